Source: an optimization exercise on an open RTL-to-GDS flow (aim: small area). Production flows keep margins and buffers that such runs may drop. The RTL was checked by simulation tests, not by an equivalence proof against the original design. The runs stand in the order in which they began. Some may have run side by side, so a run need not build on the results above it, and the first need not be the original design. Some runs may be left out. An edit can pass the tests and still lose a function that they never use. No activity file was given, so power comes from the tool's default toggle rates.

### flow/config.mk
export PLATFORM = sky130hd
export DESIGN_NAME = qrd_out_collector
export DESIGN_NICKNAME = qrd_out_collector
export VERILOG_FILES = /design/flow/design.v
export SDC_FILE = /design/flow/constraint.sdc
export NUM_CORES = 4
export LEC_CHECK = 0
export CAP_MARGIN = 20
export CORE_MARGIN = 2
export CORE_UTILIZATION = 40
export SLEW_MARGIN = 20
### flow/constraint.sdc
create_clock -name core_clock -period 5.0 [get_ports {clk}]
set_input_delay 1.0000 -clock core_clock [delete_from_list [all_inputs] [get_ports {clk}]]
set_output_delay 1.0000 -clock core_clock [all_outputs]
set_load 0.01 [all_outputs]
### flow/design.v
module qrd_oc_screen #(
  parameter int DW  = 17,
  parameter int TOL = 16
) (
  input  logic [DW-1:0] i_x,
  output logic          o_bad
);
  logic [DW:0] w_ext;
  logic [DW:0] w_mag;
  assign w_ext = {i_x[DW-1], i_x};
  assign w_mag = i_x[DW-1] ? ((DW+1)'(0) - w_ext) : w_ext;
  assign o_bad = (w_mag > (DW+1)'(TOL));
endmodule
module qrd_out_collector #(
  parameter int DW      = 17,
  parameter int LATENCY = 6,
  parameter int TOL     = 16,
  parameter int CNT_W   = 12
) (
  input  logic                clk,
  input  logic                rst_n,
  input  logic                i_start,
  input  logic [CNT_W-1:0]    i_stream_len,
  input  logic [DW-1:0]       i_lane0,
  input  logic [DW-1:0]       i_lane1,
  input  logic [DW-1:0]       i_lane2,
  input  logic [DW-1:0]       i_lane3,
  output logic                o_mat_valid,
  input  logic                i_mat_ready,
  output logic [16*DW-1:0]    o_mat_data,
  output logic                o_mat_tri_err,
  output logic                o_busy,
  output logic                o_done,
  output logic                o_ovf
);
  localparam int NUM_LANES = 4;
  localparam int MW        = NUM_LANES*NUM_LANES*DW;
  localparam int WCW       = (LATENCY > 1) ? $clog2(LATENCY) : 1;
  typedef enum logic [1:0] {S_IDLE, S_WAIT, S_CAP} state_t;
  state_t                             r_state;
  logic [WCW-1:0]                     r_wcnt;
  logic [CNT_W-1:0]                   r_len;
  logic [CNT_W-1:0]                   r_mcnt;
  logic [1:0]                         r_beat;
  logic [2:0][NUM_LANES-1:0][DW-1:0]  r_cols;
  logic [MW-1:0]                      r_stg_data;
  logic                               r_stg_err;
  logic                               r_push;
  logic                               r_fin;
  logic                               r_done;
  logic [1:0][MW-1:0]                 r_mem;
  logic [1:0]                         r_err;
  logic                               r_rd;
  logic [1:0]                         r_cnt;
  logic                               r_ovf;
  logic [NUM_LANES-1:0][DW-1:0]       w_lanes;
  logic [2:0][NUM_LANES-1:0]          w_bad;
  logic                               w_samp;
  logic                               w_start_acc;
  logic                               w_pop;
  logic                               w_full;
  logic                               w_acc;
  logic                               w_wr;
  assign w_lanes = {i_lane3, i_lane2, i_lane1, i_lane0};
  for (genvar c = 0; c < 3; c++) begin : g_col
    for (genvar r = 0; r < NUM_LANES; r++) begin : g_row
      if (r > c) begin : g_chk
        qrd_oc_screen #(.DW(DW), .TOL(TOL)) u_scr (
          .i_x   (r_cols[c][r]),
          .o_bad (w_bad[c][r])
        );
      end else begin : g_upper
        assign w_bad[c][r] = 1'b0;
      end
    end
  end
  assign w_samp = ((r_state == S_WAIT) && (r_wcnt == '0)) ||
                  ((r_state == S_CAP) && (r_mcnt != r_len));
  assign w_start_acc = (r_state == S_IDLE) && i_start && (i_stream_len != '0);
  always_ff @(posedge clk or negedge rst_n) begin
    if (!rst_n) begin
      r_state    <= S_IDLE;
      r_wcnt     <= '0;
      r_len      <= '0;
      r_mcnt     <= '0;
      r_beat     <= '0;
      r_cols     <= '0;
      r_stg_data <= '0;
      r_stg_err  <= 1'b0;
      r_push     <= 1'b0;
      r_fin      <= 1'b0;
      r_done     <= 1'b0;
    end else begin
      r_push <= 1'b0;
      r_done <= 1'b0;
      r_fin  <= r_push && (r_mcnt == r_len);
      if (w_samp) begin
        case (r_beat)
          2'd0: r_cols[0] <= w_lanes;
          2'd1: r_cols[1] <= w_lanes;
          2'd2: r_cols[2] <= w_lanes;
          default: begin
            r_stg_data <= {w_lanes, r_cols};
            r_stg_err  <= |w_bad;
            r_push     <= 1'b1;
            r_mcnt     <= r_mcnt + CNT_W'(1);
          end
        endcase
        r_beat <= r_beat + 2'd1;
      end
      case (r_state)
        S_IDLE: begin
          if (i_start) begin
            if (i_stream_len != '0) begin
              r_len   <= i_stream_len;
              r_wcnt  <= WCW'(LATENCY - 1);
              r_mcnt  <= '0;
              r_beat  <= '0;
              r_state <= S_WAIT;
            end else begin
              r_done <= 1'b1;
            end
          end
        end
        S_WAIT: begin
          if (r_wcnt == '0) r_state <= S_CAP;
          else              r_wcnt  <= r_wcnt - WCW'(1);
        end
        S_CAP: begin
          if (r_fin) begin
            r_state <= S_IDLE;
            r_done  <= 1'b1;
          end
        end
        default: r_state <= S_IDLE;
      endcase
    end
  end
  assign w_pop  = (r_cnt != 2'd0) && i_mat_ready;
  assign w_full = (r_cnt == 2'd2);
  assign w_acc  = r_push && (!w_full || w_pop);
  assign w_wr   = r_rd ^ r_cnt[0];
  always_ff @(posedge clk or negedge rst_n) begin
    if (!rst_n) begin
      r_mem <= '0;
      r_err <= '0;
      r_rd  <= 1'b0;
      r_cnt <= 2'd0;
      r_ovf <= 1'b0;
    end else begin
      if (w_acc) begin
        r_mem[w_wr] <= r_stg_data;
        r_err[w_wr] <= r_stg_err;
      end
      if (w_pop) r_rd <= ~r_rd;
      r_cnt <= r_cnt + {1'b0, w_acc} - {1'b0, w_pop};
      if (w_start_acc)          r_ovf <= 1'b0;
      else if (r_push && !w_acc) r_ovf <= 1'b1;
    end
  end
  assign o_mat_valid   = (r_cnt != 2'd0);
  assign o_mat_data    = r_mem[r_rd];
  assign o_mat_tri_err = r_err[r_rd];
  assign o_busy        = (r_state == S_WAIT) || (r_state == S_CAP);
  assign o_done        = r_done;
  assign o_ovf         = r_ovf;
endmodule
### flow/run.sh
#!/bin/bash
# synth_recipe.tcl (not shown) runs the flow's synth.tcl, then flattens the netlist and writes it again
# the make line also repeats each setting of config.mk as NAME=value (left out here)
make -C /OpenROAD-flow-scripts/flow DESIGN_CONFIG=/design/flow/config.mk WORK_HOME=/design/flow/orfs CLKGATE_MAP_FILE= SYNTH_SCRIPT=/design/flow/synth_recipe.tcl finish
==> results of run 1 <==
routing by layer:
layer / routed length [um] / GRT usage, % / vias up
met3: 4094 / 3.089 / 163
li1: - / - / 11870
met2: 51940 / 30.30 / 504
met5: 8 / 0 / -
met1: 51010 / 26.75 / 13700
met4: 2498 / 4.772 / 2
path summary, 6_finish.rpt:
| path | from | endpoint | slack, ns | depth (start not counted) |
|---|---|---|---|---|
| max | r_rd | o_mat_data[201] | 1.12 | 3 |
| min | rst_n | r_stg_data[73] | 0.33 | 1 |
| max reg2reg | r_cols[102] | r_stg_err | 1.26 | 9 |
| min reg2reg | r_cols[144] | r_stg_data[144] | 0.50 | 1 |
| max in group asynchronous | rst_n | async pin | 3.42 | 2 |
| min in group core_clock | r_cols[144] | r_stg_data[144] | 0.50 | 1 |
layout by cell type, fill, tap and decap left out, drive strengths merged, types with 8 or more instances in the layout:
cell type and n:
mux2 1294, dfrtp 1061, clkdlybuf4s50 359, clkbuf 163, nor2 63, nand2 51, buf 47, inv 46
o21ai 40, nor3 33, clkinv 33, a21oi 26, xnor2 23, nor4 22, nand3 20, nand4 18
ha 18, bufinv 14, nand2b 11, or3 11, or4 11, xor2 9, nor2b 8
stage by stage:
step / setup slack (ns) / std cells
floorplan: 2.002 / 3074
global placement: 1.367 / 4807
detailed placement: 1.328 / 4807
CTS: 1.009 / 5026
global route: 0.9822 / 5026
finish: 1.125 / 5028
synthesized netlist by cell type, types with 4 or more instances:
library cell,n
sky130_fd_sc_hd__a31oi_1,7
sky130_fd_sc_hd__and2_1,4
sky130_fd_sc_hd__buf_6,4
sky130_fd_sc_hd__or4_4,5
sky130_fd_sc_hd__or2_2,5
sky130_fd_sc_hd__nor2_1,63
sky130_fd_sc_hd__nand2_1,51
sky130_fd_sc_hd__dfrtp_1,1061
sky130_fd_sc_hd__ha_1,18
sky130_fd_sc_hd__nor3b_1,5
sky130_fd_sc_hd__nand2b_1,11
sky130_fd_sc_hd__xor2_1,9
sky130_fd_sc_hd__o22ai_1,6
sky130_fd_sc_hd__or3_1,7
sky130_fd_sc_hd__a21oi_1,26
sky130_fd_sc_hd__o31ai_1,4
sky130_fd_sc_hd__and3_1,7
sky130_fd_sc_hd__a311oi_1,4
sky130_fd_sc_hd__nor3_1,30
sky130_fd_sc_hd__mux2_2,1294
sky130_fd_sc_hd__clkbuf_1,151
sky130_fd_sc_hd__nand4_1,18
sky130_fd_sc_hd__or4_1,4
sky130_fd_sc_hd__nor4_1,20
sky130_fd_sc_hd__nand3_1,19
sky130_fd_sc_hd__a32o_1,4
sky130_fd_sc_hd__a32oi_1,4
sky130_fd_sc_hd__nor2b_1,8
sky130_fd_sc_hd__and4_1,4
sky130_fd_sc_hd__buf_1,10
sky130_fd_sc_hd__o21ai_0,40
sky130_fd_sc_hd__buf_2,5
sky130_fd_sc_hd__inv_1,40
sky130_fd_sc_hd__nand3b_1,6
sky130_fd_sc_hd__xnor2_1,23
sky130_fd_sc_hd__mux2i_1,5
sky130_fd_sc_hd__o211ai_1,7
sky130_fd_sc_hd__o32ai_1,5
kinds of logic (layout without fill, tap and decap cells):
kind of cell               Yosys count  after routing  synth area share (%)
xor gates and xnor gates            32             32                0.6189
adders and majority gates           18             18                0.4973
other                                0              2                     0
AOI/OAI and AO/OA                  156            156                 2.406
and+or+nand+nor                    295            295                 3.697
DFF                               1061           1061                 58.63
muxes                             1299           1299                 32.29
buffers and inverters              213            665                 1.870
cell type report:
cell class | instances | area [um2]
inverter | 40 | 150.1
tap | 1500 | 1877
sequential | 1061 | 26550
multi-input combinational | 1800 | 17930
antenna | 2 | 5.005
fill | 9889 | 57540
clock inverter | 56 | 693.2
clock buffer | 163 | 3361
timing repair buffer | 406 | 4229
power by group through the flow:
| stage | Clock [mW] | Sequential [mW] | Combinational, mW |
|---|---|---|---|
| after floorplan | 0 | 13.7 | 6.92 |
| after global placement | 0 | 15.0 | 9.98 |
| after detailed placement | 0 | 15.0 | 10.1 |
| after CTS | 9.23 | 14.9 | 10.2 |
| after global routing | 9.58 | 15.4 | 10.8 |
| final | 8.97 | 14.9 | 10.0 |
==> results by group, run 1 <==
Logic synthesis
  – Cell taking the most area after synthesis: sky130_fd_sc_hd__dfrtp_1
  – Number of synthesized flops with an enable pin: 0
  – Post-Synthesis Mean Instance Area: 14.73 um2
  – Number of instances in the synthesized netlist: 3,074
  – Unique masters post-synth: 83
  – Cell types occupying the most area after synthesis: sky130_fd_sc_hd__dfrtp_1, sky130_fd_sc_hd__mux2_2, sky130_fd_sc_hd__clkbuf_1
  – Mapped Nets: 3,176
  – Yosys top cell area share: 58.63%
  – Number of synthesized register bits: 1,061
  – Synth warnings: 1
  – Synthesized area: 45,290 um2
  – Share of synthesized flip-flops with an asynchronous set or reset: 100.0%
  – Part of the Yosys area used for sequential elements: 58.63%
  – Prevailing post-synth register cell: sky130_fd_sc_hd__dfrtp_1

Layout
  – Final Util: 48.78%
  – Nets: 3,527
  – Area added between synthesis and finish: 21.01%
  – Design area: 54,800 um2
  – Share of cells above drive strength 1: 44.78%

Worst setup path
  – Crit-path max FO: 61
  – Required arrival time at the worst endpoint: 4.00 ns
  – Type of the setup path with the least slack: reg2out
  – CP Cell Sequence: buf_12 -> mux2_2 -> clkdlybuf4s50_1
  – Startpoint type of the worst setup path: flip-flop
  – Slowest library cell on the worst path: sky130_fd_sc_hd__dfrtp_4
  – Number of buffer and inverter stages on the critical path: 2
  – Max incr delay on CP: 0.78 ns
  – Worst path arrival time: 2.88 ns
  – Cell family with most CP delay: buffers and inverters
  – Sort of element at the end of the critical path: primary output

Route
  – Detailed-route via count: 26,240
  – Average detailed-routed wire length per instance: 21.79 um
  – First-pass DRT Iterations: 5
  – Final routed wirelength across all metal layers: 109,600 um
  – DRC errors left: 0
  – Antenna Nets Post-Route: 0
  – Initial detailed-routing violation count: 1,527
  – Ratio of routed vias to standard cells: 5.219

Global routing
  – Number of antenna violations at the first check in global routing: 2
  – Largest net degree at the start of global routing: 135
  – Total global-route track usage: 18.90%
  – Global-route wire length before repair: 170,700 um
  – Vias in the first global route: 27,030
  – Global route total overflow: 0

Timing
  – Max-slew violation count: 0
  – Minimum period implied by the final worst setup slack: 3.875 ns
  – Post-Route Setup TNS: 0 ns
  – Final Hold Viols: 0
  – Rel. slew slack: 16.78%
  – Fin Hold WS: 0.3285 ns
  – Actual slew at the worst max-slew pin: 1.248 ns
  – Achievable frequency: 258.0 MHz
  – Worst Skew: 0.02979 ns
  – Final cycle utilization of the critical path: 77.51%
  – Unrepaired setup endpoints after global routing: no
  – Number of endpoints failing setup at the final stage: 0

Floorplan
  – Initial Util: 40.31%
  – Core Box Area: 112,300 um2
  – Top Ports: 361
  – Number of cell rows: 123
  – Die X: 340.5 um
  – Floorplan die height: 340.5 um
  – Area of the die: 115,900 um2

Run
  – Max-cap violations: 0

Clock tree
  – Number of levels the H-tree was split into: 3
  – Clock latency of the later-clocked register in the worst-skew pair: 0.69 ns
  – Post-CTS sizing: 0
  – Maximum buffer depth of the clock tree: 3
  – Total clock sinks: 1,061
  – CTS tree: built
  – Clock root cell: sky130_fd_sc_hd__clkbuf_16
  – CTS clk-pin slew, worst paths: 0.06 ns
  – Post-CTS setup repair buffer count: 0
  – Cts bufs inserted: 116
  – Count of hold buffers inserted by post-cts repair: 0

Pwr
  – Total power: 33.87 mW
  – Sequential group share of total power: 44.0%
  – Cell Pwr Density: 618.1 nW/um2
  – Leak Pwr: 25.53 nW
  – Share of total power consumed by net switching: 31.04%
  – Clk pwr share: 26.5%
  – Share of power burned in combinational logic: 29.6%
  – Net switching power of the design: 10.51 mW
  – Int Power: 23.36 mW
  – Worst supply voltage drop on vdd: 0.2800 mV

Place
  – Number of port buffers: 360
  – Estimated wirelength of the detail-placed design: 72,400 um
  – Routability-driven placement congestion ratio: 0.9019
  – Cell area after placement: 50,740 um2

Outcome
  – Run status: finished clean

Hold path
  – Type of the worst min-delay path: in2async
==> run 2: changes to the inputs <==
==> flow/design.v (replaced) <==
module qrd_oc_screen #(
  parameter int DW  = 17,
  parameter int TOL = 16
) (
  input  logic [DW-1:0] i_x,
  output logic          o_bad
);
  assign o_bad = i_x[DW-1] ? (i_x < DW'((1 << DW) - TOL))
                           : (i_x > DW'(TOL));
endmodule
module qrd_oc_sel2 #(
  parameter int W = 1
) (
  input  logic         i_sa,
  input  logic         i_sb,
  input  logic [W-1:0] i_a,
  input  logic [W-1:0] i_b,
  output logic [W-1:0] o_y
);
  assign o_y = ({W{i_sa}} & i_a) | ({W{i_sb}} & i_b);
endmodule
module qrd_oc_sel3 #(
  parameter int W = 1
) (
  input  logic         i_sa,
  input  logic         i_sb,
  input  logic         i_sc,
  input  logic [W-1:0] i_a,
  input  logic [W-1:0] i_b,
  input  logic [W-1:0] i_c,
  output logic [W-1:0] o_y
);
  assign o_y = ({W{i_sa}} & i_a) | ({W{i_sb}} & i_b) | ({W{i_sc}} & i_c);
endmodule
module qrd_out_collector #(
  parameter int DW      = 17,
  parameter int LATENCY = 6,
  parameter int TOL     = 16,
  parameter int CNT_W   = 12
) (
  input  logic                clk,
  input  logic                rst_n,
  input  logic                i_start,
  input  logic [CNT_W-1:0]    i_stream_len,
  input  logic [DW-1:0]       i_lane0,
  input  logic [DW-1:0]       i_lane1,
  input  logic [DW-1:0]       i_lane2,
  input  logic [DW-1:0]       i_lane3,
  output logic                o_mat_valid,
  input  logic                i_mat_ready,
  output logic [16*DW-1:0]    o_mat_data,
  output logic                o_mat_tri_err,
  output logic                o_busy,
  output logic                o_done,
  output logic                o_ovf
);
  localparam int NUM_LANES = 4;
  localparam int CW        = NUM_LANES*DW;
  localparam int MW        = NUM_LANES*CW;
  logic             r_busy, r_done, r_ovf;
  logic             r_vh, r_vs;           
  logic [1:0]       r_ph;                 
  logic [1:0]       r_w;                  
  logic [CNT_W-1:0] r_rem;                
  logic [3:0][CW-1:0] r_sr;               
  logic [3:0]         r_p;                
  logic [MW-1:0]      r_h, r_s;
  logic               r_he, r_se;
  logic [NUM_LANES-1:0][DW-1:0] w_lanes;
  logic [NUM_LANES-1:0] w_bad;
  logic w_start_acc, w_push, w_end;
  logic w_ls, w_hs, w_ha, w_hb, w_hc;
  logic [MW:0] w_s_d, w_h_d;
  assign w_lanes  = {i_lane3, i_lane2, i_lane1, i_lane0};
  assign w_bad[0] = 1'b0;    
  for (genvar r = 1; r < NUM_LANES; r++) begin : g_scr
    qrd_oc_screen #(.DW(DW), .TOL(TOL)) u_scr (
      .i_x   (w_lanes[r]),
      .o_bad (w_bad[r])
    );
  end
  always_ff @(posedge clk) begin
    r_sr <= {w_lanes, r_sr[3:1]};
    r_p  <= {r_p[2], r_p[1] | w_bad[3], r_p[0] | w_bad[3] | w_bad[2],
             w_bad[3] | w_bad[2] | w_bad[1]};
  end
  assign w_start_acc = !r_busy && i_start && (i_stream_len != '0);
  assign w_push      = r_busy && (r_ph == 2'd0) && !r_w[1];
  assign w_end       = r_busy && (r_rem == '0);
  always_ff @(posedge clk) begin
    r_ph <= w_start_acc ? 2'd3 : r_ph + 2'd1;
    if (w_start_acc)        r_w <= 2'b11;
    else if (r_ph == 2'd0)  r_w <= {r_w[0], 1'b0};
    if (w_start_acc)        r_rem <= i_stream_len;
    else if (w_push)        r_rem <= r_rem - CNT_W'(1);
  end
  always_ff @(posedge clk or negedge rst_n) begin
    if (!rst_n) begin
      r_busy <= 1'b0;
      r_done <= 1'b0;
      r_ovf  <= 1'b0;
      r_vh   <= 1'b0;
      r_vs   <= 1'b0;
    end else begin
      r_busy <= r_busy ? !w_end : w_start_acc;
      r_done <= w_end || (!r_busy && i_start && (i_stream_len == '0));
      if (w_start_acc)                      r_ovf <= 1'b0;
      else if (w_push && r_vs && !i_mat_ready) r_ovf <= 1'b1;
      r_vh <= w_push || r_vs || (r_vh && !i_mat_ready);
      r_vs <= r_vh && (r_vs ? (w_push || !i_mat_ready) : (w_push && !i_mat_ready));
    end
  end
  assign w_ls = !r_vs || (r_vh && i_mat_ready);    
  assign w_hs = r_vs && !i_mat_ready;              
  assign w_ha = r_vs && i_mat_ready;               
  assign w_hb = !r_vs && (i_mat_ready || !r_vh);   
  assign w_hc = r_vh && !i_mat_ready;              
  qrd_oc_sel2 #(.W(MW+1)) u_s_sel (
    .i_sa (w_ls), .i_sb (w_hs),
    .i_a  ({r_p[3], r_sr}), .i_b ({r_se, r_s}),
    .o_y  (w_s_d)
  );
  qrd_oc_sel3 #(.W(MW+1)) u_h_sel (
    .i_sa (w_ha), .i_sb (w_hb), .i_sc (w_hc),
    .i_a  ({r_se, r_s}), .i_b ({r_p[3], r_sr}), .i_c ({r_he, r_h}),
    .o_y  (w_h_d)
  );
  always_ff @(posedge clk) begin
    {r_se, r_s} <= w_s_d;
    {r_he, r_h} <= w_h_d;
  end
  assign o_mat_valid   = r_vh;
  assign o_mat_data    = r_h;
  assign o_mat_tri_err = r_he;
  assign o_busy        = r_busy;
  assign o_done        = r_done;
  assign o_ovf         = r_ovf;
endmodule
--- a/flow/config.mk
+++ b/flow/config.mk
@@ -9,3 +9,5 @@
 export CORE_MARGIN = 2
 export CORE_UTILIZATION = 40
 export SLEW_MARGIN = 20
+export SYNTH_HIERARCHICAL = 1
+export SYNTH_MINIMUM_KEEP_SIZE = 0
==> results by group, run 2 <==
Global routing
  – Global-route wire length before repair: 98,310 um (was 170,700 um)
  – Largest net degree at the start of global routing: 166 (was 135)
  – Total global-route track usage: 18.51% (was 18.90%)
  – Global route total overflow: 0 (unchanged)
  – Number of antenna violations at the first check in global routing: 0 (was 2)
  – Vias in the first global route: 16,620 (was 27,030)

Pwr
  – Worst supply voltage drop on vdd: 0.4353 mV (was 0.2800 mV)
  – Leak Pwr: 13.42 nW (was 25.53 nW)
  – Cell Pwr Density: 567.7 nW/um2 (was 618.1 nW/um2)

Worst setup path
  – Endpoint of the most critical register-to-register path: r_rem[10] (was r_stg_err)
  – Crit-path max FO: 19 (was 61)
  – Worst r2r src: r_rem[0] (was r_cols[102])
  – Type of the setup path with the least slack: in2reg (was reg2out)
  – Worst path arrival time: 3.13 ns (was 2.88 ns)
  – Worst reg-to-reg path cell count: 5 (was 9)
  – Sort of element at the end of the critical path: flip-flop (was primary output)
  – Worst R2R Setup Slack: 2.84 ns (was 1.26 ns)
  – Required arrival time at the worst endpoint: 5.25 ns (was 4.00 ns)
  – Startpoint type of the worst setup path: input port (was flip-flop)

Timing
  – Final Hold Viols: 0 (unchanged)
  – Achievable frequency: 347.2 MHz (was 258.0 MHz)
  – Final cycle utilization of the critical path: 57.60% (was 77.51%)
  – Post-layout worst setup margin: 2.120 ns (was 1.125 ns)
  – Max-slew violation count: 0 (unchanged)
  – Rel. slew slack: 33.90% (was 16.78%)
  – Worst Skew: 0.01335 ns (was 0.02979 ns)
  – Minimum period implied by the final worst setup slack: 2.880 ns (was 3.875 ns)
  – Actual slew at the worst max-slew pin: 0.9891 ns (was 1.248 ns)
  – Number of endpoints failing setup at the final stage: 0 (unchanged)
  – Unrepaired setup endpoints after global routing: no (unchanged)
  – Post-Route Setup TNS: 0 ns (unchanged)
  – Fin Hold WS: 0.3473 ns (was 0.3285 ns)

Clock tree
  – CTS tree: built (unchanged)
  – Maximum buffer depth of the clock tree: 3 (unchanged)
  – Total clock sinks: 843 (was 1,061)
  – Count of hold buffers inserted by post-cts repair: 0 (unchanged)
  – CTS clk-pin slew, worst paths: 0.06 ns (about the same)
  – Clock root cell: sky130_fd_sc_hd__clkbuf_16 (unchanged)
  – Number of levels the H-tree was split into: 3 (unchanged)
  – Clock latency of the later-clocked register in the worst-skew pair: 0.62 ns (was 0.69 ns)
  – Post-CTS sizing: 0 (unchanged)
  – Post-CTS setup repair buffer count: 0 (unchanged)
  – Cts bufs inserted: 86 (was 116)

Route
  – Antenna Nets Post-Route: 0 (unchanged)
  – Final routed wirelength across all metal layers: 63,860 um (was 109,600 um)
  – Ratio of routed vias to standard cells: 5.400 (was 5.219)
  – DRC errors left: 0 (unchanged)
  – Initial detailed-routing violation count: 2,319 (was 1,527)
  – Average detailed-routed wire length per instance: 20.13 um (was 21.79 um)
  – First-pass DRT Iterations: 9 (was 5)
  – Detailed-route via count: 17,140 (was 26,240)

Outcome
  – Run status: finished clean (unchanged)

Hold path
  – Min-Delay Endpoint: r_p[3]
  – Launch instance of the worst min-delay path: r_p[2]
  – Hold path cells: 0
  – Type of the worst min-delay path: reg2reg (was in2async)

Layout
  – Highest-count cells in the layout ignoring fill and taps: sky130_fd_sc_hd__dfxtp_1, sky130_fd_sc_hd__clkdlybuf4s50_1, sky130_fd_sc_hd__inv_1, sky130_fd_sc_hd__a222oi_1, sky130_fd_sc_hd__a22o_1 (was sky130_fd_sc_hd__mux2_2, sky130_fd_sc_hd__dfrtp_1, sky130_fd_sc_hd__clkdlybuf4s50_1, sky130_fd_sc_hd__clkbuf_16, sky130_fd_sc_hd__nor2_1)
  – Commonest non-fill, non-tap cell in the layout: sky130_fd_sc_hd__dfxtp_1 (was sky130_fd_sc_hd__mux2_2)
  – Fill count: 5,529 (was 9,889)
  – Nets: 2,348 (was 3,527)
  – Area added between synthesis and finish: 25.11% (was 21.01%)
  – Share of cells above drive strength 1: 7.825% (was 44.78%)

Logic synthesis
  – Most instantiated cells after synthesis: sky130_fd_sc_hd__dfxtp_1, sky130_fd_sc_hd__inv_1, sky130_fd_sc_hd__a222oi_1, sky130_fd_sc_hd__a22o_1, sky130_fd_sc_hd__buf_6 (was sky130_fd_sc_hd__mux2_2, sky130_fd_sc_hd__dfrtp_1, sky130_fd_sc_hd__clkbuf_1, sky130_fd_sc_hd__nor2_1, sky130_fd_sc_hd__nand2_1)
  – Yosys top cell area share: 64.76% (was 58.63%)
  – Part of the Yosys area used for sequential elements: 66.66% (was 58.63%)
  – Cell types occupying the most area after synthesis: sky130_fd_sc_hd__dfxtp_1, sky130_fd_sc_hd__a222oi_1, sky130_fd_sc_hd__a22o_1 (was sky130_fd_sc_hd__dfrtp_1, sky130_fd_sc_hd__mux2_2, sky130_fd_sc_hd__clkbuf_1)
  – Synth warnings: 7 (was 1)
  – Prevailing post-synth register cell: sky130_fd_sc_hd__dfxtp_1 (was sky130_fd_sc_hd__dfrtp_1)
  – Unique masters post-synth: 48 (was 83)
  – Number of synthesized register bits: 843 (was 1,061)
  – Cell taking the most area after synthesis: sky130_fd_sc_hd__dfxtp_1 (was sky130_fd_sc_hd__dfrtp_1)
  – Number of synthesized flops with an enable pin: 12 (was 0)
  – Leading cell type by number of instances after synthesis: sky130_fd_sc_hd__dfxtp_1 (was sky130_fd_sc_hd__mux2_2)
  – Synthesized area: 25,530 um2 (was 45,290 um2)
  – Post-Synthesis Mean Instance Area: 13.16 um2 (was 14.73 um2)
  – Mapped Nets: 2,027 (was 3,176)
  – Number of instances in the synthesized netlist: 1,940 (was 3,074)
  – Share of synthesized flip-flops with an asynchronous set or reset: 0.5931% (was 100.0%)

Run
  – Max-cap violations: 0 (unchanged)

Floorplan
  – Area of the die: 65,870 um2 (was 115,900 um2)
  – Floorplan die height: 256.7 um (was 340.5 um)
  – Top Ports: 361 (unchanged)
  – Number of cell rows: 92 (was 123)
  – Die X: 256.7 um (was 340.5 um)
  – Core Box Area: 63,080 um2 (was 112,300 um2)
  – Initial Util: 40.48% (was 40.31%)

Place
  – Estimated wirelength of the detail-placed design: 38,590 um (was 72,400 um)
  – Number of port buffers: 360 (unchanged)
  – Routability-driven placement congestion ratio: 0.8018 (was 0.9019)
  – Worst slack, placed: 1.475 ns (was 1.328 ns)
run 2: cell types whose count changed after synthesis, sizes merged, moves of 58 or more:
| cell | previous run | this run |
|---|---|---|
| a22o | 1 | 273 |
| mux2 | 1294 | 4 |
| nor2 | 63 | 5 |
| dfxtp | 0 | 826 |
| clkbuf | 151 | 4 |
| buf | 22 | 151 |
| a222oi | 1 | 273 |
| inv | 40 | 282 |
| dfrtp | 1061 | 5 |
run 2: worst max-delay path, stage by stage:
cell	delay [ns]
sky130_fd_sc_hd__clkdlybuf4s50_1	0.43
sky130_fd_sc_hd__nor4_2	0.74
sky130_fd_sc_hd__a31o_2	0.54
sky130_fd_sc_hd__nand2_1	0.41
run 2: how the worst max path moves through the flow:
stage,slack [ns],end,depth (start not counted),start
after detailed placement,1.48,r_rem[2],4,i_stream_len[0]
after CTS,2.15,r_rem[2],4,i_stream_len[0]
final,2.12,r_rem[8],4,i_stream_len[0]
after global routing,1.92,r_rem[2],4,i_stream_len[0]
after global placement,1.58,r_rem[5],4,i_stream_len[0]
after floorplan,2.39,r_rem[0],5,i_stream_len[6]
run 2: logic make-up (layout without fill, tap and decap cells):
| group | Yosys count | count (layout) | synth area share (%) |
|---|---|---|---|
| flops | 843 | 843 | 66.66 |
| compound gates | 580 | 580 | 21.04 |
| buf+inv | 437 | 823 | 10.14 |
| simple gates | 68 | 68 | 1.656 |
| mux | 6 | 6 | 0.2548 |
| fa+ha+maj | 3 | 3 | 0.1470 |
| xor+xnor | 3 | 3 | 0.1029 |
| other cells | 0 | 1 | 0 |
run 2: per-stage QoR:
step | total power [mW] | util [%] | area, um2 | cells
2_1_floorplan | 10.18 | - | 25530 | 1940
3_3_place_gp | 11.79 | 46.06 | 29060 | 3019
3_5_place_dp | 11.86 | 46.06 | 29060 | 3019
4_1_cts | 18.32 | 50.64 | 31940 | 3172
5_1_grt | 18.92 | 50.64 | 31940 | 3172
6_report | 18.14 | 50.64 | 31950 | 3173
run 2: where the power goes:
group	switching, mW	internal [mW]	total, mW
sequential	0.579	7.73	8.31
clock	2.62	3.80	6.42
combinational	1.69	1.72	3.41
run 2: area by class of cell:
cell class	instances	area (um2)	share of cell area (%)
Timing Repair Buffer	388	3964	12.41
Clock inverter	24	301.5	0.9439
Multi-Input combinational cell	660	5956	18.64
Tap cell	846	1059	3.313
Sequential cell	843	17020	53.28
Inverter	282	1059	3.313
Antenna cell	1	2.502	0.007833
Clock buffer	129	2585	8.091
run 2: per-layer routing:
metal  track usage [%]  part of all wire, %  vias up
met3             4.102                  6.5       99
met2             29.52                   47      627
li1                  -                    -     7974
met4             6.040                  2.4        0
met1             24.94                   44     8435
met5                 0                    0        -
==> run 3: changes to the inputs <==
--- a/flow/config.mk
+++ b/flow/config.mk
@@ -7,7 +7,7 @@
 export LEC_CHECK = 0
 export CAP_MARGIN = 20
 export CORE_MARGIN = 2
-export CORE_UTILIZATION = 40
+export CORE_UTILIZATION = 70
 export SLEW_MARGIN = 20
 export SYNTH_HIERARCHICAL = 1
 export SYNTH_MINIMUM_KEEP_SIZE = 0
==> results by group, run 3 <==
Worst setup path
  – Capturing element of the worst setup path: r_h[127] (was r_rem[8])
  – Worst Setup SP: i_mat_ready (was i_stream_len[0])
  – Crit-path max FO: 140 (was 19)
  – Worst reg-to-reg path cell count: 5 (unchanged)
  – Type of the setup path with the least slack: in2reg (unchanged)
  – Endpoint of the most critical register-to-register path: r_h[127] (was r_rem[10])
  – Required arrival time at the worst endpoint: 5.52 ns (was 5.25 ns)
  – Worst path arrival time: 3.43 ns (was 3.13 ns)
  – Sort of element at the end of the critical path: flip-flop (unchanged)
  – Worst R2R Setup Slack: 2.67 ns (was 2.84 ns)
  – Startpoint type of the worst setup path: input port (unchanged)
  – Worst r2r src: r_vh (was r_rem[0])

Place
  – Cell area after placement: 28,520 um2 (was 29,060 um2)
  – Placed instance count: 2,630 (was 3,019)
  – Number of port buffers: 360 (unchanged)
  – Estimated wirelength of the detail-placed design: 37,220 um (was 38,590 um)
  – Routability-driven placement congestion ratio: 0.8125 (was 0.8018)

Logic synthesis
  – Yosys top cell area share: 64.76% (unchanged)
  – Number of synthesized register bits: 843 (unchanged)
  – Cell taking the most area after synthesis: sky130_fd_sc_hd__dfxtp_1 (unchanged)
  – Post-Synthesis Mean Instance Area: 13.16 um2 (unchanged)
  – Cell types occupying the most area after synthesis: sky130_fd_sc_hd__dfxtp_1, sky130_fd_sc_hd__a222oi_1, sky130_fd_sc_hd__a22o_1 (unchanged)
  – Number of synthesized flops with an enable pin: 12 (unchanged)
  – Part of the Yosys area used for sequential elements: 66.66% (unchanged)
  – Leading cell type by number of instances after synthesis: sky130_fd_sc_hd__dfxtp_1 (unchanged)
  – Prevailing post-synth register cell: sky130_fd_sc_hd__dfxtp_1 (unchanged)
  – Share of synthesized flip-flops with an asynchronous set or reset: 0.5931% (unchanged)
  – Most instantiated cells after synthesis: sky130_fd_sc_hd__dfxtp_1, sky130_fd_sc_hd__inv_1, sky130_fd_sc_hd__a222oi_1, sky130_fd_sc_hd__a22o_1, sky130_fd_sc_hd__buf_6 (unchanged)
  – Synthesized area: 25,530 um2 (unchanged)
  – Unique masters post-synth: 48 (unchanged)
  – Mapped Nets: 2,027 (unchanged)
  – Number of instances in the synthesized netlist: 1,940 (unchanged)
  – Synth warnings: 7 (unchanged)

Floorplan
  – Area of the die: 38,020 um2 (was 65,870 um2)
  – Top Ports: 361 (unchanged)
  – Core Box Area: 35,740 um2 (was 63,080 um2)
  – Initial Util: 71.44% (was 40.48%)
  – Number of cell rows: 69 (was 92)
  – Floorplan die height: 195.0 um (was 256.7 um)
  – Die X: 195.0 um (was 256.7 um)

Route
  – Antenna Nets Post-Route: 0 (unchanged)
  – Ratio of routed vias to standard cells: 6.431 (was 5.400)
  – Average detailed-routed wire length per instance: 23.09 um (was 20.13 um)
  – Final routed wirelength across all metal layers: 63,990 um (was 63,860 um)
  – First-pass DRT Iterations: 13 (was 9)
  – Initial detailed-routing violation count: 2,746 (was 2,319)
  – Detailed-route via count: 17,820 (was 17,140)
  – DRC errors left: 0 (unchanged)

Run
  – Max-cap violations: 0 (unchanged)

Pwr
  – Share of power burned in combinational logic: 19.6% (was 18.8%)
  – Int Power: 12.73 mW (was 13.25 mW)
  – Total power: 17.47 mW (was 18.14 mW)
  – Cell Pwr Density: 563.3 nW/um2 (was 567.7 nW/um2)
  – Worst supply voltage drop on vdd: 0.3912 mV (was 0.4353 mV)
  – Leak Pwr: 13.19 nW (was 13.42 nW)
  – Net switching power of the design: 4.732 mW (was 4.891 mW)
  – Sequential group share of total power: 47.9% (was 45.8%)
  – Clk pwr share: 32.4% (was 35.4%)
  – Share of total power consumed by net switching: 27.09% (was 26.97%)

Layout
  – Sequential Area: 17,020 um2 (unchanged)
  – Share of cells above drive strength 1: 6.687% (was 7.825%)
  – Area added between synthesis and finish: 21.42% (was 25.11%)
  – Fill count: 1,764 (was 5,529)
  – Nets: 2,335 (was 2,348)
  – Highest-count cells in the layout ignoring fill and taps: sky130_fd_sc_hd__dfxtp_1, sky130_fd_sc_hd__clkdlybuf4s50_1, sky130_fd_sc_hd__inv_1, sky130_fd_sc_hd__a222oi_1, sky130_fd_sc_hd__a22o_1 (unchanged)
  – Post-layout instance count excluding filler cells: 2,771 (was 3,173)
  – Commonest non-fill, non-tap cell in the layout: sky130_fd_sc_hd__dfxtp_1 (unchanged)
  – Design area: 31,000 um2 (was 31,950 um2)
  – Area occupied by multi-input gates: 5956 um2 (unchanged)

Global routing
  – Number of antenna violations at the first check in global routing: 7 (was 0)
  – Global route total overflow: 0 (unchanged)
  – Vias in the first global route: 17,500 (was 16,620)
  – Largest net degree at the start of global routing: 141 (was 166)
  – Total global-route track usage: 32.49% (was 18.51%)
  – Global-route wire length before repair: 98,460 um (was 98,310 um)

Clock tree
  – CTS clk-pin slew, worst paths: 0.06 ns (about the same)
  – CTS tree: built (unchanged)
  – Cts bufs inserted: 76 (was 86)
  – Clock latency of the later-clocked register in the worst-skew pair: 0.59 ns (was 0.62 ns)
  – Clock root cell: sky130_fd_sc_hd__clkbuf_16 (unchanged)
  – Maximum buffer depth of the clock tree: 3 (unchanged)
  – Post-CTS sizing: 0 (unchanged)
  – Number of levels the H-tree was split into: 3 (unchanged)
  – Post-CTS setup repair buffer count: 0 (unchanged)
  – Total clock sinks: 843 (unchanged)
  – Count of hold buffers inserted by post-cts repair: 0 (unchanged)

Timing
  – Worst Skew: 0.01037 ns (was 0.01335 ns)
  – Minimum period implied by the final worst setup slack: 2.908 ns (was 2.880 ns)
  – Number of endpoints failing setup at the final stage: 0 (unchanged)
  – Achievable frequency: 343.9 MHz (was 347.2 MHz)
  – Actual slew at the worst max-slew pin: 0.8610 ns (was 0.9891 ns)
  – Final Hold Viols: 0 (unchanged)
  – Final cycle utilization of the critical path: 58.15% (was 57.60%)
  – Rel. slew slack: 42.60% (was 33.90%)
  – Unrepaired setup endpoints after global routing: no (unchanged)
  – Post-Route Setup TNS: 0 ns (unchanged)
  – Fin Hold WS: 0.3365 ns (was 0.3473 ns)
  – Max-slew violation count: 0 (unchanged)

Hold path
  – Hold path cells: 0 (unchanged)
  – Type of the worst min-delay path: reg2reg (unchanged)

Outcome
  – Run status: finished clean (unchanged)
run 3: cell counts after synthesis:
Identical to the previous run, type by type.
run 3: logic make-up (layout without fill, tap and decap cells):
logic type	Yosys count	after routing	synth area share, %
adder cells (fa/ha/maj)	3	3	0.1470
other	0	7	0
AND/OR/NAND/NOR	68	68	1.656
buffers and inverters	437	800	10.14
flip-flops	843	843	66.66
AO/OA/AOI/OAI	580	580	21.04
XOR/XNOR	3	3	0.1029
multiplexers	6	6	0.2548
run 3: how the worst min path moves through the flow:
stage                  end  startpoint
floorplan           r_p[3]      r_p[2]
global placement    r_p[3]      r_p[2]
CTS                 r_p[3]      r_p[2]
detailed placement  r_p[3]      r_p[2]
finish              r_p[3]      r_p[2]
global route        r_p[3]      r_p[2]
run 3: cell type report:
type / instances / share of cell area (%)
clock inverter: 15 / 0.4157
multi-input combinational: 660 / 19.21
inverter: 282 / 3.414
clock buffer: 118 / 7.470
tap: 461 / 1.860
sequential: 843 / 54.90
timing repair buffer: 385 / 12.67
antenna: 7 / 0.05650
run 3: power groups by stage:
stage,registers (mW),clock network [mW],logic (mW)
after floorplan,8.58,0,1.60
after global routing,8.46,5.97,3.64
final,8.37,5.67,3.42
after CTS,8.35,5.71,3.42
after global placement,8.40,0,3.27
after detailed placement,8.45,0,3.37
run 3: per-stage QoR:
step	util [%]	setup WS, ns
after floorplan	-	2.386
after global placement	79.80	1.636
after detailed placement	79.80	1.575
after CTS	86.64	2.179
after global routing	86.74	1.985
final	86.74	2.092
run 3: critical path, cell delays in order:
cell                              delay [ns]
sky130_fd_sc_hd__clkdlybuf4s50_1        0.55
sky130_fd_sc_hd__nor2b_4                0.23
sky130_fd_sc_hd__buf_12                 0.47
sky130_fd_sc_hd__buf_12                 0.59
sky130_fd_sc_hd__a222oi_1               0.15
sky130_fd_sc_hd__inv_1                  0.14
run 3: routing by layer:
metal  routed length (um)  track usage [%]
met1                24760            41.21
met2                30570            52.05
met3                 5615            8.204
met4                 3042            16.28
met5                    0                0
==> run 4: changes to the inputs <==
--- a/flow/design.v
+++ b/flow/design.v
@@ -63,7 +63,7 @@
   logic [1:0]       r_w;                  
   logic [CNT_W-1:0] r_rem;                
   logic [3:0][CW-1:0] r_sr;               
-  logic [3:0]         r_p;                
+  logic [2:0]         r_p;                
   logic [MW-1:0]      r_h, r_s;
   logic               r_he, r_se;
   logic [NUM_LANES-1:0][DW-1:0] w_lanes;
@@ -75,24 +75,23 @@
   assign w_bad[0] = 1'b0;    
   for (genvar r = 1; r < NUM_LANES; r++) begin : g_scr
     qrd_oc_screen #(.DW(DW), .TOL(TOL)) u_scr (
-      .i_x   (w_lanes[r]),
+      .i_x   (r_sr[3][r*DW +: DW]),
       .o_bad (w_bad[r])
     );
   end
   always_ff @(posedge clk) begin
     r_sr <= {w_lanes, r_sr[3:1]};
-    r_p  <= {r_p[2], r_p[1] | w_bad[3], r_p[0] | w_bad[3] | w_bad[2],
+    r_p  <= {r_p[1] | w_bad[3], r_p[0] | w_bad[3] | w_bad[2],
              w_bad[3] | w_bad[2] | w_bad[1]};
   end
   assign w_start_acc = !r_busy && i_start && (i_stream_len != '0);
-  assign w_push      = r_busy && (r_ph == 2'd0) && !r_w[1];
-  assign w_end       = r_busy && (r_rem == '0);
+  assign w_push      = r_busy && (r_ph == 2'd1) && !r_w[1];
+  assign w_end       = r_busy && !r_w[1] && ({r_rem, r_ph} == {CNT_W'('1), 2'd0});
   always_ff @(posedge clk) begin
-    r_ph <= w_start_acc ? 2'd3 : r_ph + 2'd1;
+    if (w_start_acc) {r_rem, r_ph} <= {i_stream_len, 2'd2};
+    else             {r_rem, r_ph} <= {r_rem, r_ph} - (CNT_W+2)'(1);
     if (w_start_acc)        r_w <= 2'b11;
-    else if (r_ph == 2'd0)  r_w <= {r_w[0], 1'b0};
-    if (w_start_acc)        r_rem <= i_stream_len;
-    else if (w_push)        r_rem <= r_rem - CNT_W'(1);
+    else if (r_ph == 2'd1)  r_w <= {r_w[0], 1'b0};
   end
   always_ff @(posedge clk or negedge rst_n) begin
     if (!rst_n) begin
@@ -117,12 +116,12 @@
   assign w_hc = r_vh && !i_mat_ready;              
   qrd_oc_sel2 #(.W(MW+1)) u_s_sel (
     .i_sa (w_ls), .i_sb (w_hs),
-    .i_a  ({r_p[3], r_sr}), .i_b ({r_se, r_s}),
+    .i_a  ({r_p[2], r_sr}), .i_b ({r_se, r_s}),
     .o_y  (w_s_d)
   );
   qrd_oc_sel3 #(.W(MW+1)) u_h_sel (
     .i_sa (w_ha), .i_sb (w_hb), .i_sc (w_hc),
-    .i_a  ({r_se, r_s}), .i_b ({r_p[3], r_sr}), .i_c ({r_he, r_h}),
+    .i_a  ({r_se, r_s}), .i_b ({r_p[2], r_sr}), .i_c ({r_he, r_h}),
     .o_y  (w_h_d)
   );
   always_ff @(posedge clk) begin
==> flow/flow/run.sh (new file) <==
#!/bin/bash
# The standard layout, with two changes: port buffers are the smallest buffer cell, and
# clock tree synthesis uses small clock buffers, larger sink clusters and no dummy loads.
set -euo pipefail
export BUFFER_PORTS_ARGS="-buffer_cell sky130_fd_sc_hd__buf_1"
export CTS_ARGS="-sink_clustering_enable -repair_clock_nets -dont_use_dummy_load -buf_list {sky130_fd_sc_hd__clkbuf_4 sky130_fd_sc_hd__clkbuf_8} -sink_clustering_size 18 -sink_clustering_max_diameter 45"
bash standard.sh > standard_flow.log 2>&1
==> flow/standard.sh (new file) <==
#!/bin/bash
# synth_recipe.tcl (not shown) runs the flow's synth.tcl, then flattens the netlist and writes it again
# the make line also repeats each setting of config.mk as NAME=value (left out here)
make -C /OpenROAD-flow-scripts/flow DESIGN_CONFIG=/design/flow/config.mk WORK_HOME=/design/flow/orfs CLKGATE_MAP_FILE= SYNTH_SCRIPT=/design/flow/synth_recipe.tcl "${@:-finish}"
--- a/flow/config.mk
+++ b/flow/config.mk
@@ -7,7 +7,7 @@
 export LEC_CHECK = 0
 export CAP_MARGIN = 20
 export CORE_MARGIN = 2
-export CORE_UTILIZATION = 70
+export CORE_UTILIZATION = 55
 export SLEW_MARGIN = 20
 export SYNTH_HIERARCHICAL = 1
 export SYNTH_MINIMUM_KEEP_SIZE = 0
removed: flow/run.sh
==> results by group, run 4 <==
Global routing
  – Largest net degree at the start of global routing: 144 (was 141)
  – Global-route wire length before repair: 91,750 um (was 98,460 um)
  – Vias in the first global route: 15,670 (was 17,500)
  – Number of antenna violations at the first check in global routing: 0 (was 7)
  – Total global-route track usage: 24.23% (was 32.49%)
  – Global route total overflow: 0 (unchanged)

Timing
  – Final cycle utilization of the critical path: 48.10% (was 58.15%)
  – Post-layout worst setup margin: 2.595 ns (was 2.092 ns)
  – Max-slew violation count: 0 (unchanged)
  – Actual slew at the worst max-slew pin: 0.9560 ns (was 0.8610 ns)
  – Post-Route Setup TNS: 0 ns (unchanged)
  – Number of endpoints failing setup at the final stage: 0 (unchanged)
  – Minimum period implied by the final worst setup slack: 2.405 ns (was 2.908 ns)
  – Final Hold Viols: 0 (unchanged)
  – Unrepaired setup endpoints after global routing: no (unchanged)
  – Worst Skew: 0.05712 ns (was 0.01037 ns)
  – Rel. slew slack: 36.27% (was 42.60%)
  – Achievable frequency: 415.8 MHz (was 343.9 MHz)

Layout
  – Final Util: 60.04% (was 86.74%)
  – Commonest non-fill, non-tap cell in the layout: sky130_fd_sc_hd__dfxtp_1 (unchanged)
  – Share of cells above drive strength 1: 4.688% (was 6.687%)
  – Post-layout instance count excluding filler cells: 2,841 (was 2,771)
  – Area added between synthesis and finish: 7.635% (was 21.42%)
  – Nets: 2,328 (was 2,335)
  – Fill count: 3,782 (was 1,764)
  – Highest-count cells in the layout ignoring fill and taps: sky130_fd_sc_hd__dfxtp_1, sky130_fd_sc_hd__buf_1, sky130_fd_sc_hd__inv_1, sky130_fd_sc_hd__a222oi_1, sky130_fd_sc_hd__a22o_1 (was sky130_fd_sc_hd__dfxtp_1, sky130_fd_sc_hd__clkdlybuf4s50_1, sky130_fd_sc_hd__inv_1, sky130_fd_sc_hd__a222oi_1, sky130_fd_sc_hd__a22o_1)

Logic synthesis
  – Share of the synthesized netlist area taken by xor and xnor gates: 0.3453% (was 0.1029%)
  – Synthesized area: 25,370 um2 (was 25,530 um2)
  – Share of synthesized flip-flops with an asynchronous set or reset: 0.5938% (was 0.5931%)
  – Area share of fa/ha/maj cells after synthesis: 0.1381% (was 0.1470%)
  – Post-Synthesis Mean Instance Area: 13.06 um2 (was 13.16 um2)
  – Most instantiated cells after synthesis: sky130_fd_sc_hd__dfxtp_1, sky130_fd_sc_hd__inv_1, sky130_fd_sc_hd__a222oi_1, sky130_fd_sc_hd__a22o_1, sky130_fd_sc_hd__buf_6 (unchanged)
  – Number of synthesized register bits: 842 (was 843)
  – Cell taking the most area after synthesis: sky130_fd_sc_hd__dfxtp_1 (unchanged)
  – Multiplexer share of the synthesized area: 0.08878% (was 0.2548%)
  – Area fraction in and, or, nand and nor cells after synthesis: 1.929% (was 1.656%)
  – Number of synthesized flops with an enable pin: 0 (was 12)
  – Leading cell type by number of instances after synthesis: sky130_fd_sc_hd__dfxtp_1 (unchanged)
  – Prevailing post-synth register cell: sky130_fd_sc_hd__dfxtp_1 (unchanged)
  – Unique masters post-synth: 43 (was 48)
  – Part of the Yosys area used for sequential elements: 66.55% (was 66.66%)
  – Combinational family with the most area after synthesis: compound AO/OA/AOI/OAI gates (unchanged)
  – Mapped Nets: 2,028 (was 2,027)
  – Synth warnings: 7 (unchanged)
  – Cell types occupying the most area after synthesis: sky130_fd_sc_hd__dfxtp_1, sky130_fd_sc_hd__a222oi_1, sky130_fd_sc_hd__a22o_1 (unchanged)
  – Synthesized-area fraction occupied by ao, oa, aoi and oai cells: 20.82% (was 21.04%)
  – Number of instances in the synthesized netlist: 1,942 (was 1,940)
  – Yosys top cell area share: 66.06% (was 64.76%)

Pwr
  – Worst supply voltage drop on vdd: 0.4331 mV (was 0.3912 mV)
  – Cell Pwr Density: 578.0 nW/um2 (was 563.3 nW/um2)
  – Total power: 15.78 mW (was 17.47 mW)
  – Leak Pwr: 11.57 nW (was 13.19 nW)

Route
  – Ratio of routed vias to standard cells: 5.937 (was 6.431)
  – DRC errors left: 0 (unchanged)
  – Final routed wirelength across all metal layers: 60,490 um (was 63,990 um)
  – Average detailed-routed wire length per instance: 21.29 um (was 23.09 um)
  – Detailed-route via count: 16,870 (was 17,820)
  – Initial detailed-routing violation count: 2,515 (was 2,746)
  – First-pass DRT Iterations: 10 (was 13)
  – Antenna Nets Post-Route: 0 (unchanged)

Worst setup path
  – Startpoint type of the worst setup path: input port (unchanged)
  – Sort of element at the end of the critical path: flip-flop (unchanged)
  – Worst reg-to-reg path cell count: 4 (was 5)
  – Type of the setup path with the least slack: in2reg (unchanged)
  – Worst path arrival time: 2.96 ns (was 3.43 ns)
  – Worst r2r src: r_vs (was r_vh)
  – Crit-path max FO: 67 (was 140)
  – Endpoint of the most critical register-to-register path: r_h[14] (was r_h[127])
  – Worst R2R Setup Slack: 2.79 ns (was 2.67 ns)
  – Required arrival time at the worst endpoint: 5.56 ns (was 5.52 ns)

Floorplan
  – Initial Util: 55.78% (was 71.44%)
  – Number of cell rows: 78 (was 69)
  – Top Ports: 361 (unchanged)
  – Area of the die: 47,860 um2 (was 38,020 um2)
  – Die X: 218.8 um (was 195.0 um)
  – Core Box Area: 45,480 um2 (was 35,740 um2)
  – Floorplan die height: 218.8 um (was 195.0 um)

Clock tree
  – Clock latency of the later-clocked register in the worst-skew pair: 0.67 ns (was 0.59 ns)
  – Post-CTS setup repair buffer count: 0 (unchanged)
  – CTS clk-pin slew, worst paths: 0.07 ns (was 0.06 ns)
  – Clock root cell: sky130_fd_sc_hd__clkbuf_8 (was sky130_fd_sc_hd__clkbuf_16)
  – Total clock sinks: 842 (was 843)
  – Number of levels the H-tree was split into: 3 (unchanged)
  – Cts bufs inserted: 72 (was 76)
  – Count of hold buffers inserted by post-cts repair: 0 (unchanged)
  – CTS tree: built (unchanged)
  – Maximum buffer depth of the clock tree: 3 (unchanged)
  – Post-CTS sizing: 0 (unchanged)

Place
  – Placed instance count: 2,768 (was 2,630)
  – Worst slack, placed: 2.006 ns (was 1.575 ns)
  – Estimated wirelength of the detail-placed design: 36,410 um (was 37,220 um)
  – Routability-driven placement congestion ratio: 0.7954 (was 0.8125)
  – Number of port buffers: 360 (unchanged)

Run
  – Max-cap violations: 0 (unchanged)

Outcome
  – Run status: finished clean (unchanged)

Hold path
  – Type of the worst min-delay path: in2async (was reg2reg)
[run 4: cell count changes after synthesis, moves of 4 or more]
cell	before	now
sky130_fd_sc_hd__inv_1	282	278
sky130_fd_sc_hd__a311oi_1	7	0
sky130_fd_sc_hd__edfxtp_1	12	0
sky130_fd_sc_hd__nand2_1	9	17
sky130_fd_sc_hd__xnor2_1	2	8
sky130_fd_sc_hd__o21ai_1	0	8
sky130_fd_sc_hd__dfxtp_1	826	837
sky130_fd_sc_hd__a31oi_1	7	2
[run 4: through the flow]
stage / hold WS (ns) / area (um2)
after floorplan: 0.3507 / 25370
after global placement: 0.3550 / 26270
after detailed placement: 0.3580 / 26300
after CTS: 0.1600 / 27290
after global routing: 0.1968 / 27300
final: 0.2121 / 27300
[run 4: cells by family after synthesis]
family | count (synthesis)
AO/OA/AOI/OAI | 571
adder cells (fa/ha/maj) | 3
AND/OR/NAND/NOR | 82
buffers and inverters | 432
multiplexers | 2
XOR/XNOR | 10
flip-flops | 842
[run 4: cell type report]
class	instances	area (um2)	area share (%)
inverter	278	1044	3.822
clock buffer	72	991.0	3.629
timing repair buffer	380	1672	6.122
sequential	842	16880	61.83
tap	600	750.7	2.750
antenna	1	2.502	0.009165
multi-input combinational	668	5963	21.84
[run 4: worst max-delay path by stage]
stage                               end            start  slack [ns]  depth (start not counted)
after floorplan                  r_busy  i_stream_len[4]        2.86                          4
after global placement          r_h[82]      i_mat_ready        2.04                          5
after detailed placement       r_h[265]      i_mat_ready        2.01                          5
after CTS                 o_mat_data[5]           r_h[5]        2.60                          1
after global routing            r_h[14]      i_mat_ready        2.54                          5
final                           r_h[14]      i_mat_ready        2.59                          5
[run 4: per-layer routing]
layer	routed length, um	vias up	global-route usage (%)
li1	-	7824	-
met1	27490	8301	35.80
met2	26230	645	34.46
met3	5345	96	6.667
met4	1430	0	7.095
met5	0	-	0
[run 4: worst max-delay path, cell delays in order]
cell and delay (ns):
sky130_fd_sc_hd__buf_1 0.28, sky130_fd_sc_hd__and2_4 0.81, sky130_fd_sc_hd__buf_4 0.53, sky130_fd_sc_hd__a222oi_1 0.18, sky130_fd_sc_hd__inv_1 0.09
[run 4: power by group]
part           total, mW  switching, mW  leakage [nW]  internal (mW)
Combinational       3.57           2.25          3.94           1.31
Clock               3.29           2.00         0.518           1.29
Sequential          8.92          0.862          7.12           8.06
==> run 5: changes to the inputs <==
==> flow/flow/run.sh (replaced) <==
#!/bin/bash
# The standard layout, with two changes: port buffers are the smallest buffer cell, and
# clock tree synthesis uses small clock buffers, larger sink clusters and no dummy loads.
set -euo pipefail
export BUFFER_PORTS_ARGS="-buffer_cell sky130_fd_sc_hd__buf_1"
export CTS_ARGS="-sink_clustering_enable -repair_clock_nets -dont_use_dummy_load -buf_list {sky130_fd_sc_hd__clkbuf_4 sky130_fd_sc_hd__clkbuf_8} -sink_clustering_size 14 -sink_clustering_max_diameter 40"
bash standard.sh > standard_flow.log 2>&1
==> results by group, run 5 <==
Logic synthesis
  – Cell taking the most area after synthesis: sky130_fd_sc_hd__dfxtp_1 (unchanged)
  – Synthesized area: 25,370 um2 (unchanged)
  – Prevailing post-synth register cell: sky130_fd_sc_hd__dfxtp_1 (unchanged)
  – Yosys top cell area share: 66.06% (unchanged)
  – Most instantiated cells after synthesis: sky130_fd_sc_hd__dfxtp_1, sky130_fd_sc_hd__inv_1, sky130_fd_sc_hd__a222oi_1, sky130_fd_sc_hd__a22o_1, sky130_fd_sc_hd__buf_6 (unchanged)
  – Cell types occupying the most area after synthesis: sky130_fd_sc_hd__dfxtp_1, sky130_fd_sc_hd__a222oi_1, sky130_fd_sc_hd__a22o_1 (unchanged)
  – Post-Synthesis Mean Instance Area: 13.06 um2 (unchanged)
  – Share of synthesized flip-flops with an asynchronous set or reset: 0.5938% (unchanged)
  – Leading cell type by number of instances after synthesis: sky130_fd_sc_hd__dfxtp_1 (unchanged)
  – Synth warnings: 7 (unchanged)
  – Number of synthesized flops with an enable pin: 0 (unchanged)
  – Unique masters post-synth: 43 (unchanged)
  – Number of instances in the synthesized netlist: 1,942 (unchanged)
  – Mapped Nets: 2,028 (unchanged)
  – Part of the Yosys area used for sequential elements: 66.55% (unchanged)
  – Number of synthesized register bits: 842 (unchanged)

Pwr
  – Leak Pwr: 11.74 nW (was 11.57 nW)
  – Clk pwr share: 23.2% (was 20.8%)
  – Cell Pwr Density: 589.0 nW/um2 (was 578.0 nW/um2)
  – Sequential group share of total power: 54.9% (was 56.5%)
  – Share of total power consumed by net switching: 31.99% (was 32.42%)
  – Int Power: 11.06 mW (was 10.67 mW)
  – Share of power burned in combinational logic: 21.9% (was 22.6%)
  – Worst supply voltage drop on vdd: 0.4241 mV (was 0.4331 mV)
  – Net switching power of the design: 5.204 mW (was 5.115 mW)

Worst setup path
  – Worst reg-to-reg path cell count: 4 (unchanged)
  – Required arrival time at the worst endpoint: 5.56 ns (about the same)
  – Worst path arrival time: 2.91 ns (was 2.96 ns)
  – Crit-path max FO: 67 (unchanged)
  – Sort of element at the end of the critical path: flip-flop (unchanged)
  – Type of the setup path with the least slack: in2reg (unchanged)
  – Startpoint type of the worst setup path: input port (unchanged)

Timing
  – Unrepaired setup endpoints after global routing: no (unchanged)
  – Minimum period implied by the final worst setup slack: 2.348 ns (was 2.405 ns)
  – Actual slew at the worst max-slew pin: 0.9569 ns (was 0.9560 ns)
  – Worst Skew: 0.05868 ns (was 0.05712 ns)
  – Final cycle utilization of the critical path: 46.95% (was 48.10%)
  – Post-Route Setup TNS: 0 ns (unchanged)
  – Rel. slew slack: 36.21% (was 36.27%)
  – Number of endpoints failing setup at the final stage: 0 (unchanged)
  – Final Hold Viols: 0 (unchanged)
  – Max-slew violation count: 0 (unchanged)
  – Post-layout worst setup margin: 2.652 ns (was 2.595 ns)
  – Achievable frequency: 426.0 MHz (was 415.8 MHz)

Clock tree
  – Maximum buffer depth of the clock tree: 3 (unchanged)
  – Post-CTS sizing: 0 (unchanged)
  – Post-CTS setup repair buffer count: 0 (unchanged)
  – CTS tree: built (unchanged)
  – Clock latency of the later-clocked register in the worst-skew pair: 0.66 ns (was 0.67 ns)
  – Count of hold buffers inserted by post-cts repair: 0 (unchanged)
  – Clock root cell: sky130_fd_sc_hd__clkbuf_8 (unchanged)
  – CTS clk-pin slew, worst paths: 0.09 ns (was 0.07 ns)
  – Number of levels the H-tree was split into: 3 (unchanged)
  – Cts bufs inserted: 95 (was 72)
  – Total clock sinks: 842 (unchanged)

Route
  – Final routed wirelength across all metal layers: 60,630 um (was 60,490 um)
  – Detailed-route via count: 16,900 (was 16,870)
  – Initial detailed-routing violation count: 2,572 (was 2,515)
  – DRC errors left: 0 (unchanged)
  – Ratio of routed vias to standard cells: 5.903 (was 5.937)
  – First-pass DRT Iterations: 10 (unchanged)
  – Antenna Nets Post-Route: 0 (unchanged)
  – Average detailed-routed wire length per instance: 21.18 um (was 21.29 um)

Outcome
  – Run status: finished clean (unchanged)

Floorplan
  – Top Ports: 361 (unchanged)
  – Die X: 218.8 um (unchanged)
  – Core Box Area: 45,480 um2 (unchanged)
  – Initial Util: 55.78% (unchanged)
  – Number of cell rows: 78 (unchanged)
  – Floorplan die height: 218.8 um (unchanged)
  – Area of the die: 47,860 um2 (unchanged)

Layout
  – Commonest non-fill, non-tap cell in the layout: sky130_fd_sc_hd__dfxtp_1 (unchanged)
  – Post-layout instance count excluding filler cells: 2,863 (was 2,841)
  – Nets: 2,351 (was 2,328)
  – Fill count: 3,758 (was 3,782)
  – Design area: 27,620 um2 (was 27,300 um2)
  – Highest-count cells in the layout ignoring fill and taps: sky130_fd_sc_hd__dfxtp_1, sky130_fd_sc_hd__buf_1, sky130_fd_sc_hd__inv_1, sky130_fd_sc_hd__a222oi_1, sky130_fd_sc_hd__a22o_1 (unchanged)
  – Area added between synthesis and finish: 8.873% (was 7.635%)
  – Final Util: 60.73% (was 60.04%)
  – Diodes inserted: 0 (was 1)
  – Share of cells above drive strength 1: 5.656% (was 4.688%)

Global routing
  – Vias in the first global route: 15,930 (was 15,670)
  – Global-route wire length before repair: 92,130 um (was 91,750 um)
  – Largest net degree at the start of global routing: 144 (unchanged)
  – Total global-route track usage: 24.34% (was 24.23%)
  – Number of antenna violations at the first check in global routing: 0 (unchanged)
  – Global route total overflow: 0 (unchanged)

Place
  – Placed instance count: 2,768 (unchanged)
  – Number of port buffers: 360 (unchanged)
  – Routability-driven placement congestion ratio: 0.7954 (unchanged)
  – Estimated wirelength of the detail-placed design: 36,410 um (unchanged)
  – Worst slack, placed: 2.006 ns (unchanged)
  – Cell area after placement: 26,300 um2 (unchanged)

Run
  – Max-cap violations: 0 (unchanged)

Hold path
  – Type of the worst min-delay path: in2async (unchanged)
-- run 5: kinds of logic after synthesis --
family                     count (synthesis)  synth area share, %
and+or+nand+nor                           82                1.929
buffers and inverters                    432                10.13
AOI/OAI and AO/OA                        571                20.82
DFF                                      842                66.55
adders and majority gates                  3               0.1381
xor gates and xnor gates                  10               0.3453
muxes                                      2              0.08878
-- run 5: per-stage QoR --
stage	power (mW)	hold WS, ns
floorplan	11.37	0.3507
global placement	12.53	0.3550
detailed placement	12.61	0.3580
CTS	16.39	0.1246
global route	17.14	0.1671
finish	16.27	0.1748
-- run 5: metal layers --
layer | vias to the layer above | track usage (%) | share of wire, %
li1 | 7858 | - | -
met1 | 8287 | 35.80 | 45
met2 | 670 | 33.95 | 43
met3 | 85 | 6.597 | 9.3
met4 | 0 | 9.189 | 2.8
met5 | - | 0 | 0
-- run 5: final cells by class --
| type | count | area, um2 | share of cell area, % |
|---|---|---|---|
| clock buffer | 95 | 1308 | 4.734 |
| inverter | 278 | 1044 | 3.778 |
| multi-input combinational | 668 | 5963 | 21.59 |
| sequential | 842 | 16880 | 61.12 |
| tap | 600 | 750.7 | 2.718 |
| timing repair buffer | 380 | 1672 | 6.053 |
-- run 5: critical path, stage by stage --
cell and delay (ns):
sky130_fd_sc_hd__buf_1 0.28, sky130_fd_sc_hd__and2_4 0.80, sky130_fd_sc_hd__buf_4 0.49, sky130_fd_sc_hd__a222oi_1 0.20
sky130_fd_sc_hd__inv_1 0.10
-- run 5: power by group through the flow --
stage,Sequential [mW],Combinational [mW],Clock (mW)
finish,8.93,3.56,3.77
floorplan,9.23,2.14,0
global route,9.08,3.89,4.18
CTS,8.91,3.59,3.89
detailed placement,9.03,3.58,0
global placement,9.00,3.52,0
-- run 5: path summary, 6_finish.rpt --
| path | startpoint | to | slack (ns) |
|---|---|---|---|
| worst max-delay path | i_mat_ready | r_h[265] | 2.65 |
| worst min-delay path | rst_n | r_busy | 0.17 |
| worst max register to register | r_vs | r_h[265] | 2.80 |
| worst min register to register | r_sr[128] | r_sr[60] | 0.34 |
| max in group asynchronous | rst_n | r_done | 4.56 |
| min in group core_clock | r_sr[128] | r_sr[60] | 0.34 |
==> run 6: changes to the inputs <==
==> flow/flow/run.sh (replaced) <==
#!/bin/bash
# The standard layout, with two changes: port buffers are the smallest buffer cell, and
# clock tree synthesis uses small clock buffers, larger sink clusters and no dummy loads.
set -euo pipefail
export BUFFER_PORTS_ARGS="-buffer_cell sky130_fd_sc_hd__buf_1"
export CTS_ARGS="-sink_clustering_enable -repair_clock_nets -dont_use_dummy_load -buf_list {sky130_fd_sc_hd__clkbuf_4 sky130_fd_sc_hd__clkbuf_8} -sink_clustering_buffer sky130_fd_sc_hd__clkbuf_4 -sink_clustering_size 12 -sink_clustering_max_diameter 35"
bash standard.sh > standard_flow.log 2>&1
==> results by group, run 6 <==
Worst setup path
  – Startpoint type of the worst setup path: input port (unchanged)
  – Cell family with most CP delay: buffers and inverters (unchanged)
  – Endpoint of the most critical register-to-register path: r_h[83] (was r_h[265])
  – Crit-path max FO: 67 (unchanged)
  – Worst path arrival time: 2.95 ns (was 2.91 ns)
  – Worst reg-to-reg path cell count: 4 (unchanged)
  – Required arrival time at the worst endpoint: 5.58 ns (was 5.56 ns)
  – Slowest library cell on the worst path: sky130_fd_sc_hd__and2_4 (unchanged)
  – Type of the setup path with the least slack: in2reg (unchanged)
  – CP Cell Sequence: buf_1 -> and2_4 -> buf_4 -> a222oi_1 -> inv_1 (unchanged)
  – Worst r2r src: r_vs (unchanged)
  – Max incr delay on CP: 0.80 ns (about the same)
  – Number of buffer and inverter stages on the critical path: 3 (unchanged)
  – Sort of element at the end of the critical path: flip-flop (unchanged)
  – Worst R2R Setup Slack: 2.82 ns (was 2.80 ns)

Layout
  – Fill count: 3,821 (was 3,758)
  – Area occupied by multi-input gates: 5963 um2 (unchanged)
  – Share of cells above drive strength 1: 6.524% (was 5.656%)
  – Commonest non-fill, non-tap cell in the layout: sky130_fd_sc_hd__dfxtp_1 (unchanged)
  – Highest-count cells in the layout ignoring fill and taps: sky130_fd_sc_hd__dfxtp_1, sky130_fd_sc_hd__buf_1, sky130_fd_sc_hd__inv_1, sky130_fd_sc_hd__a222oi_1, sky130_fd_sc_hd__a22o_1 (unchanged)
  – Final Util: 59.90% (was 60.73%)
  – Area added between synthesis and finish: 7.384% (was 8.873%)
  – Nets: 2,372 (was 2,351)
  – Sequential Area: 16,880 um2 (unchanged)

Timing
  – Post-Route Setup TNS: 0 ns (unchanged)
  – Final Hold Viols: 0 (unchanged)
  – Actual slew at the worst max-slew pin: 0.9562 ns (was 0.9569 ns)
  – Final cycle utilization of the critical path: 47.31% (was 46.95%)
  – Minimum period implied by the final worst setup slack: 2.366 ns (was 2.348 ns)
  – Worst Skew: 0.06119 ns (was 0.05868 ns)
  – Number of endpoints failing setup at the final stage: 0 (unchanged)
  – Max-slew violation count: 0 (unchanged)
  – Unrepaired setup endpoints after global routing: no (unchanged)
  – Rel. slew slack: 36.25% (was 36.21%)
  – Fin Hold WS: 0.1755 ns (was 0.1748 ns)
  – Achievable frequency: 422.7 MHz (was 426.0 MHz)

Logic synthesis
  – Share of synthesized flip-flops with an asynchronous set or reset: 0.5938% (unchanged)
  – Mapped Nets: 2,028 (unchanged)
  – Cell taking the most area after synthesis: sky130_fd_sc_hd__dfxtp_1 (unchanged)
  – Synthesized-area fraction occupied by ao, oa, aoi and oai cells: 20.82% (unchanged)
  – Share of the synthesized netlist area taken by xor and xnor gates: 0.3453% (unchanged)
  – Leading cell type by number of instances after synthesis: sky130_fd_sc_hd__dfxtp_1 (unchanged)
  – Part of the Yosys area used for sequential elements: 66.55% (unchanged)
  – Cell types occupying the most area after synthesis: sky130_fd_sc_hd__dfxtp_1, sky130_fd_sc_hd__a222oi_1, sky130_fd_sc_hd__a22o_1 (unchanged)
  – Combinational family with the most area after synthesis: compound AO/OA/AOI/OAI gates (unchanged)
  – Synthesized area: 25,370 um2 (unchanged)
  – Area fraction in and, or, nand and nor cells after synthesis: 1.929% (unchanged)
  – Number of instances in the synthesized netlist: 1,942 (unchanged)
  – Post-Synthesis Mean Instance Area: 13.06 um2 (unchanged)
  – Area share of fa/ha/maj cells after synthesis: 0.1381% (unchanged)
  – Multiplexer share of the synthesized area: 0.08878% (unchanged)
  – Prevailing post-synth register cell: sky130_fd_sc_hd__dfxtp_1 (unchanged)
  – Yosys top cell area share: 66.06% (unchanged)
  – Most instantiated cells after synthesis: sky130_fd_sc_hd__dfxtp_1, sky130_fd_sc_hd__inv_1, sky130_fd_sc_hd__a222oi_1, sky130_fd_sc_hd__a22o_1, sky130_fd_sc_hd__buf_6 (unchanged)
  – Number of synthesized register bits: 842 (unchanged)
  – Unique masters post-synth: 43 (unchanged)
  – Synth warnings: 7 (unchanged)
  – Number of synthesized flops with an enable pin: 0 (unchanged)

Place
  – Number of port buffers: 360 (unchanged)
  – Routability-driven placement congestion ratio: 0.7954 (unchanged)
  – Estimated wirelength of the detail-placed design: 36,410 um (unchanged)

Floorplan
  – Floorplan die height: 218.8 um (unchanged)
  – Area of the die: 47,860 um2 (unchanged)
  – Initial Util: 55.78% (unchanged)
  – Top Ports: 361 (unchanged)
  – Number of cell rows: 78 (unchanged)
  – Die X: 218.8 um (unchanged)
  – Core Box Area: 45,480 um2 (unchanged)

Global routing
  – Largest net degree at the start of global routing: 144 (unchanged)
  – Global route total overflow: 0 (unchanged)
  – Global-route wire length before repair: 92,850 um (was 92,130 um)
  – Total global-route track usage: 24.46% (was 24.34%)
  – Vias in the first global route: 16,020 (was 15,930)
  – Number of antenna violations at the first check in global routing: 0 (unchanged)

Route
  – Final routed wirelength across all metal layers: 60,850 um (was 60,630 um)
  – Antenna Nets Post-Route: 0 (unchanged)
  – Average detailed-routed wire length per instance: 21.09 um (was 21.18 um)
  – Detailed-route via count: 17,170 (was 16,900)
  – First-pass DRT Iterations: 7 (was 10)
  – Ratio of routed vias to standard cells: 5.951 (was 5.903)
  – Initial detailed-routing violation count: 2,453 (was 2,572)
  – DRC errors left: 0 (unchanged)

Clock tree
  – Count of hold buffers inserted by post-cts repair: 0 (unchanged)
  – Clock root cell: sky130_fd_sc_hd__clkbuf_8 (unchanged)
  – Clock latency of the later-clocked register in the worst-skew pair: 0.68 ns (was 0.66 ns)
  – Post-CTS sizing: 0 (unchanged)
  – Cts bufs inserted: 116 (was 95)
  – Number of levels the H-tree was split into: 3 (unchanged)
  – CTS clk-pin slew, worst paths: 0.10 ns (was 0.09 ns)
  – CTS tree: built (unchanged)
  – Total clock sinks: 842 (unchanged)
  – Maximum buffer depth of the clock tree: 3 (unchanged)
  – Post-CTS setup repair buffer count: 0 (unchanged)

Hold path
  – Type of the worst min-delay path: in2async (unchanged)

Pwr
  – Cell Pwr Density: 575.7 nW/um2 (was 589.0 nW/um2)
  – Leak Pwr: 11.61 nW (was 11.74 nW)
  – Worst supply voltage drop on vdd: 0.4265 mV (was 0.4241 mV)
  – Total power: 15.68 mW (was 16.27 mW)

Outcome
  – Run status: finished clean (unchanged)

Run
  – Max-cap violations: 0 (unchanged)
==> run 6: metal layers <==
| layer | global-route usage, % | wire length (um) |
|---|---|---|
| met1 | 35.88 | 27580 |
| met2 | 34.84 | 26630 |
| met3 | 6.987 | 5361 |
| met4 | 7.297 | 1268 |
| met5 | 0 | 0 |
==> run 6: how the worst max path moves through the flow <==
stage,endpoint,start,slack [ns],cells past startpoint
2_1_floorplan,r_busy,i_stream_len[4],2.86,4
3_3_place_gp,r_h[82],i_mat_ready,2.04,5
3_5_place_dp,r_h[265],i_mat_ready,2.01,5
4_1_cts,o_mat_data[5],r_h[5],2.59,1
5_1_grt,o_mat_data[112],r_h[112],2.57,1
6_report,r_h[83],i_mat_ready,2.63,5
==> run 6: layout make-up <==
type	instances	area share, %
antenna	1	0.009187
clock buffer	116	3.404
inverter	278	3.831
multi-input combinational	668	21.89
sequential	842	61.97
tap	600	2.756
timing repair buffer	380	6.137
==> run 6: logic make-up (layout without fill, tap and decap cells) <==
kind of cell / Yosys count / in the layout
multiplexers: 2 / 2
XOR/XNOR: 10 / 10
flip-flops: 842 / 842
AO/OA/AOI/OAI: 571 / 571
buffers and inverters: 432 / 774
AND/OR/NAND/NOR: 82 / 82
adder cells (fa/ha/maj): 3 / 3
other: 0 / 1
==> run 6: power breakdown <==
part,internal (mW),switching [mW],total [mW]
clock,1.15,2.04,3.20
sequential,8.06,0.861,8.92
combinational,1.31,2.25,3.57
total,10.5,5.16,15.7
==> run 6: through the flow <==
stage                     area, um2  cells  worst slack, ns
after floorplan               25370   1942            2.860
after global placement        26270   2767            2.041
after detailed placement      26300   2768            2.006
after CTS                     27230   2884            2.588
after global routing          27240   2884            2.572
final                         27240   2885            2.634
==> run 7: changes to the inputs <==
==> flow/flow/run.sh (replaced) <==
#!/bin/bash
# The standard layout, with two changes: port buffers are the smallest buffer cell, and
# clock tree synthesis uses small clock buffers, larger sink clusters and no dummy loads.
set -euo pipefail
export BUFFER_PORTS_ARGS="-buffer_cell sky130_fd_sc_hd__buf_1"
export CTS_ARGS="-sink_clustering_enable -repair_clock_nets -dont_use_dummy_load -buf_list {sky130_fd_sc_hd__clkbuf_8 sky130_fd_sc_hd__clkbuf_16} -sink_clustering_buffer sky130_fd_sc_hd__clkbuf_16 -sink_clustering_size 32 -sink_clustering_max_diameter 60"
bash standard.sh > standard_flow.log 2>&1
==> results by group, run 7 <==
Outcome
  – Run status: finished clean (unchanged)

Timing
  – Number of endpoints failing setup at the final stage: 0 (unchanged)
  – Final cycle utilization of the critical path: 48.46% (was 47.31%)
  – Actual slew at the worst max-slew pin: 0.9583 ns (was 0.9562 ns)
  – Max-slew violation count: 0 (unchanged)
  – Fin Hold WS: 0.2534 ns (was 0.1755 ns)
  – Worst Skew: 0.04139 ns (was 0.06119 ns)
  – Final Hold Viols: 0 (unchanged)
  – Rel. slew slack: 36.12% (was 36.25%)
  – Minimum period implied by the final worst setup slack: 2.423 ns (was 2.366 ns)
  – Achievable frequency: 412.7 MHz (was 422.7 MHz)
  – Post-layout worst setup margin: 2.577 ns (was 2.634 ns)
  – Post-Route Setup TNS: 0 ns (unchanged)
  – Unrepaired setup endpoints after global routing: no (unchanged)

Route
  – DRC errors left: 0 (unchanged)
  – Detailed-route via count: 16,690 (was 17,170)
  – Average detailed-routed wire length per instance: 21.30 um (was 21.09 um)
  – Final routed wirelength across all metal layers: 59,870 um (was 60,850 um)
  – First-pass DRT Iterations: 9 (was 7)
  – Antenna Nets Post-Route: 0 (unchanged)
  – Initial detailed-routing violation count: 2,464 (was 2,453)
  – Ratio of routed vias to standard cells: 5.938 (was 5.951)

Worst setup path
  – Slowest library cell on the worst path: sky130_fd_sc_hd__and2_4 (unchanged)
  – Required arrival time at the worst endpoint: 5.49 ns (was 5.58 ns)
  – Sort of element at the end of the critical path: flip-flop (unchanged)
  – Type of the setup path with the least slack: in2reg (unchanged)
  – CP Cell Sequence: buf_1 -> and2_4 -> buf_4 -> a222oi_1 -> inv_1 (unchanged)
  – Crit-path max FO: 67 (unchanged)
  – Startpoint type of the worst setup path: input port (unchanged)
  – Worst path arrival time: 2.92 ns (was 2.95 ns)
  – Max incr delay on CP: 0.81 ns (was 0.80 ns)

Logic synthesis
  – Cell taking the most area after synthesis: sky130_fd_sc_hd__dfxtp_1 (unchanged)
  – Leading cell type by number of instances after synthesis: sky130_fd_sc_hd__dfxtp_1 (unchanged)
  – Number of instances in the synthesized netlist: 1,942 (unchanged)
  – Unique masters post-synth: 43 (unchanged)
  – Number of synthesized flops with an enable pin: 0 (unchanged)
  – Most instantiated cells after synthesis: sky130_fd_sc_hd__dfxtp_1, sky130_fd_sc_hd__inv_1, sky130_fd_sc_hd__a222oi_1, sky130_fd_sc_hd__a22o_1, sky130_fd_sc_hd__buf_6 (unchanged)
  – Share of synthesized flip-flops with an asynchronous set or reset: 0.5938% (unchanged)
  – Number of synthesized register bits: 842 (unchanged)
  – Synthesized area: 25,370 um2 (unchanged)
  – Prevailing post-synth register cell: sky130_fd_sc_hd__dfxtp_1 (unchanged)
  – Yosys top cell area share: 66.06% (unchanged)
  – Mapped Nets: 2,028 (unchanged)
  – Cell types occupying the most area after synthesis: sky130_fd_sc_hd__dfxtp_1, sky130_fd_sc_hd__a222oi_1, sky130_fd_sc_hd__a22o_1 (unchanged)
  – Part of the Yosys area used for sequential elements: 66.55% (unchanged)
  – Synth warnings: 7 (unchanged)
  – Post-Synthesis Mean Instance Area: 13.06 um2 (unchanged)

Place
  – Cell area after placement: 26,300 um2 (unchanged)
  – Estimated wirelength of the detail-placed design: 36,410 um (unchanged)
  – Worst slack, placed: 2.006 ns (unchanged)
  – Number of port buffers: 360 (unchanged)
  – Routability-driven placement congestion ratio: 0.7954 (unchanged)

Pwr
  – Cell Pwr Density: 584.0 nW/um2 (was 575.7 nW/um2)
  – Sequential group share of total power: 55.8% (was 56.9%)
  – Leak Pwr: 11.59 nW (was 11.61 nW)
  – Clk pwr share: 21.9% (was 20.4%)
  – Share of total power consumed by net switching: 31.77% (was 32.89%)
  – Int Power: 10.91 mW (was 10.53 mW)
  – Net switching power of the design: 5.081 mW (was 5.157 mW)
  – Share of power burned in combinational logic: 22.3% (was 22.7%)
  – Worst supply voltage drop on vdd: 0.4276 mV (was 0.4265 mV)

Layout
  – Diodes inserted: 0 (was 1)
  – Design area: 27,390 um2 (was 27,240 um2)
  – Area added between synthesis and finish: 7.961% (was 7.384%)
  – Highest-count cells in the layout ignoring fill and taps: sky130_fd_sc_hd__dfxtp_1, sky130_fd_sc_hd__buf_1, sky130_fd_sc_hd__inv_1, sky130_fd_sc_hd__a222oi_1, sky130_fd_sc_hd__a22o_1 (unchanged)
  – Nets: 2,299 (was 2,372)
  – Share of cells above drive strength 1: 3.437% (was 6.524%)
  – Fill count: 3,761 (was 3,821)
  – Commonest non-fill, non-tap cell in the layout: sky130_fd_sc_hd__dfxtp_1 (unchanged)

Clock tree
  – CTS clk-pin slew, worst paths: 0.09 ns (was 0.10 ns)
  – Count of hold buffers inserted by post-cts repair: 0 (unchanged)
  – CTS tree: built (unchanged)
  – Post-CTS sizing: 0 (unchanged)
  – Maximum buffer depth of the clock tree: 3 (unchanged)
  – Total clock sinks: 842 (unchanged)
  – Number of levels the H-tree was split into: 2 (was 3)
  – Clock latency of the later-clocked register in the worst-skew pair: 0.59 ns (was 0.68 ns)
  – Clock root cell: sky130_fd_sc_hd__clkbuf_16 (was sky130_fd_sc_hd__clkbuf_8)
  – Cts bufs inserted: 43 (was 116)
  – Post-CTS setup repair buffer count: 0 (unchanged)

Floorplan
  – Initial Util: 55.78% (unchanged)
  – Floorplan die height: 218.8 um (unchanged)
  – Area of the die: 47,860 um2 (unchanged)
  – Die X: 218.8 um (unchanged)
  – Core Box Area: 45,480 um2 (unchanged)
  – Number of cell rows: 78 (unchanged)
  – Top Ports: 361 (unchanged)

Global routing
  – Number of antenna violations at the first check in global routing: 0 (unchanged)
  – Global-route wire length before repair: 90,570 um (was 92,850 um)
  – Largest net degree at the start of global routing: 144 (unchanged)
  – Total global-route track usage: 23.83% (was 24.46%)
  – Vias in the first global route: 15,440 (was 16,020)
  – Global route total overflow: 0 (unchanged)

Hold path
  – Type of the worst min-delay path: in2async (unchanged)

Run
  – Max-cap violations: 0 (unchanged)
## run 7: cell counts after synthesis
No cell type changed its count.
## run 7: area by class of cell
type | instances | area [um2] | share of cell area [%]
clock buffers | 43 | 1076 | 3.929
inverters | 278 | 1044 | 3.810
multi-input cells | 668 | 5963 | 21.77
flip-flops and latches | 842 | 16880 | 61.64
well taps | 600 | 750.7 | 2.741
repair buffers | 380 | 1672 | 6.104
## run 7: per-stage QoR
stage	power (mW)	utilization, %	instances
3_5_place_dp	12.61	57.83	2768
6_report	15.99	60.22	2811
2_1_floorplan	11.37	-	1942
3_3_place_gp	12.53	57.77	2767
4_1_cts	16.10	60.20	2811
5_1_grt	16.81	60.22	2811
## run 7: worst paths after layout
kind / endpoint / slack, ns / from / depth (start not counted)
setup / recovery: r_h[259] / 2.58 / i_mat_ready / 5
hold / removal: r_done / 0.25 / rst_n / 1
min in group core_clock: r_sr[51] / 0.33 / r_sr[119] / 0
hold reg to reg: r_sr[51] / 0.33 / r_sr[119] / 0
max in group asynchronous: r_vs / 4.54 / rst_n / 1
setup reg to reg: r_h[259] / 2.81 / r_vs / 4
## run 7: layer usage
layer	part of all wire, %	track usage (%)
met3	8.5	5.665
met2	43	33.68
met1	46	35.59
met5	0	0
met4	2.8	7.928
## run 7: logic make-up (layout without fill, tap and decap cells)
family | Yosys count | in the layout | synth area share [%]
XOR/XNOR | 10 | 10 | 0.3453
flip-flops | 842 | 842 | 66.55
adder cells (fa/ha/maj) | 3 | 3 | 0.1381
multiplexers | 2 | 2 | 0.08878
buffers and inverters | 432 | 701 | 10.13
AO/OA/AOI/OAI | 571 | 571 | 20.82
AND/OR/NAND/NOR | 82 | 82 | 1.929
## run 7: power by group through the flow
stage	clock network [mW]	registers [mW]	logic [mW]
after floorplan	0	9.23	2.14
after global placement	0	9.00	3.52
after detailed placement	0	9.03	3.58
after CTS	3.60	8.90	3.59
after global routing	3.85	9.07	3.89
final	3.50	8.92	3.57
## run 7: critical path: cells and delay by family
kind            cells  cell delay [ns]
compound gates      1             0.19
buf+inv             3             0.87
simple gates        1             0.81
==> run 8: changes to the inputs <==
==> flow/flow/run.sh (replaced) <==
#!/bin/bash
# The standard layout, with two changes: port buffers are the smallest buffer cell, and
# clock tree synthesis uses small clock buffers, larger sink clusters and no dummy loads.
set -euo pipefail
export BUFFER_PORTS_ARGS="-buffer_cell sky130_fd_sc_hd__buf_1"
export CTS_ARGS="-sink_clustering_enable -repair_clock_nets -dont_use_dummy_load -buf_list {sky130_fd_sc_hd__clkbuf_4 sky130_fd_sc_hd__clkbuf_8} -sink_clustering_size 18 -sink_clustering_max_diameter 45"
bash standard.sh > standard_flow.log 2>&1
--- a/flow/config.mk
+++ b/flow/config.mk
@@ -7,7 +7,7 @@
 export LEC_CHECK = 0
 export CAP_MARGIN = 20
 export CORE_MARGIN = 2
-export CORE_UTILIZATION = 55
+export CORE_UTILIZATION = 62
 export SLEW_MARGIN = 20
 export SYNTH_HIERARCHICAL = 1
 export SYNTH_MINIMUM_KEEP_SIZE = 0
==> results by group, run 8 <==
Timing
  – Minimum period implied by the final worst setup slack: 2.533 ns (was 2.423 ns)
  – Actual slew at the worst max-slew pin: 1.086 ns (was 0.9583 ns)
  – Number of endpoints failing setup at the final stage: 0 (unchanged)
  – Max-slew violation count: 0 (unchanged)
  – Final cycle utilization of the critical path: 50.65% (was 48.46%)
  – Final Hold Viols: 0 (unchanged)
  – Unrepaired setup endpoints after global routing: no (unchanged)
  – Rel. slew slack: 27.60% (was 36.12%)
  – Worst Skew: 0.05124 ns (was 0.04139 ns)
  – Post-Route Setup TNS: 0 ns (unchanged)
  – Achievable frequency: 394.8 MHz (was 412.7 MHz)

Logic synthesis
  – Most instantiated cells after synthesis: sky130_fd_sc_hd__dfxtp_1, sky130_fd_sc_hd__inv_1, sky130_fd_sc_hd__a222oi_1, sky130_fd_sc_hd__a22o_1, sky130_fd_sc_hd__buf_6 (unchanged)
  – Prevailing post-synth register cell: sky130_fd_sc_hd__dfxtp_1 (unchanged)
  – Number of synthesized flops with an enable pin: 0 (unchanged)
  – Number of synthesized register bits: 842 (unchanged)
  – Cell taking the most area after synthesis: sky130_fd_sc_hd__dfxtp_1 (unchanged)
  – Part of the Yosys area used for sequential elements: 66.55% (unchanged)
  – Leading cell type by number of instances after synthesis: sky130_fd_sc_hd__dfxtp_1 (unchanged)
  – Yosys top cell area share: 66.06% (unchanged)
  – Post-Synthesis Mean Instance Area: 13.06 um2 (unchanged)
  – Synth warnings: 7 (unchanged)
  – Number of instances in the synthesized netlist: 1,942 (unchanged)
  – Mapped Nets: 2,028 (unchanged)
  – Cell types occupying the most area after synthesis: sky130_fd_sc_hd__dfxtp_1, sky130_fd_sc_hd__a222oi_1, sky130_fd_sc_hd__a22o_1 (unchanged)
  – Synthesized area: 25,370 um2 (unchanged)
  – Share of synthesized flip-flops with an asynchronous set or reset: 0.5938% (unchanged)
  – Unique masters post-synth: 43 (unchanged)

Place
  – Routability-driven placement congestion ratio: 0.8033 (was 0.7954)
  – Number of port buffers: 360 (unchanged)
  – Estimated wirelength of the detail-placed design: 35,600 um (was 36,410 um)
  – Placed instance count: 2,700 (was 2,768)
  – Cell area after placement: 26,200 um2 (was 26,300 um2)

Worst setup path
  – Crit-path max FO: 83 (was 67)
  – Required arrival time at the worst endpoint: 5.47 ns (was 5.49 ns)
  – Sort of element at the end of the critical path: flip-flop (unchanged)
  – Type of the setup path with the least slack: in2reg (unchanged)
  – Startpoint type of the worst setup path: input port (unchanged)
  – Worst path arrival time: 3.01 ns (was 2.92 ns)

Clock tree
  – Clock latency of the later-clocked register in the worst-skew pair: 0.64 ns (was 0.59 ns)
  – Post-CTS setup repair buffer count: 0 (unchanged)
  – Clock root cell: sky130_fd_sc_hd__clkbuf_8 (was sky130_fd_sc_hd__clkbuf_16)
  – Post-CTS sizing: 0 (unchanged)
  – Number of levels the H-tree was split into: 3 (was 2)
  – Count of hold buffers inserted by post-cts repair: 0 (unchanged)
  – Total clock sinks: 842 (unchanged)
  – CTS tree: built (unchanged)
  – Cts bufs inserted: 68 (was 43)
  – CTS clk-pin slew, worst paths: 0.10 ns (was 0.09 ns)
  – Maximum buffer depth of the clock tree: 3 (unchanged)

Floorplan
  – Number of cell rows: 74 (was 78)
  – Top Ports: 361 (unchanged)
  – Initial Util: 62.41% (was 55.78%)
  – Floorplan die height: 206.3 um (was 218.8 um)
  – Die X: 206.3 um (was 218.8 um)
  – Core Box Area: 40,650 um2 (was 45,480 um2)
  – Area of the die: 42,550 um2 (was 47,860 um2)

Layout
  – Highest-count cells in the layout ignoring fill and taps: sky130_fd_sc_hd__dfxtp_1, sky130_fd_sc_hd__buf_1, sky130_fd_sc_hd__inv_1, sky130_fd_sc_hd__a222oi_1, sky130_fd_sc_hd__a22o_1 (unchanged)
  – Post-layout instance count excluding filler cells: 2,770 (was 2,811)
  – Sequential Area: 16,880 um2 (unchanged)
  – Design area: 27,140 um2 (was 27,390 um2)
  – Area occupied by multi-input gates: 5954 um2 (was 5963 um2)
  – Share of cells above drive strength 1: 4.517% (was 3.437%)
  – Nets: 2,324 (was 2,299)
  – Area added between synthesis and finish: 6.979% (was 7.961%)
  – Final Util: 66.76% (was 60.22%)
  – Commonest non-fill, non-tap cell in the layout: sky130_fd_sc_hd__dfxtp_1 (unchanged)
  – Fill count: 3,133 (was 3,761)

Pwr
  – Leak Pwr: 11.54 nW (was 11.59 nW)
  – Cell Pwr Density: 576.8 nW/um2 (was 584.0 nW/um2)
  – Worst supply voltage drop on vdd: 0.3770 mV (was 0.4276 mV)

Global routing
  – Largest net degree at the start of global routing: 194 (was 144)
  – Global-route wire length before repair: 87,880 um (was 90,570 um)
  – Total global-route track usage: 26.04% (was 23.83%)
  – Number of antenna violations at the first check in global routing: 2 (was 0)
  – Vias in the first global route: 15,590 (was 15,440)
  – Global route total overflow: 0 (unchanged)
  – Busiest layer in global routing: met2 (was met1)
  – GR Layer Usage met2: 37.73% (was 33.68%)
  – Met3 Resource Use GR: 7.490% (was 5.665%)
  – M1 GR Usage: 37.39% (was 35.59%)

Outcome
  – Run status: finished clean (unchanged)

Hold path
  – Type of the worst min-delay path: in2async (unchanged)

Route
  – First-pass DRT Iterations: 12 (was 9)
  – Antenna Nets Post-Route: 0 (unchanged)
  – Final routed wirelength across all metal layers: 58,270 um (was 59,870 um)
  – Average detailed-routed wire length per instance: 21.04 um (was 21.30 um)
  – Ratio of routed vias to standard cells: 6.071 (was 5.938)
  – Initial detailed-routing violation count: 2,464 (unchanged)
  – Detailed-route via count: 16,820 (was 16,690)
  – DRC errors left: 0 (unchanged)

Run
  – Max-cap violations: 0 (unchanged)
## run 8: cell types whose count changed in the layout (fill, tap and decap cells not counted), sizes merged
cell | previous run | this run
diode | 0 | 2
clkbuf | 43 | 68
## run 8: per-layer routing
metal / share of wire (%) / vias to the layer above
met4: 3.0 / 0
met3: 9.3 / 95
met5: 0 / -
li1: - / 7802
met1: 44 / 8229
met2: 44 / 690
## run 8: final timing paths
check                                  from  endpoint  slack (ns)  cells after the start
worst max-delay path            i_mat_ready  r_h[182]        2.47                      6
worst min-delay path                  rst_n     r_ovf        0.21                      1
worst max register to register         r_vh  r_h[182]        2.59                      5
worst min register to register     r_sr[88]  r_sr[20]        0.34                      0
max in group asynchronous             rst_n    r_done        4.54                      1
min in group core_clock            r_sr[88]  r_sr[20]        0.34                      0
## run 8: critical path, stage by stage
cell and delay (ns):
sky130_fd_sc_hd__buf_1 0.18, sky130_fd_sc_hd__nor2b_4 0.64, sky130_fd_sc_hd__nor2_4 0.34, sky130_fd_sc_hd__buf_12 0.32, sky130_fd_sc_hd__a222oi_1 0.37, sky130_fd_sc_hd__inv_1 0.07
## run 8: power breakdown
group / total [mW] / switching [mW] / leakage [nW] / internal, mW
logic: 3.54 / 2.22 / 3.93 / 1.32
clock network: 3.19 / 1.97 / 0.489 / 1.22
registers: 8.92 / 0.862 / 7.12 / 8.06
## run 8: metrics by stage
stage	hold WS [ns]	power, mW	setup WS, ns
finish	0.2085	15.65	2.467
global route	0.1689	16.45	2.371
detailed placement	0.3582	12.58	1.915
CTS	0.1702	15.74	2.588
floorplan	0.3507	11.37	2.860
global placement	0.3551	12.49	1.932
## run 8: cell families after synthesis
kind of cell,share of synthesized area (%)
mux,0.08878
xor+xnor,0.3453
flops,66.55
simple gates,1.929
compound gates,20.82
fa+ha+maj,0.1381
buf+inv,10.13
## run 8: final cells by class
cell class	instances	share of cell area, %
Antenna cell	2	0.01844
Clock buffer	68	3.449
Inverter	278	3.845
Multi-Input combinational cell	668	21.94
Sequential cell	842	62.21
Tap cell	532	2.453
Timing Repair Buffer	380	6.086
==> run 9: changes to the inputs <==
==> flow/flow/run.sh (replaced) <==
#!/bin/bash
# The standard layout, with two changes: port buffers are the smallest buffer cell, and
# clock tree synthesis uses small clock buffers, larger sink clusters and no dummy loads.
set -euo pipefail
export BUFFER_PORTS_ARGS="-buffer_cell sky130_fd_sc_hd__buf_1"
export CTS_ARGS="-sink_clustering_enable -repair_clock_nets -dont_use_dummy_load -buf_list {sky130_fd_sc_hd__clkbuf_4 sky130_fd_sc_hd__clkbuf_8} -sink_clustering_buffer sky130_fd_sc_hd__clkbuf_4 -sink_clustering_size 12 -sink_clustering_max_diameter 35"
bash standard.sh > standard_flow.log 2>&1
==> results by group, run 9 <==
Outcome
  – Run status: finished clean (unchanged)

Worst setup path
  – Worst reg-to-reg path cell count: 5 (unchanged)
  – Worst path arrival time: 3.01 ns (about the same)
  – Type of the setup path with the least slack: in2reg (unchanged)
  – Crit-path max FO: 83 (unchanged)
  – Worst R2R Setup Slack: 2.57 ns (was 2.59 ns)
  – Required arrival time at the worst endpoint: 5.49 ns (was 5.47 ns)
  – Worst r2r src: r_vh (unchanged)
  – Startpoint type of the worst setup path: input port (unchanged)
  – Endpoint of the most critical register-to-register path: r_h[44] (was r_h[182])
  – Sort of element at the end of the critical path: flip-flop (unchanged)

Logic synthesis
  – Leading cell type by number of instances after synthesis: sky130_fd_sc_hd__dfxtp_1 (unchanged)
  – Synthesized area: 25,370 um2 (unchanged)
  – Combinational family with the most area after synthesis: compound AO/OA/AOI/OAI gates (unchanged)
  – Unique masters post-synth: 43 (unchanged)
  – Most instantiated cells after synthesis: sky130_fd_sc_hd__dfxtp_1, sky130_fd_sc_hd__inv_1, sky130_fd_sc_hd__a222oi_1, sky130_fd_sc_hd__a22o_1, sky130_fd_sc_hd__buf_6 (unchanged)
  – Share of synthesized flip-flops with an asynchronous set or reset: 0.5938% (unchanged)
  – Number of instances in the synthesized netlist: 1,942 (unchanged)
  – Multiplexer share of the synthesized area: 0.08878% (unchanged)
  – Area fraction in and, or, nand and nor cells after synthesis: 1.929% (unchanged)
  – Post-Synthesis Mean Instance Area: 13.06 um2 (unchanged)
  – Yosys top cell area share: 66.06% (unchanged)
  – Prevailing post-synth register cell: sky130_fd_sc_hd__dfxtp_1 (unchanged)
  – Part of the Yosys area used for sequential elements: 66.55% (unchanged)
  – Number of synthesized register bits: 842 (unchanged)
  – Synth warnings: 7 (unchanged)
  – Share of the synthesized netlist area taken by xor and xnor gates: 0.3453% (unchanged)
  – Synthesized-area fraction occupied by ao, oa, aoi and oai cells: 20.82% (unchanged)
  – Number of synthesized flops with an enable pin: 0 (unchanged)
  – Mapped Nets: 2,028 (unchanged)
  – Cell taking the most area after synthesis: sky130_fd_sc_hd__dfxtp_1 (unchanged)
  – Cell types occupying the most area after synthesis: sky130_fd_sc_hd__dfxtp_1, sky130_fd_sc_hd__a222oi_1, sky130_fd_sc_hd__a22o_1 (unchanged)
  – Area share of fa/ha/maj cells after synthesis: 0.1381% (unchanged)

Layout
  – Post-layout instance count excluding filler cells: 2,814 (was 2,770)
  – Final Util: 66.66% (was 66.76%)
  – Nets: 2,367 (was 2,324)
  – Area added between synthesis and finish: 6.807% (was 6.979%)
  – Area occupied by multi-input gates: 5954 um2 (unchanged)
  – Fill count: 3,176 (was 3,133)
  – Commonest non-fill, non-tap cell in the layout: sky130_fd_sc_hd__dfxtp_1 (unchanged)
  – Design area: 27,090 um2 (was 27,140 um2)
  – Highest-count cells in the layout ignoring fill and taps: sky130_fd_sc_hd__dfxtp_1, sky130_fd_sc_hd__buf_1, sky130_fd_sc_hd__inv_1, sky130_fd_sc_hd__a222oi_1, sky130_fd_sc_hd__a22o_1 (unchanged)
  – Share of cells above drive strength 1: 6.319% (was 4.517%)
  – Sequential Area: 16,880 um2 (unchanged)

Pwr
  – Worst supply voltage drop on vdd: 0.3427 mV (was 0.3770 mV)
  – Leak Pwr: 11.59 nW (was 11.54 nW)
  – Cell Pwr Density: 575.2 nW/um2 (was 576.8 nW/um2)
  – Total power: 15.58 mW (was 15.65 mW)

Floorplan
  – Floorplan die height: 206.3 um (unchanged)
  – Area of the die: 42,550 um2 (unchanged)
  – Die X: 206.3 um (unchanged)
  – Number of cell rows: 74 (unchanged)
  – Top Ports: 361 (unchanged)
  – Initial Util: 62.41% (unchanged)
  – Core Box Area: 40,650 um2 (unchanged)

Global routing
  – Vias in the first global route: 15,860 (was 15,590)
  – Total global-route track usage: 26.29% (was 26.04%)
  – Global-route wire length before repair: 88,630 um (was 87,880 um)
  – Number of antenna violations at the first check in global routing: 2 (unchanged)
  – Largest net degree at the start of global routing: 194 (unchanged)
  – Global route total overflow: 0 (unchanged)

Route
  – DRC errors left: 0 (unchanged)
  – Ratio of routed vias to standard cells: 6.038 (was 6.071)
  – First-pass DRT Iterations: 10 (was 12)
  – Final routed wirelength across all metal layers: 58,550 um (was 58,270 um)
  – Initial detailed-routing violation count: 2,566 (was 2,464)
  – Detailed-route via count: 16,990 (was 16,820)
  – Average detailed-routed wire length per instance: 20.81 um (was 21.04 um)
  – Antenna Nets Post-Route: 0 (unchanged)

Timing
  – Unrepaired setup endpoints after global routing: no (unchanged)
  – Actual slew at the worst max-slew pin: 1.047 ns (was 1.086 ns)
  – Post-layout worst setup margin: 2.486 ns (was 2.467 ns)
  – Worst Skew: 0.06061 ns (was 0.05124 ns)
  – Number of endpoints failing setup at the final stage: 0 (unchanged)
  – Fin Hold WS: 0.1698 ns (was 0.2085 ns)
  – Minimum period implied by the final worst setup slack: 2.514 ns (was 2.533 ns)
  – Final Hold Viols: 0 (unchanged)
  – Post-Route Setup TNS: 0 ns (unchanged)
  – Rel. slew slack: 30.19% (was 27.60%)
  – Final cycle utilization of the critical path: 50.29% (was 50.65%)
  – Achievable frequency: 397.7 MHz (was 394.8 MHz)
  – Max-slew violation count: 0 (unchanged)

Clock tree
  – CTS tree: built (unchanged)
  – Cts bufs inserted: 111 (was 68)
  – Clock latency of the later-clocked register in the worst-skew pair: 0.65 ns (was 0.64 ns)
  – Count of hold buffers inserted by post-cts repair: 0 (unchanged)
  – Post-CTS setup repair buffer count: 0 (unchanged)
  – Maximum buffer depth of the clock tree: 3 (unchanged)
  – Clock root cell: sky130_fd_sc_hd__clkbuf_8 (unchanged)
  – Total clock sinks: 842 (unchanged)
  – Post-CTS sizing: 0 (unchanged)
  – CTS clk-pin slew, worst paths: 0.11 ns (was 0.10 ns)
  – Number of levels the H-tree was split into: 3 (unchanged)

Place
  – Cell area after placement: 26,200 um2 (unchanged)
  – Placed instance count: 2,700 (unchanged)
  – Routability-driven placement congestion ratio: 0.8033 (unchanged)
  – Estimated wirelength of the detail-placed design: 35,600 um (unchanged)
  – Worst slack, placed: 1.915 ns (unchanged)
  – Number of port buffers: 360 (unchanged)

Run
  – Max-cap violations: 0 (unchanged)

Hold path
  – Type of the worst min-delay path: in2async (unchanged)
-- run 9: cell counts after synthesis --
No cell type changed its count.
-- run 9: cell families (layout without fill, tap and decap cells) --
| group | count (synthesis) | in the layout |
|---|---|---|
| flops | 842 | 842 |
| compound gates | 571 | 571 |
| buf+inv | 432 | 769 |
| simple gates | 82 | 82 |
| xor+xnor | 10 | 10 |
| fa+ha+maj | 3 | 3 |
| mux | 2 | 2 |
| other cells | 0 | 3 |
-- run 9: layout make-up --
class                      instances  share of cell area [%]
clock buffer                     111                   3.283
timing repair buffer             380                   6.096
tap                              532                   2.457
sequential                       842                   62.31
inverter                         278                   3.851
antenna                            3                 0.02771
multi-input combinational        668                   21.98
-- run 9: worst max-delay path by stage --
stage / start / to / slack, ns / depth (start not counted)
6_report: i_mat_ready / r_h[44] / 2.49 / 6
5_1_grt: i_mat_ready / r_h[156] / 2.41 / 6
4_1_cts: i_mat_ready / r_h[44] / 2.60 / 6
3_5_place_dp: i_mat_ready / r_h[239] / 1.92 / 6
3_3_place_gp: i_mat_ready / r_h[37] / 1.93 / 6
2_1_floorplan: i_stream_len[4] / r_busy / 2.86 / 4
-- run 9: metal layers --
metal  routed length [um]  vias up  track usage (%)
met2                25540      676            37.94
li1                     -     7934                -
met5                    0        -                0
met3                 5392       89            7.679
met4                 1480        0            9.005
met1                26130     8293            37.71
-- run 9: worst max-delay path: stages --
cell and delay (ns):
sky130_fd_sc_hd__buf_1 0.18, sky130_fd_sc_hd__nor2b_4 0.64, sky130_fd_sc_hd__nor2_4 0.34, sky130_fd_sc_hd__buf_12 0.31, sky130_fd_sc_hd__a222oi_1 0.37, sky130_fd_sc_hd__inv_1 0.08
-- run 9: report_power, final --
part / internal (mW) / switching (mW)
Clock: 1.11 / 2.01
Sequential: 8.06 / 0.861
Combinational: 1.32 / 2.22
==> run 10: changes to the inputs <==
==> flow/flow/run.sh (replaced) <==
#!/bin/bash
# The standard layout, with two changes: port buffers are the smallest buffer cell, and
# clock tree synthesis uses small clock buffers, larger sink clusters and no dummy loads.
set -euo pipefail
export BUFFER_PORTS_ARGS="-buffer_cell sky130_fd_sc_hd__buf_1"
export CTS_ARGS="-sink_clustering_enable -repair_clock_nets -dont_use_dummy_load -buf_list {sky130_fd_sc_hd__clkbuf_4 sky130_fd_sc_hd__clkbuf_8} -sink_clustering_size 20 -sink_clustering_max_diameter 50"
bash standard.sh > standard_flow.log 2>&1
==> results by group, run 10 <==
Place
  – Cell area after placement: 26,200 um2 (unchanged)
  – Worst slack, placed: 1.915 ns (unchanged)
  – Number of port buffers: 360 (unchanged)
  – Routability-driven placement congestion ratio: 0.8033 (unchanged)
  – Estimated wirelength of the detail-placed design: 35,600 um (unchanged)

Route
  – Ratio of routed vias to standard cells: 6.069 (was 6.038)
  – Initial detailed-routing violation count: 2,542 (was 2,566)
  – Average detailed-routed wire length per instance: 21.08 um (was 20.81 um)
  – Final routed wirelength across all metal layers: 58,080 um (was 58,550 um)
  – Detailed-route via count: 16,720 (was 16,990)
  – DRC errors left: 0 (unchanged)
  – Antenna Nets Post-Route: 0 (unchanged)
  – First-pass DRT Iterations: 10 (unchanged)

Floorplan
  – Top Ports: 361 (unchanged)
  – Number of cell rows: 74 (unchanged)
  – Floorplan die height: 206.3 um (unchanged)
  – Initial Util: 62.41% (unchanged)
  – Die X: 206.3 um (unchanged)
  – Core Box Area: 40,650 um2 (unchanged)
  – Area of the die: 42,550 um2 (unchanged)

Timing
  – Rel. slew slack: 26.37% (was 30.19%)
  – Final cycle utilization of the critical path: 49.24% (was 50.29%)
  – Number of endpoints failing setup at the final stage: 0 (unchanged)
  – Actual slew at the worst max-slew pin: 1.104 ns (was 1.047 ns)
  – Minimum period implied by the final worst setup slack: 2.462 ns (was 2.514 ns)
  – Post-layout worst setup margin: 2.538 ns (was 2.486 ns)
  – Unrepaired setup endpoints after global routing: no (unchanged)
  – Worst Skew: 0.04835 ns (was 0.06061 ns)
  – Fin Hold WS: 0.1710 ns (was 0.1698 ns)
  – Post-Route Setup TNS: 0 ns (unchanged)
  – Max-slew violation count: 0 (unchanged)
  – Achievable frequency: 406.2 MHz (was 397.7 MHz)
  – Final Hold Viols: 0 (unchanged)

Pwr
  – Cell Pwr Density: 569.2 nW/um2 (was 575.2 nW/um2)
  – Leak Pwr: 11.43 nW (was 11.59 nW)
  – Worst supply voltage drop on vdd: 0.3968 mV (was 0.3427 mV)

Layout
  – Area added between synthesis and finish: 6.165% (was 6.807%)
  – Design area: 26,930 um2 (was 27,090 um2)
  – Nets: 2,309 (was 2,367)
  – Final Util: 66.26% (was 66.66%)
  – Highest-count cells in the layout ignoring fill and taps: sky130_fd_sc_hd__dfxtp_1, sky130_fd_sc_hd__buf_1, sky130_fd_sc_hd__inv_1, sky130_fd_sc_hd__a222oi_1, sky130_fd_sc_hd__a22o_1 (unchanged)
  – Share of cells above drive strength 1: 3.872% (was 6.319%)
  – Commonest non-fill, non-tap cell in the layout: sky130_fd_sc_hd__dfxtp_1 (unchanged)

Clock tree
  – Post-CTS setup repair buffer count: 0 (unchanged)
  – Post-CTS sizing: 0 (unchanged)
  – Number of levels the H-tree was split into: 2 (was 3)
  – Total clock sinks: 842 (unchanged)
  – Count of hold buffers inserted by post-cts repair: 0 (unchanged)
  – Cts bufs inserted: 53 (was 111)
  – Maximum buffer depth of the clock tree: 3 (unchanged)
  – Clock latency of the later-clocked register in the worst-skew pair: 0.70 ns (was 0.65 ns)
  – Clock root cell: sky130_fd_sc_hd__clkbuf_8 (unchanged)
  – CTS tree: built (unchanged)
  – CTS clk-pin slew, worst paths: 0.10 ns (was 0.11 ns)

Logic synthesis
  – Cell taking the most area after synthesis: sky130_fd_sc_hd__dfxtp_1 (unchanged)
  – Number of synthesized register bits: 842 (unchanged)
  – Yosys top cell area share: 66.06% (unchanged)
  – Mapped Nets: 2,028 (unchanged)
  – Cell types occupying the most area after synthesis: sky130_fd_sc_hd__dfxtp_1, sky130_fd_sc_hd__a222oi_1, sky130_fd_sc_hd__a22o_1 (unchanged)
  – Post-Synthesis Mean Instance Area: 13.06 um2 (unchanged)
  – Synth warnings: 7 (unchanged)
  – Leading cell type by number of instances after synthesis: sky130_fd_sc_hd__dfxtp_1 (unchanged)
  – Unique masters post-synth: 43 (unchanged)
  – Number of instances in the synthesized netlist: 1,942 (unchanged)
  – Prevailing post-synth register cell: sky130_fd_sc_hd__dfxtp_1 (unchanged)
  – Synthesized area: 25,370 um2 (unchanged)
  – Most instantiated cells after synthesis: sky130_fd_sc_hd__dfxtp_1, sky130_fd_sc_hd__inv_1, sky130_fd_sc_hd__a222oi_1, sky130_fd_sc_hd__a22o_1, sky130_fd_sc_hd__buf_6 (unchanged)
  – Part of the Yosys area used for sequential elements: 66.55% (unchanged)
  – Share of synthesized flip-flops with an asynchronous set or reset: 0.5938% (unchanged)
  – Number of synthesized flops with an enable pin: 0 (unchanged)

Worst setup path
  – Startpoint type of the worst setup path: input port (unchanged)
  – Worst path arrival time: 3.07 ns (was 3.01 ns)
  – Type of the setup path with the least slack: in2reg (unchanged)
  – Sort of element at the end of the critical path: flip-flop (unchanged)
  – Required arrival time at the worst endpoint: 5.61 ns (was 5.49 ns)
  – Crit-path max FO: 83 (unchanged)

Hold path
  – Type of the worst min-delay path: in2async (unchanged)

Global routing
  – Global route total overflow: 0 (unchanged)
  – Number of antenna violations at the first check in global routing: 2 (unchanged)
  – Vias in the first global route: 15,450 (was 15,860)
  – Global-route wire length before repair: 87,420 um (was 88,630 um)
  – Largest net degree at the start of global routing: 194 (unchanged)
  – Total global-route track usage: 25.90% (was 26.29%)

Run
  – Max-cap violations: 0 (unchanged)

Outcome
  – Run status: finished clean (unchanged)
run 10: cell type report:
type	instances	area, um2
multi-input cells	668	5954
flip-flops and latches	842	16880
clock buffers	53	729.5
diodes	2	5.005
inverters	278	1044
well taps	532	665.6
fillers	3175	13720
repair buffers	380	1652
run 10: kinds of logic (layout without fill, tap and decap cells):
group | after synthesis | in the layout | share of synthesized area (%)
DFF | 842 | 842 | 66.55
AOI/OAI and AO/OA | 571 | 571 | 20.82
buffers and inverters | 432 | 711 | 10.13
and+or+nand+nor | 82 | 82 | 1.929
xor gates and xnor gates | 10 | 10 | 0.3453
adders and majority gates | 3 | 3 | 0.1381
muxes | 2 | 2 | 0.08878
other | 0 | 2 | 0
run 10: stage by stage:
stage                     total power [mW]  instances
final                                15.33       2755
after CTS                            15.42       2753
after global routing                 16.10       2755
after floorplan                      11.37       1942
after global placement               12.49       2700
after detailed placement             12.58       2700
run 10: worst max-delay path: stages:
cell and delay [ns]:
sky130_fd_sc_hd__buf_1 0.29, sky130_fd_sc_hd__nor2b_4 0.22, sky130_fd_sc_hd__nor2_4 0.78, sky130_fd_sc_hd__buf_12 0.43, sky130_fd_sc_hd__a222oi_1 0.16, sky130_fd_sc_hd__inv_1 0.10
run 10: path summary, 6_finish.rpt:
check / to / cells past startpoint / slack [ns] / startpoint
hold / removal: r_busy / 1 / 0.17 / rst_n
setup reg to reg: r_h[18] / 5 / 2.63 / r_vh
min in group core_clock: r_sr[4] / 0 / 0.34 / r_sr[72]
hold reg to reg: r_sr[4] / 0 / 0.34 / r_sr[72]
setup / recovery: r_h[104] / 6 / 2.54 / i_mat_ready
max in group asynchronous: r_done / 1 / 4.57 / rst_n
run 10: per-layer routing:
layer,track usage (%),wire (um),up-vias
met5,0,0,-
met4,8.342,1680,0
met3,6.985,5417,87
met2,37.48,25170,668
met1,37.66,25810,8183
li1,-,-,7781
run 10: where the power goes:
part	switching, mW	leakage [nW]	internal [mW]	total, mW
clock network	1.92	0.381	0.953	2.87
logic	2.21	3.93	1.32	3.54
registers	0.864	7.12	8.06	8.92
total	4.99	11.4	10.3	15.3
==> run 11: changes to the inputs <==
==> flow/flow/run.sh (replaced) <==
#!/bin/bash
# The standard layout, with two changes: port buffers are the smallest buffer cell, and
# clock tree synthesis uses small clock buffers, larger sink clusters and no dummy loads.
set -euo pipefail
export BUFFER_PORTS_ARGS="-buffer_cell sky130_fd_sc_hd__buf_1"
export CTS_ARGS="-sink_clustering_enable -repair_clock_nets -dont_use_dummy_load -buf_list {sky130_fd_sc_hd__clkbuf_4 sky130_fd_sc_hd__clkbuf_8} -sink_clustering_size 18 -sink_clustering_max_diameter 45"
bash standard.sh > standard_flow.log 2>&1
--- a/flow/config.mk
+++ b/flow/config.mk
@@ -7,7 +7,7 @@
 export LEC_CHECK = 0
 export CAP_MARGIN = 20
 export CORE_MARGIN = 2
-export CORE_UTILIZATION = 62
+export CORE_UTILIZATION = 66
 export SLEW_MARGIN = 20
 export SYNTH_HIERARCHICAL = 1
 export SYNTH_MINIMUM_KEEP_SIZE = 0
==> results by group, run 11 <==
Outcome
  – Run status: finished clean (unchanged)

Timing
  – Number of endpoints failing setup at the final stage: 0 (unchanged)
  – Max-slew violation count: 0 (unchanged)
  – Actual slew at the worst max-slew pin: 1.244 ns (was 1.104 ns)
  – Minimum period implied by the final worst setup slack: 2.535 ns (was 2.462 ns)
  – Rel. slew slack: 17.04% (was 26.37%)
  – Post-layout worst setup margin: 2.465 ns (was 2.538 ns)
  – Final cycle utilization of the critical path: 50.70% (was 49.24%)
  – Worst Skew: 0.05766 ns (was 0.04835 ns)
  – Fin Hold WS: 0.1751 ns (was 0.1710 ns)
  – Unrepaired setup endpoints after global routing: no (unchanged)
  – Post-Route Setup TNS: 0 ns (unchanged)
  – Achievable frequency: 394.5 MHz (was 406.2 MHz)
  – Final Hold Viols: 0 (unchanged)

Hold path
  – Type of the worst min-delay path: in2async (unchanged)

Logic synthesis
  – Leading cell type by number of instances after synthesis: sky130_fd_sc_hd__dfxtp_1 (unchanged)
  – Multiplexer share of the synthesized area: 0.08878% (unchanged)
  – Cell types occupying the most area after synthesis: sky130_fd_sc_hd__dfxtp_1, sky130_fd_sc_hd__a222oi_1, sky130_fd_sc_hd__a22o_1 (unchanged)
  – Number of instances in the synthesized netlist: 1,942 (unchanged)
  – Area fraction in and, or, nand and nor cells after synthesis: 1.929% (unchanged)
  – Part of the Yosys area used for sequential elements: 66.55% (unchanged)
  – Prevailing post-synth register cell: sky130_fd_sc_hd__dfxtp_1 (unchanged)
  – Area share of fa/ha/maj cells after synthesis: 0.1381% (unchanged)
  – Synthesized area: 25,370 um2 (unchanged)
  – Most instantiated cells after synthesis: sky130_fd_sc_hd__dfxtp_1, sky130_fd_sc_hd__inv_1, sky130_fd_sc_hd__a222oi_1, sky130_fd_sc_hd__a22o_1, sky130_fd_sc_hd__buf_6 (unchanged)
  – Combinational family with the most area after synthesis: compound AO/OA/AOI/OAI gates (unchanged)
  – Yosys top cell area share: 66.06% (unchanged)
  – Post-Synthesis Mean Instance Area: 13.06 um2 (unchanged)
  – Share of the synthesized netlist area taken by xor and xnor gates: 0.3453% (unchanged)
  – Number of synthesized register bits: 842 (unchanged)
  – Synthesized-area fraction occupied by ao, oa, aoi and oai cells: 20.82% (unchanged)
  – Share of synthesized flip-flops with an asynchronous set or reset: 0.5938% (unchanged)
  – Mapped Nets: 2,028 (unchanged)
  – Cell taking the most area after synthesis: sky130_fd_sc_hd__dfxtp_1 (unchanged)
  – Synth warnings: 7 (unchanged)
  – Number of synthesized flops with an enable pin: 0 (unchanged)
  – Unique masters post-synth: 43 (unchanged)

Floorplan
  – Die X: 200.0 um (was 206.3 um)
  – Top Ports: 361 (unchanged)
  – Core Box Area: 37,760 um2 (was 40,650 um2)
  – Floorplan die height: 200.0 um (was 206.3 um)
  – Initial Util: 67.19% (was 62.41%)
  – Number of cell rows: 71 (was 74)
  – Area of the die: 40,020 um2 (was 42,550 um2)

Worst setup path
  – Startpoint type of the worst setup path: input port (unchanged)
  – Endpoint of the most critical register-to-register path: r_h[15] (was r_h[18])
  – Cell family with most CP delay: simple AND/OR/NAND/NOR gates (unchanged)
  – Max incr delay on CP: 0.94 ns (was 0.78 ns)
  – Required arrival time at the worst endpoint: 5.59 ns (was 5.61 ns)
  – CP Cell Sequence: buf_1 -> and2_4 -> buf_12 -> a222oi_1 -> inv_1 (was buf_1 -> nor2b_4 -> nor2_4 -> buf_12 -> a222oi_1 -> inv_1)
  – Worst r2r src: r_vh (unchanged)
  – Number of buffer and inverter stages on the critical path: 3 (unchanged)
  – Worst reg-to-reg path cell count: 5 (unchanged)
  – Slowest library cell on the worst path: sky130_fd_sc_hd__and2_4 (was sky130_fd_sc_hd__nor2_4)
  – Worst path arrival time: 3.13 ns (was 3.07 ns)
  – Worst R2R Setup Slack: 2.63 ns (about the same)
  – Crit-path max FO: 100 (was 83)
  – Sort of element at the end of the critical path: flip-flop (unchanged)
  – Type of the setup path with the least slack: in2reg (unchanged)

Route
  – Detailed-route via count: 16,940 (was 16,720)
  – Final routed wirelength across all metal layers: 58,090 um (was 58,080 um)
  – First-pass DRT Iterations: 11 (was 10)
  – Antenna Nets Post-Route: 0 (unchanged)
  – Average detailed-routed wire length per instance: 21.21 um (was 21.08 um)
  – Ratio of routed vias to standard cells: 6.184 (was 6.069)
  – DRC errors left: 0 (unchanged)
  – Initial detailed-routing violation count: 2,577 (was 2,542)

Run
  – Max-cap violations: 0 (unchanged)

Place
  – Routability-driven placement congestion ratio: 0.8106 (was 0.8033)
  – Number of port buffers: 360 (unchanged)
  – Estimated wirelength of the detail-placed design: 35,470 um (was 35,600 um)
  – Worst slack, placed: 1.706 ns (was 1.915 ns)

Layout
  – Area added between synthesis and finish: 6.225% (was 6.165%)
  – Share of cells above drive strength 1: 4.174% (was 3.872%)
  – Commonest non-fill, non-tap cell in the layout: sky130_fd_sc_hd__dfxtp_1 (unchanged)
  – Fill count: 2,823 (was 3,175)
  – Nets: 2,316 (was 2,309)
  – Highest-count cells in the layout ignoring fill and taps: sky130_fd_sc_hd__dfxtp_1, sky130_fd_sc_hd__buf_1, sky130_fd_sc_hd__inv_1, sky130_fd_sc_hd__a222oi_1, sky130_fd_sc_hd__a22o_1 (unchanged)
  – Diodes inserted: 0 (was 2)

Clock tree
  – Cts bufs inserted: 60 (was 53)
  – Post-CTS sizing: 0 (unchanged)
  – Total clock sinks: 842 (unchanged)
  – Clock root cell: sky130_fd_sc_hd__clkbuf_8 (unchanged)
  – Count of hold buffers inserted by post-cts repair: 0 (unchanged)
  – Post-CTS setup repair buffer count: 0 (unchanged)
  – Maximum buffer depth of the clock tree: 3 (unchanged)
  – Number of levels the H-tree was split into: 2 (unchanged)
  – Clock latency of the later-clocked register in the worst-skew pair: 0.68 ns (was 0.70 ns)
  – CTS clk-pin slew, worst paths: 0.09 ns (was 0.10 ns)
  – CTS tree: built (unchanged)

Global routing
  – Global-route wire length before repair: 88,570 um (was 87,420 um)
  – Largest net degree at the start of global routing: 208 (was 194)
  – Met3 Resource Use GR: 7.796% (was 6.985%)
  – Busiest layer in global routing: met2 (was met1)
  – Number of antenna violations at the first check in global routing: 0 (was 2)
  – M1 GR Usage: 40.40% (was 37.66%)
  – GR Layer Usage met2: 40.48% (was 37.48%)
  – Vias in the first global route: 15,960 (was 15,450)
  – Total global-route track usage: 27.92% (was 25.90%)
  – Global route total overflow: 0 (unchanged)

Pwr
  – Worst supply voltage drop on vdd: 0.3977 mV (was 0.3968 mV)
  – Cell Pwr Density: 574.4 nW/um2 (was 569.2 nW/um2)
  – Leak Pwr: 11.46 nW (was 11.43 nW)
-- run 11: metal layers --
| layer | vias up | part of all wire [%] |
|---|---|---|
| met5 | - | 0 |
| met4 | 0 | 3.0 |
| met3 | 93 | 9.9 |
| met2 | 806 | 43 |
| met1 | 8240 | 44 |
| li1 | 7800 | - |
-- run 11: where the power goes --
| part | switching, mW | leakage (nW) | internal, mW |
|---|---|---|---|
| logic | 2.19 | 3.91 | 1.32 |
| registers | 0.911 | 7.12 | 8.06 |
| clock network | 1.93 | 0.431 | 1.07 |
| total | 5.03 | 11.5 | 10.4 |
-- run 11: logic make-up after synthesis --
logic type / count (synthesis)
flops: 842
compound gates: 571
mux: 2
buf+inv: 432
xor+xnor: 10
simple gates: 82
fa+ha+maj: 3
-- run 11: worst max-delay path by stage --
| stage | from | to | slack, ns | depth (start not counted) |
|---|---|---|---|---|
| after detailed placement | i_mat_ready | r_h[271] | 1.71 | 6 |
| after floorplan | i_stream_len[4] | r_busy | 2.86 | 4 |
| after global placement | i_mat_ready | r_h[271] | 1.70 | 6 |
| final | i_mat_ready | r_h[32] | 2.47 | 5 |
| after CTS | i_mat_ready | r_h[212] | 2.42 | 6 |
| after global routing | i_mat_ready | r_h[14] | 2.29 | 6 |
-- run 11: layout make-up --
cell class / instances / area [um2] / area share, %
inverters: 278 / 1044 / 3.873
multi-input cells: 668 / 5954 / 22.10
clock buffers: 60 / 825.8 / 3.065
well taps: 511 / 639.4 / 2.373
repair buffers: 380 / 1602 / 5.944
flip-flops and latches: 842 / 16880 / 62.65
-- run 11: stage by stage --
step / util [%] / cells / instance area, um2 / power, mW
after floorplan: - / 1942 / 25370 / 11.37
after global placement: 69.18 / 2679 / 26120 / 12.46
after detailed placement: 69.18 / 2679 / 26120 / 12.57
after CTS: 71.37 / 2739 / 26950 / 15.53
after global routing: 71.37 / 2739 / 26950 / 16.27
final: 71.37 / 2739 / 26950 / 15.48
==> run 12: changes to the inputs <==
==> flow/flow/run.sh (replaced) <==
#!/bin/bash
# The standard layout, with two changes: port buffers are the smallest buffer cell, and
# clock tree synthesis uses small clock buffers, larger sink clusters and no dummy loads.
set -euo pipefail
export BUFFER_PORTS_ARGS="-buffer_cell sky130_fd_sc_hd__buf_1"
export CTS_ARGS="-sink_clustering_enable -repair_clock_nets -dont_use_dummy_load -buf_list {sky130_fd_sc_hd__clkbuf_4 sky130_fd_sc_hd__clkbuf_8} -sink_clustering_size 20 -sink_clustering_max_diameter 50"
bash standard.sh > standard_flow.log 2>&1
==> results by group, run 12 <==
Timing
  – Actual slew at the worst max-slew pin: 1.097 ns (was 1.244 ns)
  – Final cycle utilization of the critical path: 51.47% (was 50.70%)
  – Rel. slew slack: 26.84% (was 17.04%)
  – Unrepaired setup endpoints after global routing: no (unchanged)
  – Final Hold Viols: 0 (unchanged)
  – Minimum period implied by the final worst setup slack: 2.574 ns (was 2.535 ns)
  – Max-slew violation count: 0 (unchanged)
  – Worst Skew: 0.03807 ns (was 0.05766 ns)
  – Post-Route Setup TNS: 0 ns (unchanged)
  – Achievable frequency: 388.6 MHz (was 394.5 MHz)
  – Number of endpoints failing setup at the final stage: 0 (unchanged)
  – Fin Hold WS: 0.1816 ns (was 0.1751 ns)

Logic synthesis
  – Part of the Yosys area used for sequential elements: 66.55% (unchanged)
  – Prevailing post-synth register cell: sky130_fd_sc_hd__dfxtp_1 (unchanged)
  – Number of instances in the synthesized netlist: 1,942 (unchanged)
  – Mapped Nets: 2,028 (unchanged)
  – Number of synthesized flops with an enable pin: 0 (unchanged)
  – Leading cell type by number of instances after synthesis: sky130_fd_sc_hd__dfxtp_1 (unchanged)
  – Unique masters post-synth: 43 (unchanged)
  – Number of synthesized register bits: 842 (unchanged)
  – Post-Synthesis Mean Instance Area: 13.06 um2 (unchanged)
  – Cell taking the most area after synthesis: sky130_fd_sc_hd__dfxtp_1 (unchanged)
  – Yosys top cell area share: 66.06% (unchanged)
  – Most instantiated cells after synthesis: sky130_fd_sc_hd__dfxtp_1, sky130_fd_sc_hd__inv_1, sky130_fd_sc_hd__a222oi_1, sky130_fd_sc_hd__a22o_1, sky130_fd_sc_hd__buf_6 (unchanged)
  – Synthesized area: 25,370 um2 (unchanged)
  – Cell types occupying the most area after synthesis: sky130_fd_sc_hd__dfxtp_1, sky130_fd_sc_hd__a222oi_1, sky130_fd_sc_hd__a22o_1 (unchanged)
  – Share of synthesized flip-flops with an asynchronous set or reset: 0.5938% (unchanged)
  – Synth warnings: 7 (unchanged)

Global routing
  – Largest net degree at the start of global routing: 208 (unchanged)
  – Total global-route track usage: 27.65% (was 27.92%)
  – Number of antenna violations at the first check in global routing: 0 (unchanged)
  – Vias in the first global route: 15,760 (was 15,960)
  – Global-route wire length before repair: 87,680 um (was 88,570 um)
  – Global route total overflow: 0 (unchanged)

Worst setup path
  – Worst R2R Setup Slack: 2.56 ns (was 2.63 ns)
  – Endpoint of the most critical register-to-register path: r_h[212] (was r_h[15])
  – Startpoint type of the worst setup path: input port (unchanged)
  – CP Cell Sequence: buf_1 -> nor2b_4 -> buf_12 -> buf_4 -> a222oi_1 -> inv_1 (was buf_1 -> and2_4 -> buf_12 -> a222oi_1 -> inv_1)
  – Required arrival time at the worst endpoint: 5.57 ns (was 5.59 ns)
  – Slowest library cell on the worst path: sky130_fd_sc_hd__buf_4 (was sky130_fd_sc_hd__and2_4)
  – Worst reg-to-reg path cell count: 5 (unchanged)
  – Cell family with most CP delay: buffers and inverters (was simple AND/OR/NAND/NOR gates)
  – Type of the setup path with the least slack: in2reg (unchanged)
  – Max incr delay on CP: 0.78 ns (was 0.94 ns)
  – Sort of element at the end of the critical path: flip-flop (unchanged)
  – Worst r2r src: r_vh (unchanged)
  – Worst path arrival time: 3.14 ns (was 3.13 ns)
  – Number of buffer and inverter stages on the critical path: 4 (was 3)
  – Crit-path max FO: 207 (was 100)

Clock tree
  – Post-CTS setup repair buffer count: 0 (unchanged)
  – Cts bufs inserted: 53 (was 60)
  – CTS tree: built (unchanged)
  – Clock latency of the later-clocked register in the worst-skew pair: 0.66 ns (was 0.68 ns)
  – CTS clk-pin slew, worst paths: 0.11 ns (was 0.09 ns)
  – Total clock sinks: 842 (unchanged)
  – Clock root cell: sky130_fd_sc_hd__clkbuf_8 (unchanged)
  – Post-CTS sizing: 0 (unchanged)
  – Maximum buffer depth of the clock tree: 3 (unchanged)
  – Number of levels the H-tree was split into: 2 (unchanged)
  – Count of hold buffers inserted by post-cts repair: 0 (unchanged)

Route
  – Average detailed-routed wire length per instance: 21.04 um (was 21.21 um)
  – Initial detailed-routing violation count: 2,553 (was 2,577)
  – First-pass DRT Iterations: 10 (was 11)
  – Ratio of routed vias to standard cells: 6.117 (was 6.184)
  – Antenna Nets Post-Route: 0 (unchanged)
  – Final routed wirelength across all metal layers: 57,490 um (was 58,090 um)
  – Detailed-route via count: 16,710 (was 16,940)
  – DRC errors left: 0 (unchanged)

Layout
  – Post-layout instance count excluding filler cells: 2,732 (was 2,739)
  – Area added between synthesis and finish: 5.845% (was 6.225%)
  – Commonest non-fill, non-tap cell in the layout: sky130_fd_sc_hd__dfxtp_1 (unchanged)
  – Fill count: 2,833 (was 2,823)
  – Share of cells above drive strength 1: 3.872% (was 4.174%)
  – Diodes inserted: 0 (unchanged)
  – Area occupied by multi-input gates: 5954 um2 (unchanged)
  – Sequential Area: 16,880 um2 (unchanged)
  – Highest-count cells in the layout ignoring fill and taps: sky130_fd_sc_hd__dfxtp_1, sky130_fd_sc_hd__buf_1, sky130_fd_sc_hd__inv_1, sky130_fd_sc_hd__a222oi_1, sky130_fd_sc_hd__a22o_1 (unchanged)
  – Final Util: 71.12% (was 71.37%)
  – Nets: 2,309 (was 2,316)
  – Design area: 26,850 um2 (was 26,950 um2)

Pwr
  – Cell Pwr Density: 570.1 nW/um2 (was 574.4 nW/um2)
  – Leak Pwr: 11.41 nW (was 11.46 nW)
  – Worst supply voltage drop on vdd: 0.3497 mV (was 0.3977 mV)

Floorplan
  – Top Ports: 361 (unchanged)
  – Die X: 200.0 um (unchanged)
  – Floorplan die height: 200.0 um (unchanged)
  – Area of the die: 40,020 um2 (unchanged)
  – Initial Util: 67.19% (unchanged)
  – Core Box Area: 37,760 um2 (unchanged)
  – Number of cell rows: 71 (unchanged)

Place
  – Placed instance count: 2,679 (unchanged)
  – Routability-driven placement congestion ratio: 0.8106 (unchanged)
  – Number of port buffers: 360 (unchanged)
  – Cell area after placement: 26,120 um2 (unchanged)
  – Estimated wirelength of the detail-placed design: 35,470 um (unchanged)

Outcome
  – Run status: finished clean (unchanged)

Run
  – Max-cap violations: 0 (unchanged)

Hold path
  – Type of the worst min-delay path: in2async (unchanged)
==> run 12: per-stage QoR <==
stage | setup slack, ns | power, mW
after floorplan | 2.860 | 11.37
after global placement | 1.699 | 12.46
after detailed placement | 1.706 | 12.57
after CTS | 2.391 | 15.37
after global routing | 2.245 | 16.10
final | 2.426 | 15.31
==> run 12: per-layer routing <==
metal | vias to the layer above | part of all wire, % | track usage [%]
li1 | 7776 | - | -
met1 | 8158 | 44 | 40.01
met5 | - | 0 | 0
met4 | 0 | 2.7 | 8.066
met3 | 85 | 9.4 | 7.409
met2 | 693 | 44 | 40.88
==> run 12: worst max path at each step <==
stage                                from        to  slack, ns  depth (start not counted)
final                         i_mat_ready  r_h[212]       2.43                          6
after global routing          i_mat_ready  r_h[212]       2.25                          6
after CTS                     i_mat_ready  r_h[212]       2.39                          6
after detailed placement      i_mat_ready  r_h[271]       1.71                          6
after global placement        i_mat_ready  r_h[271]       1.70                          6
after floorplan           i_stream_len[4]    r_busy       2.86                          4
==> run 12: cells by family after synthesis <==
kind of cell,after synthesis,share of synthesized area (%)
XOR/XNOR,10,0.3453
AND/OR/NAND/NOR,82,1.929
AO/OA/AOI/OAI,571,20.82
buffers and inverters,432,10.13
multiplexers,2,0.08878
adder cells (fa/ha/maj),3,0.1381
flip-flops,842,66.55
==> run 12: area by class of cell <==
type / count / share of cell area [%]
Tap cell: 511 / 2.381
Sequential cell: 842 / 62.87
Clock buffer: 53 / 2.717
Multi-Input combinational cell: 668 / 22.18
Timing Repair Buffer: 380 / 5.965
Inverter: 278 / 3.886
==> run 12: worst register-to-register path, cell delays in order, from the launching register on <==
cell,delay (ns)
sky130_fd_sc_hd__dfrtp_1,0.39
sky130_fd_sc_hd__nor2b_4,0.22
sky130_fd_sc_hd__buf_12,0.64
sky130_fd_sc_hd__buf_4,0.81
sky130_fd_sc_hd__a222oi_1,0.18
sky130_fd_sc_hd__inv_1,0.11
==> run 12: report_power, final <==
part | leakage (nW) | switching, mW | internal [mW]
clock | 0.381 | 1.90 | 0.954
combinational | 3.91 | 2.18 | 1.31
sequential | 7.12 | 0.908 | 8.06

-- static timing again, ports no longer ideal --
The flow's constraints put no driver on any port. The routed layouts listed below were extracted and timed again, unchanged, in two steps. Step 1: set_driving_cell puts a clkbuf_16 on clk and a buf_2 on each other input, an assumption about the parent block. Step 2 also shifts input and output timing later by t, the mid clock arrival at the registers, as if the neighbouring blocks saw the same clock. Slacks: ideal ports / drivers / drivers and shift; pairs: ideal ports / drivers.
run | shift t [ns] | setup WS [ns] | hold WS [ns] | clock arrival spread, ns
run 1 | 0.750 | 1.125 / 1.054 / 1.256 | 0.329 / 0.313 / 0.496 | 0.037 / 0.037
run 2 | 0.669 | 2.120 / 2.155 / 1.486 | 0.347 / 0.347 / 0.347 | 0.025 / 0.025
run 3 | 0.642 | 2.092 / 2.128 / 1.486 | 0.337 / 0.337 / 0.337 | 0.014 / 0.014
run 4 | 0.695 | 2.595 / 2.591 / 1.924 | 0.212 / 0.179 / 0.318 | 0.062 / 0.062
run 5 | 0.688 | 2.652 / 2.639 / 1.985 | 0.175 / 0.144 / 0.341 | 0.069 / 0.070
run 6 | 0.700 | 2.634 / 2.612 / 1.960 | 0.176 / 0.142 / 0.313 | 0.079 / 0.079
run 7 | 0.629 | 2.577 / 2.602 / 1.973 | 0.253 / 0.217 / 0.335 | 0.057 / 0.057
run 8 | 0.661 | 2.467 / 2.489 / 1.828 | 0.209 / 0.176 / 0.338 | 0.068 / 0.068
run 9 | 0.685 | 2.486 / 2.512 / 1.826 | 0.170 / 0.136 / 0.314 | 0.075 / 0.075
run 10 | 0.714 | 2.538 / 2.558 / 1.844 | 0.171 / 0.139 / 0.341 | 0.084 / 0.084
run 11 | 0.712 | 2.465 / 2.483 / 1.771 | 0.175 / 0.144 / 0.346 | 0.060 / 0.060
run 12 | 0.699 | 2.426 / 2.453 / 1.755 | 0.182 / 0.150 / 0.339 | 0.052 / 0.051
After both steps setup and hold are still met in every run listed.
